This is an optimization exercise on Yosys and OpenROAD, whose aim is small area, not a production implementation. The RTL was checked by simulation tests, not by an equivalence proof against the original design. Order is by start time. A run may have started before the one above it ended, and the first run may already hold edits. Some runs may be left out. An edit can pass the tests and still lose a function that they never use. Power figures rest on the tool's default switching activity, not on a simulated workload. No driver is modelled on the clock port, so clocking that relies on it looks cheaper here than on a real chip.

--- flow/run.sh ---
#!/bin/bash
# synth_recipe.tcl (not shown) runs the flow's synth.tcl, then flattens the netlist and writes it again
# the make line also repeats each setting of config.mk as NAME=value (left out here)
make -C /OpenROAD-flow-scripts/flow DESIGN_CONFIG=/design/flow/config.mk WORK_HOME=/design/flow/orfs CLKGATE_MAP_FILE= SYNTH_SCRIPT=/design/flow/synth_recipe.tcl finish
--- flow/design.v ---
module window_gen_top (
  input  logic         clk,
  input  logic         rst_n,
  input  logic         aclr,
  input  logic         ien,
  input  logic         isof,
  input  logic [9:0]   per_img_Y,
  output logic         oen,
  output logic [249:0] win_data,
  output logic [5:0]   win_row,
  output logic [5:0]   win_col,
  output logic         win_inside
);
  window_gen_kxk #(
    .DW(10), .K(5), .IMG_W(64), .IMG_H(48), .ZERO_PAD(1)
  ) u_core (
    .clk        (clk),
    .rst_n      (rst_n),
    .aclr       (aclr),
    .ien        (ien),
    .isof       (isof),
    .per_img_Y  (per_img_Y),
    .oen        (oen),
    .win_data   (win_data),
    .win_row    (win_row),
    .win_col    (win_col),
    .win_inside (win_inside)
  );
endmodule

package window_gen_kxk_pkg;
  localparam int ZP_RAW  = 0;   
  localparam int ZP_ZERO = 1;   
  function automatic integer tap_idx(input integer i, input integer j, input integer k);
    tap_idx = i * k + j;
  endfunction
  function automatic integer coord_w(input integer n);
    coord_w = (n > 2) ? $clog2(n) : 1;
  endfunction
endpackage
module line_delay #(
  parameter int DW    = 10,
  parameter int IMG_W = 640
)(
  input  logic          clk,
  input  logic          i_en,
  input  logic [DW-1:0] i_din,
  output logic [DW-1:0] o_dout
);
  logic [IMG_W-1:0][DW-1:0] r_mem;
  always_ff @(posedge clk) begin
    if (i_en) r_mem <= {r_mem[IMG_W-2:0], i_din};
  end
  assign o_dout = r_mem[IMG_W-1];
endmodule
module window_gen_kxk #(
  parameter int DW       = 10,
  parameter int K        = 3,
  parameter int IMG_W    = 640,
  parameter int IMG_H    = 480,
  parameter int ZERO_PAD = window_gen_kxk_pkg::ZP_ZERO
)(
  input  logic                      clk,
  input  logic                      rst_n,
  input  logic                      aclr,
  input  logic                      ien,
  input  logic                      isof,
  input  logic [DW-1:0]             per_img_Y,
  output logic                      oen,
  output logic [K*K*DW-1:0]         win_data,
  output logic [window_gen_kxk_pkg::coord_w(IMG_H)-1:0] win_row,
  output logic [window_gen_kxk_pkg::coord_w(IMG_W)-1:0] win_col,
  output logic                      win_inside
);
  localparam int RW = window_gen_kxk_pkg::coord_w(IMG_H);
  localparam int CW = window_gen_kxk_pkg::coord_w(IMG_W);
  localparam logic [RW-1:0] LAST_ROW = RW'(IMG_H - 1);
  localparam logic [CW-1:0] LAST_COL = CW'(IMG_W - 1);
  logic [RW-1:0] r_row, r_orow, w_row, w_row_nxt;
  logic [CW-1:0] r_col, r_ocol, w_col, w_col_nxt;
  logic          r_oen;
  logic          w_en;
  logic [K-1:0][K-1:0][DW-1:0] r_win;
  logic [K-1:0][DW-1:0]        w_rowin;
  assign w_en = ien & ~aclr;
  always_comb begin
    w_row     = isof ? '0 : r_row;
    w_col     = isof ? '0 : r_col;
    w_col_nxt = w_col + 1'b1;
    w_row_nxt = w_row;
    if (w_col == LAST_COL) begin
      w_col_nxt = '0;
      w_row_nxt = (w_row == LAST_ROW) ? '0 : w_row + 1'b1;
    end
  end
  assign w_rowin[K-1] = per_img_Y;
  genvar d;
  for (d = 0; d < K - 1; d++) begin : g_dly
    line_delay #(.DW(DW), .IMG_W(IMG_W)) u_dly (
      .clk    (clk),
      .i_en   (w_en),
      .i_din  (w_rowin[K-1-d]),
      .o_dout (w_rowin[K-2-d])
    );
  end
  always_ff @(posedge clk or negedge rst_n) begin
    if (!rst_n) begin
      r_row  <= '0;
      r_col  <= '0;
      r_orow <= '0;
      r_ocol <= '0;
      r_oen  <= 1'b0;
      r_win  <= '0;
    end else if (aclr) begin
      r_row  <= '0;
      r_col  <= '0;
      r_orow <= '0;
      r_ocol <= '0;
      r_oen  <= 1'b0;
      r_win  <= '0;
    end else begin
      r_oen <= ien;
      if (ien) begin
        r_row  <= w_row_nxt;
        r_col  <= w_col_nxt;
        r_orow <= w_row;
        r_ocol <= w_col;
        for (int i = 0; i < K; i++)
          r_win[i] <= {w_rowin[i], r_win[i][K-1:1]};
      end
    end
  end
  always_comb begin
    win_data = '0;
    for (int i = 0; i < K; i++) begin
      for (int j = 0; j < K; j++) begin
        if (ZERO_PAD == window_gen_kxk_pkg::ZP_RAW ||
            (int'(r_orow) >= K - 1 - i && int'(r_ocol) >= K - 1 - j))
          win_data[window_gen_kxk_pkg::tap_idx(i, j, K)*DW +: DW] = r_win[i][j];
      end
    end
  end
  assign oen        = r_oen;
  assign win_row    = r_orow;
  assign win_col    = r_ocol;
  assign win_inside = (int'(r_orow) >= K - 1) && (int'(r_ocol) >= K - 1);
endmodule
--- flow/constraint.sdc ---
create_clock -name core_clock -period 5.0 [get_ports {clk}]
set_input_delay 1.0000 -clock core_clock [delete_from_list [all_inputs] [get_ports {clk}]]
set_output_delay 1.0000 -clock core_clock [all_outputs]
set_load 0.01 [all_outputs]
--- flow/config.mk ---
export PLATFORM = sky130hd
export DESIGN_NAME = window_gen_top
export DESIGN_NICKNAME = window_gen_top
export VERILOG_FILES = /design/flow/design.v
export SDC_FILE = /design/flow/constraint.sdc
export NUM_CORES = 4
export LEC_CHECK = 0
export CAP_MARGIN = 20
export CORE_MARGIN = 2
export CORE_UTILIZATION = 50
export SLEW_MARGIN = 20
==> parameters.txt, run 1 <==
Parameter                              Value

Detailed routing
  Routed via count divided by cell count    ~5
  Antenna violation net count after detailed routing    0
  Number of violations reported at the end of detailed-routing iteration 0    around 3300
  DRC errors left    0
  Initial DRT Pass Iterations    5
  Final wirelength    137 mm
  Average detailed-routed wire length per instance    19.9 um
  Total vias in the final route    around 35000

Floorplan
  Starting Density    about half
  Row count    approximately 160
  Overall die area    around 180000 sq um
  Core area    ~180000 sq um
  DIE HEIGHT    approximately 430 um
  Num ports    around 280
  Die width    roughly 430 um

GRT
  Pin count of the biggest net entering global routing    between 100 and 150
  Fraction of met3 tracks used by global routing    ~3%
  Global routing's busiest layer    met2
  Final global-route overflow total    0
  Initial antenna violation count    6
  Global-route met1 utilization    between 20% and 30%
  GR Layer Usage met2    21.7%
  First-pass GRT wire length    207 mm
  Overall track demand over capacity in global routing    14.7%
  Via count of the first global-routing pass    approximately 34000

STA
  Final setup fails    0
  Worst clock skew    approximately 0.058 ns
  Slew at the pin with the worst max-slew slack    ~1 ns
  Hold WS    about 0.094 ns
  Final hold viol count    0
  Minimum period implied by the final worst setup slack    approximately 4.7 ns
  Final Max Slew Viols    0
  Period utilisation layout    approximately 93%
  Peak Freq    ~0.21 GHz
  RSZ-0062 raised after global routing    false
  Max-slew headroom    between 30% and 40%
  Final worst setup slack    approximately 0.33 ns
  Final-layout setup total negative slack    0 ns

Yosys
  Synthesized area divided by synthesized cell count    23.7 sq um
  Flip-flop cell with the highest count after synthesis    edfxtp_1
  Number of register bits inferred by synthesis    around 2800
  Yosys warning total    2
  Synthesized instance count    approximately 3800
  Count of distinct cell types in the synthesized netlist    37
  EDFF count, synth    approximately 2600
  Share of async-settable or async-resettable flops after synthesis    about a tenth
  Share of the yosys chip area belonging to registers    93.1%
  Summed instance area of the synthesized netlist    approximately 90000 sq um
  Synthesized Nets    between 3000 and 4000

Clocking
  Number of sinks on the clock net    between 2000 and 3000
  Root buffer cell    clkbuf_16
  Clk slew on worst S/H paths    0.06 ns
  CTS tree    built
  Count of hold buffers inserted by post-cts repair    0
  # H-tree levels    5
  Max Root-Sink Buffers    4
  Clock network latency to the later pin of the worst-skew pair    0.88 ns
  TritonCTS buffer count    290

Layout
  Fraction of layout instances using a drive strength above 1    10.5%
  Layout overhead on the synthesized area    16.8%
  Final layout net count    ~4300
  Utilization of the core after routing    between 50% and 60%
  Area of all placed cells without fillers    between 100000 and 150000 sq um

Power and ir drop
  Max IR drop VDD    roughly 0.00038 V
  Part of the total power dissipated in the clock network    between 40% and 50%
  Switching Share    19.0%
  Leakage Power    between 30 and 40 nW
  Cell-internal power    39.0 mW
  Proportion of power drawn by flip-flops and latches    56.2%
  Combinational share of power    between 1.5 and 2%
  Switching Power    roughly 9.2 mW
  Ratio of total power to cell area    between 400 and 500 nW/um^2

Worst setup path
  Launching element type of the critical path    flop
  Worst endpoint data arrival time    3.67 ns
  Number of cells traversed by the worst register-to-register path    6
  Maximum fanout along the worst path    53
  Nature of the critical path endpoint    primary output
  Category of the most critical setup path    flop to primary output
  Req. time, crit path    about 4.0 ns

Job
  Max-cap viol count    0

Place
  Cell area after placement    between 90000 and 100000 sq um
  Quantity of I/O buffers inserted on ports    ~280
  Worst slack at placement    0.796 ns
  Sum of net half-perimeters after detailed placement    approximately 74 mm
  Final weighted congestion of routability-driven global placement    around 0.76

Hold path
  Worst hold-check path type    primary input to asynchronous set/reset pin

Status
  Result of the run  timing/DRC/antenna clean
## cell type report
| type | count | area [sq um] |
|---|---|---|
| Clock buffer | 381 | 7910 |
| Multi-Input combinational cell | 854 | 5690 |
| Timing Repair Buffer | 347 | 3730 |
| Antenna cell | 3 | 7.51 |
| Tap cell | 2355 | 2950 |
| Sequential cell | 2835 | 83800 |
| Clock inverter | 118 | 1050 |
| Inverter | 2 | 7.51 |
| Fill cell | 12700 | 73500 |
## routing by layer
layer / wire length, um / vias to the layer above
met3: 5080 / 288
met5: 0 / -
met4: 4530 / 0
li1: - / 15800
met1: 64400 / 18000
met2: 63300 / 593
## metrics by stage
| stage | total power, mW | std cells |
|---|---|---|
| 3_3_place_gp | 28.3 | 6390 |
| 4_1_cts | 48.9 | 6891 |
| 2_1_floorplan | 29.1 | 3804 |
| 6_report | 48.1 | 6895 |
| 5_1_grt | 49.9 | 6893 |
| 3_5_place_dp | 28.3 | 6392 |
## worst max-delay path, cell delays in order, from the launching register on
cell             delay [ns]
dfrtp_1                0.41
or4_4                  0.89
or3_4                  0.70
and3_1                 0.29
clkdlybuf4s50_1        0.47
## flip-flops by register name (all words and copies together) (netlist names)
signal / flops
u_core.g_dly.u_dly.r_mem: 2560
u_core.r_win: 250
u_core.r_col: 6
u_core.r_ocol: 6
u_core.r_orow: 6
u_core.r_row: 6
u_core.r_oen: 1
## cells in the mapped netlist, drive strengths merged, types with 2 or more instances
cell | number | area (sq um)
nand4 | 2 | 12.5
clkbuf | 65 | 244
nand3 | 4 | 20.0
inv | 2 | 7.51
nor2b | 6 | 37.5
ha | 2 | 25.0
and3 | 161 | 1010
mux2i | 260 | 2600
dfrtp | 275 | 6880
or4 | 2 | 22.5
nand2b | 5 | 31.3
a21oi | 13 | 65.1
and4b | 2 | 20.0
o21ai | 6 | 30.0
nand2 | 18 | 67.6
buf | 48 | 322
nor2 | 264 | 991
or3 | 4 | 35.0
o31ai | 3 | 22.5
nor4 | 5 | 31.3
nand4b | 2 | 17.5
and2 | 80 | 500
edfxtp | 2560 | 76900
nand3b | 6 | 45.0
## final timing paths
| kind | endpoint | start | slack [ns] |
|---|---|---|---|
| worst max-delay path | win_data[184] | u_core.r_ocol[4] | 0.33 |
| worst min-delay path | u_core.r_win[147] | rst_n | 0.09 |
| worst max register to register | u_core.r_row[1] | u_core.r_col[1] | 3.02 |
| worst min register to register | u_core.g_dly[2].u_dly.r_mem[217] | u_core.g_dly[2].u_dly.r_mem[207] | 0.39 |
| max in group asynchronous | u_core.r_win[185] | rst_n | 3.68 |
| min in group core_clock | u_core.g_dly[2].u_dly.r_mem[217] | u_core.g_dly[2].u_dly.r_mem[207] | 0.39 |
## cell families (layout without fill, tap and decap cells)
kind of cell	count (synthesis)	after routing	synth area share (%)
buffers and inverters	115	848	0.637
xor gates and xnor gates	1	1	0.00974
other	0	3	0
DFF	2835	2835	93.1
AOI/OAI and AO/OA	28	28	0.185
adders and majority gates	2	2	0.0278
and+or+nand+nor	563	563	3.17
muxes	260	260	2.89
## layout by cell type (no fill, tap or decap), types with 3 or more instances in the layout
master,n
edfxtp_1,2560
clkbuf_16,299
clkdlybuf4s50_1,275
dfrtp_1,275
nor2_1,263
mux2i_1,260
and3_1,161
and2_1,80
clkbuf_1,70
clkinv_2,48
clkinv_1,37
buf_4,37
buf_12,30
bufinv_16,18
nand2_1,16
a21oi_1,13
clkbuf_8,12
nor2b_1,6
nand3b_1,6
o21ai_0,6
inv_6,5
clkinv_4,5
nor4_1,4
nand3_1,4
clkinvlp_4,4
diode_2,3
nand2b_1,3
o31ai_1,3
buf_8,3
## power groups by stage
stage               Combinational, mW  Clock (mW)  Sequential [mW]
finish                          0.751        20.3             27.1
global route                    0.841        21.9             27.1
CTS                             0.773        21.0             27.1
detailed placement              0.778           0             27.5
global placement                0.760           0             27.5
floorplan                       0.479           0             28.6
## what timing repair did
action                                  in CTS  in global routing
pin swaps                                    0                  0
endpoints found under the setup margin      49                 19
resized for setup                            1                  1
setup buffers                                0                  0
==> run 2: changes to the inputs <==
--- a/flow/design.v
+++ b/flow/design.v
@@ -42,14 +42,14 @@
   parameter int DW    = 10,
-  parameter int IMG_W = 640
+  parameter int DEPTH = 64
 )(
-  input  logic          clk,
-  input  logic          i_en,
-  input  logic [DW-1:0] i_din,
-  output logic [DW-1:0] o_dout
+  input  logic                  clk,
+  input  logic                  i_en,
+  input  logic [DW-1:0]         i_din,
+  output logic [DEPTH-1:0][DW-1:0] o_mem
 );
-  logic [IMG_W-1:0][DW-1:0] r_mem;
+  logic [DEPTH-1:0][DW-1:0] r_mem;
   always_ff @(posedge clk) begin
-    if (i_en) r_mem <= {r_mem[IMG_W-2:0], i_din};
+    if (i_en) r_mem <= {r_mem[DEPTH-2:0], i_din};
   end
-  assign o_dout = r_mem[IMG_W-1];
+  assign o_mem = r_mem;
 endmodule
@@ -76,35 +76,30 @@
   localparam int CW = window_gen_kxk_pkg::coord_w(IMG_W);
+  localparam int DEPTH = (K - 1) * IMG_W + K;
   localparam logic [RW-1:0] LAST_ROW = RW'(IMG_H - 1);
   localparam logic [CW-1:0] LAST_COL = CW'(IMG_W - 1);
-  logic [RW-1:0] r_row, r_orow, w_row, w_row_nxt;
-  logic [CW-1:0] r_col, r_ocol, w_col, w_col_nxt;
+  logic [RW-1:0] r_orow, w_row;
+  logic [CW-1:0] r_ocol, w_col;
   logic          r_oen;
-  logic          w_en;
-  logic [K-1:0][K-1:0][DW-1:0] r_win;
-  logic [K-1:0][DW-1:0]        w_rowin;
-  assign w_en = ien & ~aclr;
+  logic          r_vld;    
+  logic [DEPTH-1:0][DW-1:0] w_hist;
   always_comb begin
-    w_row     = isof ? '0 : r_row;
-    w_col     = isof ? '0 : r_col;
-    w_col_nxt = w_col + 1'b1;
-    w_row_nxt = w_row;
-    if (w_col == LAST_COL) begin
-      w_col_nxt = '0;
-      w_row_nxt = (w_row == LAST_ROW) ? '0 : w_row + 1'b1;
+    w_row = r_orow;
+    w_col = r_ocol + 1'b1;
+    if (r_ocol == LAST_COL) begin
+      w_col = '0;
+      w_row = (r_orow == LAST_ROW) ? '0 : r_orow + 1'b1;
+    end
+    if (isof || !r_vld) begin
+      w_row = '0;
+      w_col = '0;
     end
   end
-  assign w_rowin[K-1] = per_img_Y;
-  genvar d;
-  for (d = 0; d < K - 1; d++) begin : g_dly
-    line_delay #(.DW(DW), .IMG_W(IMG_W)) u_dly (
-      .clk    (clk),
-      .i_en   (w_en),
-      .i_din  (w_rowin[K-1-d]),
-      .o_dout (w_rowin[K-2-d])
-    );
-  end
+  line_delay #(.DW(DW), .DEPTH(DEPTH)) u_hist (
+    .clk    (clk),
+    .i_en   (ien),
+    .i_din  (~per_img_Y),
+    .o_mem  (w_hist)
+  );
   always_ff @(posedge clk or negedge rst_n) begin
     if (!rst_n) begin
-      r_row  <= '0;
-      r_col  <= '0;
       r_orow <= '0;
@@ -112,6 +107,4 @@
       r_oen  <= 1'b0;
-      r_win  <= '0;
+      r_vld  <= 1'b0;
     end else if (aclr) begin
-      r_row  <= '0;
-      r_col  <= '0;
       r_orow <= '0;
@@ -119,3 +112,3 @@
       r_oen  <= 1'b0;
-      r_win  <= '0;
+      r_vld  <= 1'b0;
     end else begin
@@ -123,8 +116,5 @@
       if (ien) begin
-        r_row  <= w_row_nxt;
-        r_col  <= w_col_nxt;
         r_orow <= w_row;
         r_ocol <= w_col;
-        for (int i = 0; i < K; i++)
-          r_win[i] <= {w_rowin[i], r_win[i][K-1:1]};
+        r_vld  <= 1'b1;
       end
@@ -136,5 +126,6 @@
       for (int j = 0; j < K; j++) begin
-        if (ZERO_PAD == window_gen_kxk_pkg::ZP_RAW ||
-            (int'(r_orow) >= K - 1 - i && int'(r_ocol) >= K - 1 - j))
-          win_data[window_gen_kxk_pkg::tap_idx(i, j, K)*DW +: DW] = r_win[i][j];
+        if (r_vld && (ZERO_PAD == window_gen_kxk_pkg::ZP_RAW ||
+            (int'(r_orow) >= K - 1 - i && int'(r_ocol) >= K - 1 - j)))
+          win_data[window_gen_kxk_pkg::tap_idx(i, j, K)*DW +: DW] =
+            ~w_hist[(K - 1 - i) * IMG_W + (K - 1 - j)];
       end
==> run 2 against run 1 <==
Net effect: count of clock-buffer cells in the layout decreased by 102; maximum frequency decreased by 2.0%; final cell count down 14%; critical path depth is 1 higher; global-route usage fell by 1.2 points; first-iteration DRC count fell by 4.1%; combinational power decreased by 33%; critical path type unchanged; largest power group unchanged; highest routed layer is now met5.
==> parameters.txt, run 2 <==
Parameter                              Value

STA
  Final hold viol count    0
  Final-layout setup total negative slack    0 ns
  Slew at the pin with the worst max-slew slack    roughly 1.1 ns
  Final Max Slew Viols    0
  Minimum period implied by the final worst setup slack    ~4.8 ns
  RSZ-0062 raised after global routing    false
  Peak Freq    between 0.2 and 0.25 GHz
  Period utilisation layout    ~95%
  Final setup fails    0
  Max-slew headroom    28.8%
  Worst clock skew    around 0.043 ns

Layout
  Top library cells by usage in the layout, fill and taps aside    edfxtp_1, clkdlybuf4s50_1, nor2_1
  Largest registers    u_core.u_hist.r_mem x2610, u_core.r_ocol x6, u_core.r_orow x6
  Area of all placed cells without fillers    94100 sq um
  Largest reg by FF count    u_core.u_hist.r_mem
  Number of inserted filler cells in the final layout    roughly 11000
  Utilization of the core after routing    58.7%
  Layout overhead on the synthesized area    16.9%
  Fraction of layout instances using a drive strength above 1    about a tenth
  Final layout net count    between 3000 and 4000
  Commonest non-fill, non-tap cell in the layout    edfxtp_1
  Max FFs per register    approximately 2600

Job
  Max-cap viol count    0

Yosys
  Top cells by instance count after synthesis    edfxtp_1, nor2_1, inv_1
  Dominant cell by count in the synthesized netlist    edfxtp_1
  Number of register bits inferred by synthesis    2624
  Count of distinct cell types in the synthesized netlist    41
  Summed instance area of the synthesized netlist    80500 sq um
  Share of async-settable or async-resettable flops after synthesis    0.534%
  Cell types occupying the most area after synthesis    edfxtp_1, nor2_1, dfrtp_1
  Synthesized instance count    2998
  Share of the yosys chip area belonging to registers    a little under 100%
  Largest area contributor in the synthesized netlist    edfxtp_1
  Flip-flop cell with the highest count after synthesis    edfxtp_1
  Yosys warning total    2
  Synthesized area divided by synthesized cell count    ~27 sq um
  Share of the synthesized area in the top cell type    between 90% and 100%
  EDFF count, synth    around 2600
  Synthesized Nets    around 3000

Floorplan
  Starting Density    about half
  Overall die area    ~160000 sq um
  Core area    about 160000 sq um
  Num ports    between 200 and 300
  Row count    between 100 and 150
  DIE HEIGHT    405 um
  Die width    405 um

Clocking
  CTS tree    built
  Max Root-Sink Buffers    3
  Clk slew on worst S/H paths    around 0.060 ns
  TritonCTS buffer count    roughly 240
  Root buffer cell    clkbuf_16
  Setup fix buffers added after clock tree synthesis    0
  Post-CTS sizing    0
  Count of hold buffers inserted by post-cts repair    0
  Number of sinks on the clock net    about 2600
  # H-tree levels    4
  Clock network latency to the later pin of the worst-skew pair    approximately 0.84 ns

Worst setup path
  Req. time, crit path    ~4.0 ns
  Worst endpoint data arrival time    3.77 ns
  End of the worst register-to-register path    u_core.r_orow[4]
  Worst reg2reg path startpoint    u_core.r_vld
  Category of the most critical setup path    flop to primary output
  Launching element of the worst setup path    u_core.r_ocol[2]
  Number of cells traversed by the worst register-to-register path    4
  Worst reg2reg setup slack    roughly 2.1 ns
  Capturing instance or port of the critical path    win_data[183]
  Nature of the critical path endpoint    primary output
  Launching element type of the critical path    flop
  Maximum fanout along the worst path    13

Hold path
  Beginning of the worst hold path    u_core.u_hist.r_mem[1701]
  Worst hold-check path type    flop to flop

Place
  Sum of net half-perimeters after detailed placement    about 57 mm
  Quantity of I/O buffers inserted on ports    around 280
  Cell area after placement    ~86000 sq um
  Final weighted congestion of routability-driven global placement    slightly above 0.8

Detailed routing
  DRC errors left    0
  Initial DRT Pass Iterations    7
  Number of violations reported at the end of detailed-routing iteration 0    approximately 3100
  Average detailed-routed wire length per instance    about 19 um
  Antenna violation net count after detailed routing    0
  Routed via count divided by cell count    around 5
  Total vias in the final route    29400
  Final wirelength    between 100 and 150 mm

GRT
  Overall track demand over capacity in global routing    13.5%
  Via count of the first global-routing pass    ~29000
  GR Layer Usage met2    roughly 18%
  First-pass GRT wire length    approximately 170 mm
  Final global-route overflow total    0
  Fraction of met3 tracks used by global routing    4.05%
  Initial antenna violation count    11
  Global-route met1 utilization    a little over a fifth
  Pin count of the biggest net entering global routing    approximately 200
  Global routing's busiest layer    met1

Power and ir drop
  Ratio of total power to cell area    approximately 470 nW/um^2
  Leakage Power    between 30 and 40 nW
  Max IR drop VDD    approximately 0.00036 V

Status
  Result of the run  timing/DRC/antenna clean
-- run 2: cell count changes in the layout (fill, tap and decap cells not counted), moves of 11 or more --
cell       delta
edfxtp_1     +50
clkbuf_16    -62
clkbuf_1     -28
a21oi_1      -11
nor2_1       -14
buf_4        -13
buf_12       -16
and3_1      -159
inv_1        +15
clkinv_1     +32
dfrtp_1     -262
and2_1       -79
mux2i_1     -259
clkbuf_8     -12
-- run 2: how the worst min path moves through the flow --
stage,end,depth (start not counted)
2_1_floorplan,u_core.u_hist.r_mem[1000],0
3_5_place_dp,u_core.u_hist.r_mem[1033],0
4_1_cts,u_core.u_hist.r_mem[1711],0
3_3_place_gp,u_core.u_hist.r_mem[707],0
5_1_grt,u_core.u_hist.r_mem[1711],0
6_report,u_core.u_hist.r_mem[1711],0
-- run 2: final cells by class --
type	instances	area, sq um	area share, %
Clock inverter	163	1580	1.68
Sequential cell	2624	78700	83.7
Inverter	16	60.1	0.0638
Clock buffer	279	6090	6.47
Antenna cell	2	5.00	0.00532
Tap cell	2160	2700	2.87
Timing Repair Buffer	316	3260	3.47
Multi-Input combinational cell	344	1640	1.74
-- run 2: where the power goes --
group / internal, mW / leakage, nW / switching, mW
clock network: 9.87 / 3.72 / 7.64
registers: 25.6 / 25.7 / 0.411
logic: 0.0729 / 2.10 / 0.430
-- run 2: cells by family after synthesis --
group                      after synthesis  share of synthesized area [%]
buffers and inverters                   30                          0.171
and+or+nand+nor                        301                           1.60
adders and majority gates                8                          0.124
AOI/OAI and AO/OA                       33                          0.284
DFF                                   2624                           97.8
muxes                                    1                         0.0124
xor gates and xnor gates                 1                         0.0109
-- run 2: per-layer routing --
metal	up-vias	part of all wire, %
li1	13000	-
met1	15200	49
met2	880	41
met3	238	7.3
met4	6	2.4
met5	-	0.032
-- run 2: critical path, cell delays in order (launching register included) --
cell and delay [ns]:
dfrtp_1 0.44, or4_4 0.70, or3b_1 0.74, nand3_4 0.40, nor2_1 0.12, clkdlybuf4s50_1 0.51
-- run 2: metrics by stage --
step / setup WS, ns / total power, mW / hold WS (ns) / std cells
after floorplan: 2.24 / 26.3 / 0.400 / 2998
after global placement: 1.18 / 26.9 / 0.401 / 5460
after detailed placement: 1.12 / 27.0 / 0.405 / 5460
after CTS: 0.166 / 44.7 / 0.382 / 5902
after global routing: 0.105 / 45.6 / 0.383 / 5902
final: 0.234 / 44.0 / 0.384 / 5904
==> run 3: changes to the inputs <==
--- a/flow/design.v
+++ b/flow/design.v
@@ -44,6 +44,7 @@
 )(
-  input  logic                  clk,
-  input  logic                  i_en,
-  input  logic [DW-1:0]         i_din,
-  output logic [DEPTH-1:0][DW-1:0] o_mem
+  input  logic          clk,
+  input  logic          i_en,
+  input  logic          i_en_n,
+  input  logic [DW-1:0] i_din,
+  output logic [DW-1:0] o_dout
 );
@@ -51,5 +52,7 @@
   always_ff @(posedge clk) begin
-    if (i_en) r_mem <= {r_mem[DEPTH-2:0], i_din};
+    r_mem[0] <= ~((r_mem[0] | {DW{i_en}}) & (i_din | {DW{i_en_n}}));
+    for (int k = 1; k < DEPTH; k++)
+      r_mem[k] <= ~((r_mem[k] | {DW{i_en}}) & (r_mem[k-1] | {DW{i_en_n}}));
   end
-  assign o_mem = r_mem;
+  assign o_dout = r_mem[DEPTH-1];
 endmodule
@@ -76,3 +79,2 @@
   localparam int CW = window_gen_kxk_pkg::coord_w(IMG_W);
-  localparam int DEPTH = (K - 1) * IMG_W + K;
   localparam logic [RW-1:0] LAST_ROW = RW'(IMG_H - 1);
@@ -83,3 +85,5 @@
   logic          r_vld;    
-  logic [DEPTH-1:0][DW-1:0] w_hist;
+  logic          r_ph;     
+  logic [K-1:0][K-1:0][DW-1:0] r_tap;    
+  logic [K-2:0][DW-1:0]        w_dly;    
   always_comb begin
@@ -96,8 +100,27 @@
   end
-  line_delay #(.DW(DW), .DEPTH(DEPTH)) u_hist (
-    .clk    (clk),
-    .i_en   (ien),
-    .i_din  (~per_img_Y),
-    .o_mem  (w_hist)
-  );
+  genvar d;
+  for (d = 1; d < K; d++) begin : g_dly
+    line_delay #(.DW(DW), .DEPTH(IMG_W - K)) u_dly (
+      .clk    (clk),
+      .i_en   (ien),
+      .i_en_n (~ien),
+      .i_din  (r_tap[d][0] ^ {DW{r_ph}}),
+      .o_dout (w_dly[d-1])
+    );
+  end
+  always_ff @(posedge clk or negedge rst_n) begin
+    if (!rst_n) r_ph <= 1'b0;
+    else        r_ph <= ~r_ph;
+  end
+  logic [K-1:0][DW-1:0] w_tapin;    
+  assign w_tapin[K-1] = ~per_img_Y;
+  genvar t;
+  for (t = 0; t < K; t++) begin : g_tap
+    if (t < K - 1) begin : g_in
+      assign w_tapin[t] = w_dly[t] ^ {DW{r_ph}};
+    end
+    always_ff @(posedge clk) begin
+      if (ien) r_tap[t] <= {w_tapin[t], r_tap[t][K-1:1]};
+    end
+  end
   always_ff @(posedge clk or negedge rst_n) begin
@@ -122,11 +145,10 @@
   end
-  always_comb begin
-    win_data = '0;
-    for (int i = 0; i < K; i++) begin
-      for (int j = 0; j < K; j++) begin
-        if (r_vld && (ZERO_PAD == window_gen_kxk_pkg::ZP_RAW ||
-            (int'(r_orow) >= K - 1 - i && int'(r_ocol) >= K - 1 - j)))
-          win_data[window_gen_kxk_pkg::tap_idx(i, j, K)*DW +: DW] =
-            ~w_hist[(K - 1 - i) * IMG_W + (K - 1 - j)];
-      end
+  genvar i, j;
+  for (i = 0; i < K; i++) begin : g_row
+    for (j = 0; j < K; j++) begin : g_col
+      logic w_show;
+      assign w_show = r_vld && (ZERO_PAD == window_gen_kxk_pkg::ZP_RAW ||
+                      (int'(r_orow) >= K - 1 - i && int'(r_ocol) >= K - 1 - j));
+      assign win_data[window_gen_kxk_pkg::tap_idx(i, j, K)*DW +: DW] =
+        w_show ? ~r_tap[i][j] : '0;
     end
--- a/flow/config.mk
+++ b/flow/config.mk
@@ -11 +11,2 @@
 export SLEW_MARGIN = 20
+export SYNTH_HIERARCHICAL = 1
==> run 3 against run 2 <==
Net effect: still clean on timing, DRC and antenna; via count grew 58%; setup slack worse by 0.027 ns; critical path depth unchanged; count of clock-buffer cells in the layout up 87; die area down 6.1%; first-iteration DRC count decreased by 11%; global-route usage up 5.1 points; synthesized area is 6.2% lower; maximum frequency down 0.57%; critical endpoint is now win_data[22]; largest power group unchanged; highest routed layer unchanged.
==> parameters.txt, run 3 <==
Parameter                              Value

Place
  Instance count after placement with tap cells included    about 7800
  Sum of net half-perimeters after detailed placement    84.8 mm
  Final weighted congestion of routability-driven global placement    0.869
  Quantity of I/O buffers inserted on ports    278
  Worst slack at placement    approximately 0.85 ns

Worst setup path
  Cells traversed along the worst timing path    or4_1 > nand2b_1 > nand3_2 > nor2_2 > clkdlybuf4s50_1
  Worst reg2reg setup slack    2.76 ns
  Launching element type of the critical path    flop
  Nature of the critical path endpoint    primary output
  Req. time, crit path    ~4 ns
  Top cell family by delay on the critical path    simple AND/OR/NAND/NOR gates
  Worst endpoint data arrival time    around 3.8 ns
  Category of the most critical setup path    flop to primary output
  Number of cells traversed by the worst register-to-register path    5
  Longest individual stage delay on the worst path    approximately 0.64 ns
  Worst reg2reg path startpoint    u_core.r_vld
  CP bufs+invs    1
  End of the worst register-to-register path    u_core.r_orow[5]
  Maximum fanout along the worst path    12
  Worst-path cell with the longest stage delay    clkdlybuf4s50_1

Layout
  Fraction of layout instances using a drive strength above 1    under 10%
  Utilization of the core after routing    57.9%
  Commonest non-fill, non-tap cell in the layout    o22ai_1
  Final layout net count    slightly above 6000
  Top library cells by usage in the layout, fill and taps aside    o22ai_1, dfxtp_1, clkdlybuf4s50_1
  Area taken by flip-flops and latches    55100 sq um
  Largest registers    u_core.g_dly.u_dly.r_mem x2360, u_core.r_tap x250
  Largest reg by FF count    u_core.g_dly.u_dly.r_mem
  Number of standard cells in the final layout excluding fillers    about 8300
  Area used by multi-input combinational logic    about 17000 sq um
  Max FFs per register    around 2400
  Number of inserted filler cells in the final layout    roughly 12000
  Ant. Diodes    0
  Layout overhead on the synthesized area    14.9%

Yosys
  Largest area contributor in the synthesized netlist    dfxtp_1
  Synthesized area divided by synthesized cell count    12.5 sq um
  Count of distinct cell types in the synthesized netlist    43
  Top cells by instance count after synthesis    o22ai_1, dfxtp_1, buf_2
  EDFF count, synth    250
  Flip-flop cell with the highest count after synthesis    dfxtp_1
  Cell types occupying the most area after synthesis    dfxtp_1, o22ai_1, edfxtp_1
  Synthesized Nets    6043
  Dominant cell by count in the synthesized netlist    o22ai_1
  Yosys warning total    8
  Share of the yosys chip area belonging to registers    between 70% and 80%
  Share of async-settable or async-resettable flops after synthesis    less than 1%
  Number of register bits inferred by synthesis    2625
  Synthesized instance count    6020
  Share of the synthesized area in the top cell type    between 60% and 70%
  Summed instance area of the synthesized netlist    around 76000 sq um

Clocking
  Number of sinks on the clock net    roughly 2600
  Max Root-Sink Buffers    3
  Clock network latency to the later pin of the worst-skew pair    between 0.8 and 0.9 ns
  Root buffer cell    clkbuf_16
  # H-tree levels    4
  TritonCTS buffer count    240
  Count of hold buffers inserted by post-cts repair    0
  CTS tree    built
  Clk slew on worst S/H paths    around 0.06 ns
  Setup fix buffers added after clock tree synthesis    0

GRT
  First-pass GRT wire length    between 200 and 250 mm
  Final global-route overflow total    0
  Pin count of the biggest net entering global routing    231
  Overall track demand over capacity in global routing    18.6%
  Initial antenna violation count    13
  Via count of the first global-routing pass    roughly 44000

Detailed routing
  Routed via count divided by cell count    approximately 5.6
  Top sig layer    met5
  Antenna violation net count after detailed routing    0
  DRC errors left    0
  Final wirelength    between 100 and 150 mm
  Total vias in the final route    around 46000
  Detail Route met2 WL    ~60 mm
  Met3 wire length    roughly 6.5 mm
  Metal1 wirelength    77.3 mm
  Initial DRT Pass Iterations    4
  Average detailed-routed wire length per instance    roughly 18 um
  Number of violations reported at the end of detailed-routing iteration 0    2779

STA
  Final Max Slew Viols    0
  RSZ-0062 raised after global routing    false
  Final worst setup slack    ~0.21 ns
  Final-layout setup total negative slack    0 ns
  Peak Freq    between 0.2 and 0.25 GHz
  Minimum period implied by the final worst setup slack    ~4.8 ns
  Worst clock skew    roughly 0.046 ns
  Final setup fails    0
  Hold WS    0.407 ns
  Max-slew headroom    roughly 29%
  Period utilisation layout    approximately 96%
  Slew at the pin with the worst max-slew slack    ~1.1 ns
  Final hold viol count    0

Hold path
  Beginning of the worst hold path    u_core.g_dly[2].u_dly.r_mem[448]
  Worst hold-check path type    flop to flop
  Sink of the worst hold path    u_core.g_dly[2].u_dly.r_mem[458]
  Depth of the worst hold-timing path    1

Job
  Max-cap viol count    0

Floorplan
  Starting Density    between 50% and 60%
  DIE HEIGHT    a little under 400 um
  Row count    around 140
  Overall die area    about 150000 sq um
  Num ports    approximately 280
  Die width    393 um
  Core area    150000 sq um

Status
  Result of the run  timing/DRC/antenna clean

Power and ir drop
  Ratio of total power to cell area    545 nW/um^2
  Leakage Power    between 30 and 40 nW
  Max IR drop VDD    around 0.00036 V
run 3: worst max-delay path by stage:
stage | endpoint | cells after the start | start | slack [ns]
after global routing | win_data[22] | 5 | u_core.r_ocol[3] | 0.06
after detailed placement | win_data[22] | 5 | u_core.r_ocol[3] | 0.85
after CTS | win_data[22] | 5 | u_core.r_ocol[3] | 0.20
final | win_data[22] | 5 | u_core.r_ocol[3] | 0.21
after global placement | win_data[22] | 5 | u_core.r_ocol[3] | 0.92
after floorplan | win_data[150] | 5 | u_core.r_orow[4] | 2.30
run 3: final cells by class:
type,count,area share [%]
multi-input combinational,2786,19.7
tap,2016,2.91
timing repair buffer,355,4.27
clock inverter,84,1.16
inverter,19,0.0908
clock buffer,366,8.33
sequential,2625,63.5
run 3: through the flow:
step / power (mW) / instance area, sq um
detailed placement: 29.3 / 78500
finish: 47.3 / 86800
floorplan: 28.4 / 75500
CTS: 47.7 / 86800
global route: 49.3 / 86800
global placement: 29.2 / 78500
run 3: logic make-up (layout without fill, tap and decap cells):
kind of cell	Yosys count	in the layout	share of synthesized area, %
flip-flops	2625	2625	73.0
AO/OA/AOI/OAI	2392	2392	19.8
buffers and inverters	609	824	4.36
AND/OR/NAND/NOR	304	304	1.75
XOR/XNOR	82	82	0.951
adder cells (fa/ha/maj)	8	8	0.133
run 3: where the power goes:
part           internal (mW)  switching [mW]
Sequential              24.4            1.81
Combinational           1.42            1.25
Clock                   10.5            7.84
run 3: routing by layer:
| layer | up-vias | track usage [%] |
|---|---|---|
| met5 | - | 0 |
| met2 | 779 | 25.2 |
| met1 | 22100 | 29.2 |
| li1 | 23100 | - |
| met4 | 10 | 6.19 |
| met3 | 256 | 3.62 |
run 3: timing repair:
item	in CTS	in global routing
setup endpoints to repair	1	0
hold endpoints to repair	0	0
gates resized for setup	1	0
==> run 4: changes to the inputs <==
==> flow/flow/run.sh (new file) <==
#!/bin/bash
set -euo pipefail
bash standard.sh \
  "CTS_ARGS=-sink_clustering_enable -repair_clock_nets -dont_use_dummy_load -sink_clustering_size 28 -sink_clustering_max_diameter 100" \
  "BUFFER_PORTS_ARGS=-buffer_cell sky130_fd_sc_hd__buf_1" \
  finish > standard_flow.log 2>&1
==> flow/standard.sh (new file) <==
#!/bin/bash
# synth_recipe.tcl (not shown) runs the flow's synth.tcl, then flattens the netlist and writes it again
# the make line also repeats each setting of config.mk as NAME=value (left out here)
make -C /OpenROAD-flow-scripts/flow DESIGN_CONFIG=/design/flow/config.mk WORK_HOME=/design/flow/orfs CLKGATE_MAP_FILE= SYNTH_SCRIPT=/design/flow/synth_recipe.tcl "${@:-finish}"
--- a/flow/config.mk
+++ b/flow/config.mk
@@ -9,3 +9,3 @@
 export CORE_MARGIN = 2
-export CORE_UTILIZATION = 50
+export CORE_UTILIZATION = 65
 export SLEW_MARGIN = 20
removed: flow/run.sh
==> run 4 against run 3 <==
Net effect: still clean on timing, DRC and antenna; count of clock-buffer cells in the layout down 263; clock skew fell by 0.019 ns; sequential power hardly changed; register-to-register slack gained 0.25 ns.
==> parameters.txt, run 4 <==
Parameter                              Value

Status
  Result of the run  timing/DRC/antenna clean

Place
  Worst slack at placement    between 1 and 1.5 ns
  Sum of net half-perimeters after detailed placement    just under 80 mm
  Final weighted congestion of routability-driven global placement    a little under 0.9
  Quantity of I/O buffers inserted on ports    ~280

Clocking
  # H-tree levels    3
  Clk slew on worst S/H paths    between 0.1 and 0.15 ns
  Number of sinks on the clock net    approximately 2600
  Max Root-Sink Buffers    3
  Count of hold buffers inserted by post-cts repair    0
  Post-CTS sizing    0
  CTS tree    built
  TritonCTS buffer count    a little over 100
  Root buffer cell    clkbuf_16
  Clock network latency to the later pin of the worst-skew pair    just over 0.7 ns
  Setup fix buffers added after clock tree synthesis    0

Detailed routing
  Routed via count divided by cell count    approximately 6.1
  Total vias in the final route    between 40000 and 50000
  DRC errors left    0
  Number of violations reported at the end of detailed-routing iteration 0    roughly 3200
  Initial DRT Pass Iterations    5
  Antenna violation net count after detailed routing    0
  Average detailed-routed wire length per instance    ~18 um
  Final wirelength    ~130 mm

Floorplan
  DIE HEIGHT    around 340 um
  Row count    around 130
  Num ports    about 280
  Starting Density    approximately two thirds
  Core area    around 120000 sq um
  Die width    345 um
  Overall die area    ~120000 sq um

STA
  Minimum period implied by the final worst setup slack    roughly 4.3 ns
  Hold WS    about 0.42 ns
  Final-layout setup total negative slack    0 ns
  Period utilisation layout    a little under nine tenths
  Final setup fails    0
  RSZ-0062 raised after global routing    false
  Final hold viol count    0
  Final worst setup slack    around 0.72 ns
  Max-slew headroom    between 20% and 30%
  Worst clock skew    0.0268 ns
  Slew at the pin with the worst max-slew slack    1.11 ns
  Peak Freq    0.234 GHz
  Final Max Slew Viols    0

Layout
  Fraction of layout instances using a drive strength above 1    under 10%
  Max FFs per register    roughly 2400
  Number of inserted filler cells in the final layout    8707
  Area taken by flip-flops and latches    around 55000 sq um
  Commonest non-fill, non-tap cell in the layout    o22ai_1
  Top library cells by usage in the layout, fill and taps aside    o22ai_1, dfxtp_1, buf_1
  Largest registers    u_core.g_dly.u_dly.r_mem x2360, u_core.r_tap x250
  Layout overhead on the synthesized area    4.16%
  Area used by multi-input combinational logic    17100 sq um
  Final layout net count    5899
  Largest reg by FF count    u_core.g_dly.u_dly.r_mem

GRT
  Initial antenna violation count    2
  Overall track demand over capacity in global routing    a little over a fifth
  First-pass GRT wire length    about 210 mm
  Via count of the first global-routing pass    around 40000
  Pin count of the biggest net entering global routing    247
  Final global-route overflow total    0

Worst setup path
  Worst endpoint data arrival time    3.28 ns
  Capturing instance or port of the critical path    win_data[228]
  Worst reg2reg path startpoint    u_core.r_vld
  Number of cells traversed by the worst register-to-register path    5
  Category of the most critical setup path    flop to primary output
  End of the worst register-to-register path    u_core.r_ocol[4]
  Nature of the critical path endpoint    primary output
  Worst reg2reg setup slack    about 3 ns
  Launching element type of the critical path    flop
  Maximum fanout along the worst path    12
  Launching element of the worst setup path    u_core.r_ocol[4]
  Req. time, crit path    4.00 ns

Power and ir drop
  Proportion of power drawn by flip-flops and latches    68.3%
  Switching Power    between 8 and 9 mW
  Combinational share of power    roughly 6.9%
  Switching Share    a little under a quarter
  Part of the total power dissipated in the clock network    about a quarter
  Ratio of total power to cell area    roughly 500 nW/um^2
  Max IR drop VDD    0.000318 V
  Leakage Power    between 20 and 30 nW
  Cell-internal power    29.5 mW

Yosys
  Number of register bits inferred by synthesis    around 2600
  Largest area contributor in the synthesized netlist    dfxtp_1
  Synthesized instance count    about 6000
  Cell types occupying the most area after synthesis    dfxtp_1, o22ai_1, edfxtp_1
  Flip-flop cell with the highest count after synthesis    dfxtp_1
  Synthesized Nets    slightly above 6000
  Dominant cell by count in the synthesized netlist    o22ai_1
  Synthesized area divided by synthesized cell count    12.5 sq um
  Share of async-settable or async-resettable flops after synthesis    less than 1%
  Count of distinct cell types in the synthesized netlist    43
  Share of the yosys chip area belonging to registers    ~73%
  Top cells by instance count after synthesis    o22ai_1, dfxtp_1, buf_2
  EDFF count, synth    250
  Summed instance area of the synthesized netlist    75500 sq um
  Yosys warning total    8
  Share of the synthesized area in the top cell type    62.5%

Job
  Max-cap viol count    0

Hold path
  Worst hold-check path type    primary input to asynchronous set/reset pin
-- run 4: power by group through the flow --
stage | combinational (mW) | sequential, mW | clock (mW)
after floorplan | 2.38 | 26.0 | 0
after global placement | 2.50 | 26.5 | 0
after detailed placement | 2.63 | 26.5 | 0
after CTS | 2.65 | 26.1 | 9.79
after global routing | 2.97 | 26.5 | 10.5
final | 2.63 | 26.1 | 9.50
-- run 4: cell type report --
cell class	instances	share of cell area [%]
repair buffers	341	2.38
well taps	1524	2.42
inverters	19	0.100
multi-input cells	2786	21.7
flip-flops and latches	2625	70.1
clock buffers	103	3.28
diodes	1	0.00318
-- run 4: cell families (layout without fill, tap and decap cells) --
group,after synthesis,after routing,synth area share (%)
flops,2625,2625,73.0
compound gates,2392,2392,19.8
buf+inv,609,463,4.36
simple gates,304,304,1.75
xor+xnor,82,82,0.951
fa+ha+maj,8,8,0.133
other cells,0,1,0
-- run 4: how the worst min path moves through the flow --
stage,slack [ns],start,to,cells after the start
global placement,0.43,u_core.g_dly[3].u_dly.r_mem[567],u_core.g_dly[3].u_dly.r_mem[577],1
finish,0.42,rst_n,u_core.r_orow[4],1
detailed placement,0.43,u_core.g_dly[2].u_dly.r_mem[567],u_core.g_dly[2].u_dly.r_mem[577],1
floorplan,0.41,u_core.g_dly[1].u_dly.r_mem[567],u_core.g_dly[1].u_dly.r_mem[577],1
CTS,0.40,rst_n,u_core.r_orow[4],1
global route,0.44,u_core.g_dly[4].u_dly.r_mem[548],u_core.g_dly[4].u_dly.r_mem[558],1
-- run 4: through the flow --
| step | instance area [sq um] | utilization [%] | std cells | power (mW) |
|---|---|---|---|---|
| 5_1_grt | 78700 | 68.0 | 7398 | 40.0 |
| 2_1_floorplan | 75500 | - | 6020 | 28.4 |
| 4_1_cts | 78700 | 68.0 | 7398 | 38.6 |
| 3_3_place_gp | 76100 | 65.8 | 7295 | 29.0 |
| 6_report | 78700 | 68.0 | 7399 | 38.3 |
| 3_5_place_dp | 76100 | 65.8 | 7295 | 29.2 |
-- run 4: critical path, stage by stage, from the launching register on --
cell and delay [ns]:
dfrtp_1 0.45, or4_1 0.83, nand2b_1 0.54, nand2_1 0.51, nor2_1 0.09, buf_1 0.14
-- run 4: routing by layer --
| layer | vias to the layer above | part of all wire, % | global-route usage [%] | routed length (um) |
|---|---|---|---|---|
| li1 | 22600 | - | - | - |
| met1 | 21400 | 53 | 35.4 | 70000 |
| met2 | 613 | 40 | 28.2 | 52500 |
| met3 | 151 | 4.5 | 3.59 | 5940 |
| met4 | 0 | 2.1 | 4.90 | 2740 |
| met5 | - | 0 | 0 | 0 |
==> run 5: changes to the inputs <==
--- a/flow/design.v
+++ b/flow/design.v
@@ -57,2 +57,20 @@
   assign o_dout = r_mem[DEPTH-1];
+endmodule
+module line_taps #(
+  parameter int DW = 10,
+  parameter int K  = 3
+)(
+  input  logic                  clk,
+  input  logic                  i_en,
+  input  logic                  i_en_n,
+  input  logic [DW-1:0]         i_din,
+  output logic [K-1:0][DW-1:0]  o_tap
+);
+  logic [K-1:0][DW-1:0] r_tap;
+  always_ff @(posedge clk) begin
+    r_tap[K-1] <= (r_tap[K-1] | {DW{i_en}}) & (i_din | {DW{i_en_n}});
+    for (int j = 0; j < K - 1; j++)
+      r_tap[j] <= (r_tap[j] | {DW{i_en}}) & (r_tap[j+1] | {DW{i_en_n}});
+  end
+  assign o_tap = r_tap;
 endmodule
@@ -121,5 +139,9 @@
     end
-    always_ff @(posedge clk) begin
-      if (ien) r_tap[t] <= {w_tapin[t], r_tap[t][K-1:1]};
-    end
+    line_taps #(.DW(DW), .K(K)) u_taps (
+      .clk    (clk),
+      .i_en   (ien),
+      .i_en_n (~ien),
+      .i_din  (w_tapin[t]),
+      .o_tap  (r_tap[t])
+    );
   end
==> run 5 against run 4 <==
Net effect: critical path depth stayed put; combinational power is 14% higher; flip-flop and latch count stayed put; highest routed layer unchanged; sequential share of layout area is 3.0 points lower; register-to-register slack worse by 0.81 ns; global-route usage is 0.28 points lower; non-clock buffer count is 14 higher; wire length is 1.3% lower; die area is 0.35% higher; synthesized cell count is 5.1% higher; sequential power hardly changed.
==> parameters.txt, run 5 <==
Parameter                              Value

Clocking
  Post-CTS sizing    0
  Count of hold buffers inserted by post-cts repair    0
  TritonCTS buffer count    about 100
  Clk slew on worst S/H paths    around 0.11 ns
  Root buffer cell    clkbuf_16
  Clock network latency to the later pin of the worst-skew pair    between 0.7 and 0.8 ns
  # H-tree levels    3
  Number of sinks on the clock net    2625
  CTS tree    built
  Max Root-Sink Buffers    3
  Setup fix buffers added after clock tree synthesis    0

Yosys
  Top cells by instance count after synthesis    dfxtp_1, o22ai_1, buf_2
  Number of register bits inferred by synthesis    between 2000 and 3000
  EDFF count, synth    0
  Synthesized instance count    6325
  Count of distinct cell types in the synthesized netlist    39
  Cell types occupying the most area after synthesis    dfxtp_1, o22ai_1, buf_2
  Synthesized area divided by synthesized cell count    12.0 sq um
  Share of async-settable or async-resettable flops after synthesis    less than 1%
  Largest area contributor in the synthesized netlist    dfxtp_1
  Synthesized Nets    about 6300
  Summed instance area of the synthesized netlist    roughly 76000 sq um
  Share of the yosys chip area belonging to registers    a little over two thirds
  Flip-flop cell with the highest count after synthesis    dfxtp_1
  Yosys warning total    9
  Share of the synthesized area in the top cell type    slightly below 70%
  Dominant cell by count in the synthesized netlist    dfxtp_1

Worst setup path
  Category of the most critical setup path    flop to primary output
  Req. time, crit path    approximately 4.0 ns
  Maximum fanout along the worst path    12
  Nature of the critical path endpoint    primary output
  Launching element type of the critical path    flop
  Number of cells traversed by the worst register-to-register path    4
  Worst endpoint data arrival time    3.88 ns

STA
  Final setup fails    0
  Hold WS    ~0.39 ns
  Worst clock skew    between 0.02 and 0.025 ns
  Final hold viol count    0
  RSZ-0062 raised after global routing    false
  Slew at the pin with the worst max-slew slack    around 1.2 ns
  Period utilisation layout    approximately 100%
  Max-slew headroom    about a quarter
  Minimum period implied by the final worst setup slack    slightly below 5 ns
  Final Max Slew Viols    0
  Peak Freq    about 0.21 GHz
  Final-layout setup total negative slack    0 ns

Floorplan
  Starting Density    between 60% and 70%
  Die width    between 300 and 400 um
  Core area    ~120000 sq um
  Num ports    between 200 and 300
  Overall die area    about 120000 sq um
  DIE HEIGHT    approximately 350 um
  Row count    roughly 130

Hold path
  Worst hold-check path type    primary input to asynchronous set/reset pin

Power and ir drop
  Part of the total power dissipated in the clock network    between 20 and 25%
  Proportion of power drawn by flip-flops and latches    between 60% and 70%
  Switching Power    about 9.1 mW
  Ratio of total power to cell area    between 400 and 500 nW/um^2
  Cell-internal power    between 20 and 30 mW
  Switching Share    a little under a quarter
  Combinational share of power    slightly below 8%
  Max IR drop VDD    between 0.0003 and 0.0004 V
  Leakage Power    around 29 nW

Layout
  Largest registers    u_core.g_dly.u_dly.r_mem x2360, u_core.g_tap.u_taps.r_tap x250
  Number of inserted filler cells in the final layout    8985
  Ant. Diodes    0
  Final layout net count    approximately 6000
  Layout overhead on the synthesized area    3.54%
  Top library cells by usage in the layout, fill and taps aside    dfxtp_1, o22ai_1, buf_1
  Fraction of layout instances using a drive strength above 1    approximately 3.3%
  Utilization of the core after routing    67.7%
  Largest reg by FF count    u_core.g_dly.u_dly.r_mem
  Max FFs per register    around 2400
  Commonest non-fill, non-tap cell in the layout    dfxtp_1
  Area of all placed cells without fillers    78500 sq um

Status
  Result of the run  timing/DRC/antenna clean

Detailed routing
  Routed via count divided by cell count    around 6.1
  Final wirelength    between 100 and 150 mm
  Antenna violation net count after detailed routing    0
  Initial DRT Pass Iterations    5
  Number of violations reported at the end of detailed-routing iteration 0    just under 3000
  Total vias in the final route    46500
  DRC errors left    0
  Average detailed-routed wire length per instance    ~17 um

GRT
  Final global-route overflow total    0
  Overall track demand over capacity in global routing    20.9%
  Pin count of the biggest net entering global routing    between 200 and 300
  Initial antenna violation count    5
  First-pass GRT wire length    between 200 and 250 mm
  Via count of the first global-routing pass    around 42000

Job
  Max-cap viol count    0

Place
  Cell area after placement    between 70000 and 80000 sq um
  Final weighted congestion of routability-driven global placement    approximately 0.9
  Quantity of I/O buffers inserted on ports    between 200 and 300
  Sum of net half-perimeters after detailed placement    between 70 and 80 mm
## run 5: cell count changes in the layout (fill, tap and decap cells not counted), moves of 2 or more
cell / previous run / this run
nor2_1: 251 / 248
dfxtp_1: 2360 / 2610
a31oi_1: 3 / 0
buf_4: 35 / 46
edfxtp_1: 250 / 0
buf_12: 28 / 31
and3_1: 3 / 1
o22ai_1: 2363 / 2361
or4_1: 1 / 4
nand4_1: 3 / 0
nand2_1: 7 / 9
o22a_1: 1 / 251
o41ai_1: 0 / 2
## run 5: path summary, 6_finish.rpt
check / end / slack, ns / from
worst max-delay path: win_data[79] / 0.12 / u_core.r_ocol[5]
worst min-delay path: u_core.r_oen / 0.39 / rst_n
worst max register to register: u_core.r_orow[2] / 2.20 / u_core.r_vld
worst min register to register: u_core.g_dly[4].u_dly.r_mem[125] / 0.42 / u_core.g_dly[4].u_dly.r_mem[115]
max in group asynchronous: u_core.r_ph / 3.96 / rst_n
min in group core_clock: u_core.g_dly[4].u_dly.r_mem[125] / 0.42 / u_core.g_dly[4].u_dly.r_mem[115]
## run 5: cell families (layout without fill, tap and decap cells)
logic type / after synthesis / count (layout) / synth area share, %
flip-flops: 2625 / 2625 / 69.4
XOR/XNOR: 82 / 82 / 0.947
adder cells (fa/ha/maj): 8 / 8 / 0.132
buffers and inverters: 668 / 476 / 5.14
AO/OA/AOI/OAI: 2640 / 2640 / 22.6
AND/OR/NAND/NOR: 302 / 302 / 1.72
## run 5: power by group through the flow
| stage | registers (mW) | clock network (mW) | logic (mW) |
|---|---|---|---|
| floorplan | 26.0 | 0 | 2.78 |
| global placement | 26.6 | 0 | 2.85 |
| detailed placement | 26.7 | 0 | 3.00 |
| CTS | 26.2 | 9.78 | 3.01 |
| global route | 26.6 | 10.5 | 3.38 |
| finish | 26.2 | 9.46 | 2.99 |
## run 5: layout make-up
class	instances	area [sq um]	share of cell area, %
clock buffer	103	2580	3.28
inverter	18	75.1	0.0957
multi-input combinational	3032	19300	24.6
sequential	2625	52600	67.1
tap	1524	1910	2.43
timing repair buffer	355	2010	2.57
## run 5: metrics by stage
| step | setup slack [ns] | cells | power, mW |
|---|---|---|---|
| 6_report | 0.124 | 7657 | 38.7 |
| 5_1_grt | 0.0937 | 7657 | 40.5 |
| 4_1_cts | 0.215 | 7657 | 39.0 |
| 3_5_place_dp | 1.01 | 7554 | 29.7 |
| 3_3_place_gp | 1.04 | 7554 | 29.5 |
| 2_1_floorplan | 2.29 | 6325 | 28.8 |
## run 5: layer usage
metal,global-route usage [%],part of all wire [%]
met1,31.9,51
met2,31.5,43
met3,2.93,3.6
met4,4.93,2.2
met5,0,0
## run 5: worst max-delay path, cell delays in order, from the launching register on
cell	delay, ns
dfrtp_1	0.44
or4_1	1.06
nand2b_1	0.85
nand2b_1	0.58
nor2_1	0.08
buf_1	0.15
==> run 6: changes to the inputs <==
--- a/flow/config.mk
+++ b/flow/config.mk
@@ -9,3 +9,3 @@
 export CORE_MARGIN = 2
-export CORE_UTILIZATION = 65
+export CORE_UTILIZATION = 80
 export SLEW_MARGIN = 20
==> run 6 against run 5 <==
Net effect: flip-flop and latch count stayed put; setup slack better by 0.57 ns; sequential share of layout area is 0.29 points higher; synthesized cell count stayed put; final cell count is 3.5% lower; critical path depth stayed put; hold slack better by 0.045 ns; critical path type unchanged; largest cell class unchanged; largest power group unchanged.
==> parameters.txt, run 6 <==
Parameter                              Value

Status
  Result of the run  timing/DRC/antenna clean

STA
  Worst clock skew    around 0.035 ns
  Final setup fails    0
  Slew at the pin with the worst max-slew slack    a little over 1 ns
  RSZ-0062 raised after global routing    false
  Minimum period implied by the final worst setup slack    ~4.3 ns
  Peak Freq    0.232 GHz
  Max-slew headroom    between 30% and 40%
  Period utilisation layout    between 80 and 90%
  Final-layout setup total negative slack    0 ns
  Hold WS    0.431 ns
  Final hold viol count    0
  Final Max Slew Viols    0

Hold path
  Worst hold-check path type    primary input to asynchronous set/reset pin

Floorplan
  Starting Density    81.0%
  DIE HEIGHT    a little over 300 um
  Overall die area    between 90000 and 100000 sq um
  Core area    around 94000 sq um
  Num ports    roughly 280
  Die width    between 300 and 400 um
  Row count    ~110

Detailed routing
  DRC errors left    0
  Initial DRT Pass Iterations    5
  Routed via count divided by cell count    between 6 and 7
  Final wirelength    138 mm
  Average detailed-routed wire length per instance    ~19 um
  Total vias in the final route    roughly 48000
  Antenna violation net count after detailed routing    0
  Number of violations reported at the end of detailed-routing iteration 0    about 3500

Yosys
  Xor-xnor portion of the synthesized cell area    less than 1%
  Yosys warning total    9
  Synthesized instance count    6325
  Share of the yosys chip area belonging to registers    69.4%
  Fraction of the mapped netlist area in adder cells    0.132%
  Synthesized Nets    6348
  Largest area contributor in the synthesized netlist    dfxtp_1
  Number of register bits inferred by synthesis    2625
  EDFF count, synth    0
  Synthesized area divided by synthesized cell count    between 10 and 15 sq um
  Simple-gate area share of the yosys netlist    under 10%
  Share of synthesized area spent on multiplexers    0%
  Share of the synthesized area in the top cell type    68.9%
  Cell types occupying the most area after synthesis    dfxtp_1, o22ai_1, buf_2
  Count of distinct cell types in the synthesized netlist    39
  Summed instance area of the synthesized netlist    ~76000 sq um
  Share of async-settable or async-resettable flops after synthesis    less than 1%
  Dominant cell by count in the synthesized netlist    dfxtp_1
  Share of the synthesized area in compound gates (AO/OA/AOI/OAI)    22.6%
  Flip-flop cell with the highest count after synthesis    dfxtp_1
  Top cells by instance count after synthesis    dfxtp_1, o22ai_1, buf_2
  Dominant combinational cell family by area after synthesis    compound AO/OA/AOI/OAI gates

Layout
  Commonest non-fill, non-tap cell in the layout    dfxtp_1
  Top library cells by usage in the layout, fill and taps aside    dfxtp_1, o22ai_1, buf_1
  Final layout net count    6158
  Max FFs per register    around 2400
  Layout overhead on the synthesized area    3.09%
  Fraction of layout instances using a drive strength above 1    about 3.3%
  Largest registers    u_core.g_dly.u_dly.r_mem x2360, u_core.g_tap.u_taps.r_tap x250
  Ant. Diodes    0
  Largest reg by FF count    u_core.g_dly.u_dly.r_mem

GRT
  Global routing's busiest layer    met2
  Overall track demand over capacity in global routing    27.1%
  Pin count of the biggest net entering global routing    around 250
  Global-route met1 utilization    ~39%
  Fraction of met3 tracks used by global routing    3.35%
  GR Layer Usage met2    a little under half
  Initial antenna violation count    1
  Via count of the first global-routing pass    approximately 45000
  First-pass GRT wire length    about 220 mm
  Final global-route overflow total    0

Power and ir drop
  Leakage Power    between 20 and 30 nW
  Ratio of total power to cell area    about 500 nW/um^2
  Max IR drop VDD    about 0.00041 V

Clocking
  CTS tree    built
  Clk slew on worst S/H paths    0.11 ns
  TritonCTS buffer count    slightly above 100
  Clock network latency to the later pin of the worst-skew pair    around 0.70 ns
  Number of sinks on the clock net    between 2000 and 3000
  Post-CTS sizing    0
  Max Root-Sink Buffers    3
  Root buffer cell    clkbuf_16
  Count of hold buffers inserted by post-cts repair    0
  # H-tree levels    3
  Setup fix buffers added after clock tree synthesis    0

Worst setup path
  Req. time, crit path    roughly 4 ns
  Launching element type of the critical path    flop
  End of the worst register-to-register path    u_core.r_orow[2]
  Maximum fanout along the worst path    12
  Number of cells traversed by the worst register-to-register path    4
  Worst reg2reg path startpoint    u_core.r_vld
  Category of the most critical setup path    flop to primary output
  Capturing instance or port of the critical path    win_data[173]
  Worst endpoint data arrival time    3.30 ns
  Launching element of the worst setup path    u_core.r_orow[5]
  Nature of the critical path endpoint    primary output
  Worst reg2reg setup slack    about 2.5 ns

Place
  Final weighted congestion of routability-driven global placement    approximately 0.9
  Sum of net half-perimeters after detailed placement    81.8 mm
  Quantity of I/O buffers inserted on ports    between 200 and 300

Job
  Max-cap viol count    0
[run 6: cell counts after synthesis]
No cell type changed its count.
[run 6: final cells by class]
cell class,count,area (sq um)
inverter,18,75.1
sequential,2625,52600
multi-input combinational,3032,19300
timing repair buffer,355,2010
tap,1254,1570
fill,5119,15500
clock buffer,103,2580
[run 6: cells by family (layout without fill, tap and decap cells)]
| logic type | Yosys count | count (layout) |
|---|---|---|
| buffers and inverters | 668 | 476 |
| AOI/OAI and AO/OA | 2640 | 2640 |
| DFF | 2625 | 2625 |
| xor gates and xnor gates | 82 | 82 |
| adders and majority gates | 8 | 8 |
| and+or+nand+nor | 302 | 302 |
[run 6: worst max-delay path: stages, from the launching register on]
cell	delay [ns]
dfrtp_1	0.43
or4_1	0.94
or3b_1	0.72
nand3_4	0.28
nor2_1	0.08
buf_1	0.14
[run 6: power breakdown]
part           switching, mW  internal, mW  total, mW
clock network           5.76          3.70       9.46
logic                   1.42          1.66       3.08
registers               2.08          24.2       26.3
total                   9.25          29.6       38.9
[run 6: through the flow]
stage,power [mW],util (%),instance area [sq um],worst slack [ns],instances
finish,38.9,83.5,78100,0.696,7387
global route,40.4,83.5,78100,0.572,7387
CTS,38.9,83.5,78100,0.701,7387
detailed placement,29.7,80.7,75600,1.47,7284
global placement,29.4,80.7,75600,1.52,7284
floorplan,28.8,-,75800,2.29,6325
[run 6: how the worst min path moves through the flow]
stage | end | from | slack, ns
after global placement | u_core.g_dly[2].u_dly.r_mem[577] | u_core.g_dly[2].u_dly.r_mem[567] | 0.42
after floorplan | u_core.g_dly[1].u_dly.r_mem[577] | u_core.g_dly[1].u_dly.r_mem[567] | 0.41
after CTS | u_core.r_vld | rst_n | 0.41
after detailed placement | u_core.g_dly[4].u_dly.r_mem[209] | u_core.g_dly[4].u_dly.r_mem[199] | 0.43
final | u_core.r_vld | rst_n | 0.43
after global routing | u_core.g_dly[3].u_dly.r_mem[415] | u_core.g_dly[3].u_dly.r_mem[405] | 0.45
[run 6: metal layers]
layer	up-vias	wire, um
li1	23700	-
met1	23200	63700
met2	876	66100
met3	176	5270
met4	0	2590
met5	-	0
==> run 7: changes to the inputs <==
==> flow/flow/run.sh (replaced) <==
#!/bin/bash
set -euo pipefail
bash standard.sh \
  "CTS_ARGS=-sink_clustering_enable -repair_clock_nets -dont_use_dummy_load -sink_clustering_size 30 -sink_clustering_max_diameter 100" \
  "BUFFER_PORTS_ARGS=-buffer_cell sky130_fd_sc_hd__buf_1" \
  finish > standard_flow.log 2>&1
==> run 7 against run 6 <==
Net effect: still clean on timing, DRC and antenna; wire length increased by 0.45%; hold slack worse by 0.024 ns; power down 0.53%; count of clock-buffer cells in the layout shrank 6; via count rose by 0.22%; setup slack worse by 0.013 ns; sequential share of layout area increased by 0.13 points; critical path type unchanged; highest routed layer unchanged.
==> parameters.txt, run 7 <==
Parameter                              Value

Floorplan
  Overall die area    around 100000 sq um
  DIE HEIGHT    312 um
  Core area    between 90000 and 100000 sq um
  Row count    around 110
  Num ports    between 200 and 300
  Starting Density    roughly 81%
  Die width    around 310 um

Yosys
  Summed instance area of the synthesized netlist    approximately 76000 sq um
  Synthesized Nets    between 6000 and 7000
  Synthesized area divided by synthesized cell count    12.0 sq um
  Number of register bits inferred by synthesis    between 2000 and 3000
  Share of the synthesized area in the top cell type    ~69%
  Share of the yosys chip area belonging to registers    69.4%
  Count of distinct cell types in the synthesized netlist    39
  Flip-flop cell with the highest count after synthesis    dfxtp_1
  Share of async-settable or async-resettable flops after synthesis    less than 1%
  EDFF count, synth    0
  Yosys warning total    9
  Top cells by instance count after synthesis    dfxtp_1, o22ai_1, buf_2
  Dominant cell by count in the synthesized netlist    dfxtp_1
  Synthesized instance count    6325
  Cell types occupying the most area after synthesis    dfxtp_1, o22ai_1, buf_2
  Largest area contributor in the synthesized netlist    dfxtp_1

GRT
  First-pass GRT wire length    225 mm
  Final global-route overflow total    0
  Pin count of the biggest net entering global routing    249
  Overall track demand over capacity in global routing    between 20% and 30%
  Via count of the first global-routing pass    44900
  Initial antenna violation count    2

Detailed routing
  Average detailed-routed wire length per instance    between 15 and 20 um
  Initial DRT Pass Iterations    7
  Antenna violation net count after detailed routing    0
  DRC errors left    0
  Total vias in the final route    48000
  Number of violations reported at the end of detailed-routing iteration 0    around 3800
  Routed via count divided by cell count    between 6 and 7
  Final wirelength    roughly 140 mm

Place
  Sum of net half-perimeters after detailed placement    81.8 mm
  Quantity of I/O buffers inserted on ports    between 200 and 300
  Cell area after placement    around 76000 sq um
  Final weighted congestion of routability-driven global placement    between 0.9 and 1

Clocking
  Setup fix buffers added after clock tree synthesis    0
  CTS tree    built
  # H-tree levels    3
  Count of hold buffers inserted by post-cts repair    0
  Post-CTS sizing    0
  Root buffer cell    clkbuf_16
  Number of sinks on the clock net    ~2600
  Max Root-Sink Buffers    3
  Clock network latency to the later pin of the worst-skew pair    about 0.7 ns
  Clk slew on worst S/H paths    around 0.11 ns
  TritonCTS buffer count    97

STA
  RSZ-0062 raised after global routing    false
  Final-layout setup total negative slack    0 ns
  Final setup fails    0
  Peak Freq    between 0.2 and 0.25 GHz
  Worst clock skew    between 0.05 and 0.06 ns
  Final Max Slew Viols    0
  Slew at the pin with the worst max-slew slack    slightly above 1 ns
  Period utilisation layout    between 80 and 90%
  Minimum period implied by the final worst setup slack    4.32 ns
  Max-slew headroom    a little under a third
  Hold WS    about 0.41 ns
  Final hold viol count    0

Layout
  Largest registers    u_core.g_dly.u_dly.r_mem x2360, u_core.g_tap.u_taps.r_tap x250
  Max FFs per register    around 2400
  Top library cells by usage in the layout, fill and taps aside    dfxtp_1, o22ai_1, buf_1
  Area of all placed cells without fillers    78000 sq um
  Commonest non-fill, non-tap cell in the layout    dfxtp_1
  Fraction of layout instances using a drive strength above 1    under 10%
  Number of inserted filler cells in the final layout    approximately 5000
  Final layout net count    between 6000 and 7000
  Ant. Diodes    0
  Largest reg by FF count    u_core.g_dly.u_dly.r_mem
  Layout overhead on the synthesized area    2.90%
  Area used by multi-input combinational logic    between 15000 and 20000 sq um
  Area taken by flip-flops and latches    52600 sq um

Worst setup path
  Category of the most critical setup path    flop to primary output
  Launching element of the worst setup path    u_core.r_orow[5]
  Capturing instance or port of the critical path    win_data[170]
  Req. time, crit path    roughly 4.0 ns
  Nature of the critical path endpoint    primary output
  Maximum fanout along the worst path    12
  Worst reg2reg setup slack    about 2.5 ns
  End of the worst register-to-register path    u_core.r_orow[2]
  Worst reg2reg path startpoint    u_core.r_vld
  Worst endpoint data arrival time    approximately 3.3 ns
  Launching element type of the critical path    flop
  Number of cells traversed by the worst register-to-register path    4

Job
  Max-cap viol count    0

Status
  Result of the run  timing/DRC/antenna clean

Power and ir drop
  Max IR drop VDD    slightly above 0.0004 V
  Leakage Power    around 29 nW
  Ratio of total power to cell area    495 nW/um^2

Hold path
  Beginning of the worst hold path    u_core.g_dly[1].u_dly.r_mem[462]
  Worst hold-check path type    flop to flop
## run 7: cell counts after synthesis
No cell type changed its count.
## run 7: layout make-up
cell class	instances	share of cell area, %
Multi-Input combinational cell	3032	24.7
Timing Repair Buffer	355	2.58
Clock buffer	97	3.11
Sequential cell	2625	67.5
Inverter	18	0.0963
Tap cell	1254	2.01
## run 7: worst min path at each step
stage / endpoint / slack, ns / cells after the start
after floorplan: u_core.g_dly[1].u_dly.r_mem[577] / 0.41 / 1
after global placement: u_core.g_dly[2].u_dly.r_mem[577] / 0.42 / 1
after detailed placement: u_core.g_dly[4].u_dly.r_mem[209] / 0.43 / 1
after CTS: u_core.r_vld / 0.41 / 1
after global routing: u_core.g_dly[1].u_dly.r_mem[472] / 0.43 / 1
final: u_core.g_dly[1].u_dly.r_mem[472] / 0.41 / 1
## run 7: per-layer routing
layer	vias up	track usage, %	routed length [um]
met3	186	3.37	5380
li1	23600	-	-
met2	907	44.9	66100
met5	-	0	0
met1	23300	38.5	63800
met4	0	6.59	2980
## run 7: metrics by stage
stage | util (%) | worst slack, ns | total power [mW] | cells
2_1_floorplan | - | 2.29 | 28.8 | 6325
3_3_place_gp | 80.7 | 1.52 | 29.4 | 7284
3_5_place_dp | 80.7 | 1.47 | 29.7 | 7284
4_1_cts | 83.3 | 0.699 | 38.7 | 7381
5_1_grt | 83.3 | 0.585 | 40.1 | 7381
6_report | 83.3 | 0.683 | 38.6 | 7381
## run 7: logic make-up (layout without fill, tap and decap cells)
family                     count (synthesis)  count (layout)  share of synthesized area, %
DFF                                     2625            2625                          69.4
and+or+nand+nor                          302             302                          1.72
AOI/OAI and AO/OA                       2640            2640                          22.6
buffers and inverters                    668             470                          5.14
adders and majority gates                  8               8                         0.132
xor gates and xnor gates                  82              82                         0.947
## run 7: power by group
part | internal, mW | leakage (nW) | switching [mW] | total [mW]
clock network | 3.51 | 1.20 | 5.74 | 9.25
registers | 24.2 | 22.2 | 2.08 | 26.3
logic | 1.66 | 5.23 | 1.42 | 3.08
total | 29.4 | 28.6 | 9.24 | 38.6
## run 7: critical path, stage by stage (launching register included)
cell	delay (ns)
dfrtp_1	0.43
or4_1	0.95
or3b_1	0.73
nand3_4	0.29
nor2_1	0.08
buf_1	0.13

==> separate check: timing with driven ports <==
How much do the figures lean on ideal ports? The routed layouts below were timed once more, with nothing changed but the port constraints. Step 1: set_driving_cell puts a clkbuf_16 on clk and a buf_2 on each other input, an assumption about the parent block. Step 2 adds t to the input delays and takes it off the output delays; t is the mean of the earliest and latest rising clock arrival at the registers after step 1. Input paths then give back, and output paths get back, about the clock's delay inside the block. a / b / c = ideal ports / drivers / drivers and shift; a / b = the first two.
run	shift t [ns]	setup slack, ns	hold WS [ns]	cell pins on the clock port's net
run 1	0.931	0.331 / 0.255 / 1.186	0.094 / 0.127 / 0.389	1
run 2	0.895	0.234 / 0.156 / 1.052	0.384 / 0.384 / 0.384	1
run 3	0.918	0.207 / 0.126 / 1.044	0.407 / 0.407 / 0.407	1
run 4	0.782	0.724 / 0.643 / 1.425	0.419 / 0.431 / 0.431	1
run 5	0.775	0.124 / 0.046 / 0.821	0.386 / 0.347 / 0.424	1
run 6	0.766	0.696 / 0.614 / 1.380	0.431 / 0.376 / 0.433	1
run 7	0.751	0.683 / 0.607 / 1.358	0.406 / 0.383 / 0.406	1
After both steps every run listed still meets setup and hold.
